Source: an optimization exercise on an open RTL-to-GDS flow (aim: small area, a short achievable clock period and few clock cycles per item). Production flows keep margins and buffers that such runs may drop.
Function was checked by simulation only, so behaviour that the tests miss may differ from the original.
The runs stand in the order in which they began. Some may have run side by side, so a run need not build on the results above it, and the first need not be the original design.
The series may have gaps, and a smaller design here may also do less where the tests do not look.
Power and IR drop assume default switching activity.

--- design/flow/design.v ---
module sfa_datapath #(
  parameter int unsigned KeptAlignBits = 8
) (
  input  logic             mode_i,
  input  logic [31:0] a_bits_i,
  input  logic [31:0] b_bits_i,
  output logic [31:0] result_bits_o,
  output logic             range_error_o
);
  localparam int unsigned FracW = 23;
  localparam int unsigned ExpW  = 8;
  localparam int unsigned WordW = 32;
  localparam logic [FracW-1:0] FracMask = 23'h7fffff;
  localparam logic [ExpW-1:0]  ExpMax   = 8'd254;
  localparam int unsigned MagW = 24 + KeptAlignBits + 1;
  localparam int unsigned PosW = $clog2(MagW);
  logic [WordW-1:0] b_eff;
  logic             sa, sb, sign;
  logic [7:0]       ea, eb, gap;
  logic             a_zero, b_zero, a_big;
  logic [MagW-1:0]  ma, mb, mag, norm;
  logic [9:0]       ework, rexp;
  logic [PosW-1:0]  p;
  logic [FracW-1:0] frac;
  always_comb begin
    b_eff = b_bits_i ^ {mode_i, 31'd0};
    sa = a_bits_i[31];
    sb = b_eff[31];
    ea = a_bits_i[30:23];
    eb = b_eff[30:23];
    a_zero = (a_bits_i[30:0] == '0);
    b_zero = (b_eff[30:0] == '0);
    ma = MagW'({1'b1, a_bits_i[22:0]});
    mb = MagW'({1'b1, b_eff[22:0]});
    a_big = (ea >= eb);
    gap = a_big ? (ea - eb) : (eb - ea);
    ework = {2'b00, a_big ? eb : ea};
    if (gap <= 8'(KeptAlignBits)) begin
      if (a_big) ma = ma << gap;
      else mb = mb << gap;
    end else begin
      ework = {2'b00, a_big ? ea : eb};
      if (a_big) mb = (gap >= 8'd32) ? '0 : (mb >> gap);
      else ma = (gap >= 8'd32) ? '0 : (ma >> gap);
    end
    if (sa == sb) begin
      mag = ma + mb;
      sign = sa;
    end else if (ma >= mb) begin
      mag = ma - mb;
      sign = sa;
    end else begin
      mag = mb - ma;
      sign = sb;
    end
    p = '0;
    for (int i = 0; i < MagW; i++) begin
      if (mag[i]) p = PosW'(i);
    end
    norm = mag << (PosW'(MagW - 1) - p);
    frac = norm[MagW-2 -: FracW];
    rexp = ework + 10'(p) - 10'd23;
    range_error_o = 1'b0;
    if (a_zero) begin
      result_bits_o = b_zero ? '0 : b_eff;
    end else if (b_zero) begin
      result_bits_o = a_bits_i;
    end else if (mag == '0) begin
      result_bits_o = '0;
    end else if (!rexp[9] && rexp > {2'b00, ExpMax}) begin
      range_error_o = 1'b1;
      result_bits_o = {sign, 8'hff, 23'd0};
    end else if (rexp[9] || rexp == '0) begin
      range_error_o = 1'b1;
      result_bits_o = {sign, 31'd0};
    end else begin
      result_bits_o = {sign, rexp[7:0], frac & FracMask};
    end
  end
endmodule
module single_float_add_sub #(
  parameter int unsigned KEPT_ALIGN_BITS = 8
) (
  input  logic             clk_i,
  input  logic             rst_ni,
  input  logic             in_valid_i,
  output logic             in_stall_o,
  input  logic             mode_i,
  input  logic [31:0] a_bits_i,
  input  logic [31:0] b_bits_i,
  output logic             out_valid_o,
  input  logic             out_stall_i,
  output logic [31:0] result_bits_o,
  output logic             range_error_o
);
  localparam int unsigned WordW = 32;
  logic             valid_q;
  logic [WordW-1:0] res_q, res_d;
  logic             err_q, err_d;
  logic             load;
  sfa_datapath #(.KeptAlignBits(KEPT_ALIGN_BITS)) u_dp (
    .mode_i, .a_bits_i, .b_bits_i,
    .result_bits_o(res_d), .range_error_o(err_d)
  );
  assign in_stall_o = valid_q && out_stall_i;
  assign load = in_valid_i && !in_stall_o;
  always_ff @(posedge clk_i or negedge rst_ni) begin
    if (!rst_ni) begin
      valid_q <= 1'b0;
    end else if (!in_stall_o) begin
      valid_q <= in_valid_i;
    end
  end
  always_ff @(posedge clk_i) begin
    if (load) begin
      res_q <= res_d;
      err_q <= err_d;
    end
  end
  assign out_valid_o = valid_q;
  assign result_bits_o = res_q;
  assign range_error_o = err_q;
endmodule
--- design/flow/run.sh ---
#!/bin/bash
# synth_recipe.tcl (not shown) runs the flow's synth.tcl, then flattens the netlist and writes it again
# the make line also repeats each setting of config.mk as NAME=value (left out here)
make -C /OpenROAD-flow-scripts/flow DESIGN_CONFIG=/design/flow/config.mk WORK_HOME=/design/flow/orfs CLKGATE_MAP_FILE= SYNTH_SCRIPT=/design/flow/synth_recipe.tcl finish
--- design/flow/config.mk ---
export PLATFORM = sky130hd
export DESIGN_NAME = single_float_add_sub
export DESIGN_NICKNAME = single_float_add_sub
export VERILOG_FILES = /design/flow/design.v
export SDC_FILE = /design/flow/constraint.sdc
export NUM_CORES = 4
export LEC_CHECK = 0
export CAP_MARGIN = 20
export CORE_MARGIN = 2
export CORE_UTILIZATION = 40
export SLEW_MARGIN = 20
--- design/flow/constraint.sdc ---
create_clock -name core_clock -period 14.0 [get_ports {clk_i}]
set_input_delay 2.8000 -clock core_clock [delete_from_list [all_inputs] [get_ports {clk_i}]]
set_output_delay 2.8000 -clock core_clock [all_outputs]
set_load 0.01 [all_outputs]
==> impl_metrics.csv, run 1 <==
group,metric,value,unit
run_status,outcome,"timing/DRC/antenna clean",
worst_setup_path,critical_path_class,"input pin to register",
floorplanning,placementRows,75,
synth,yosysWarnings,2,
clock_network,path_clk_slew,0.05,ns
run,drv_cap,0,
power,leakagePower,10.9,nW
grt,antenna_found_initial,1,
grt,grt_start_max_net_pins,70,
clock_network,clkSinkCount,34,
clock_network,cts_root_buffer,"clkbuf_16",
grt,first_global_vias,22800,
worst_setup_path,critPathLaunch,"b_bits_i[23]",
route,via_per_inst,6.43,
synth,synth_edf_count,33,
synth,synthAdderAreaFrac,0.0979,
worst_setup_path,rr_startpoint,"valid_q",
worst_setup_path,worstPathMaxFanout,10,
worst_setup_path,endpoint_kind,"register",
route,drt_iter0_markers,3109,
timing,rsz0062_at_grt,"yes",
route,route.vias.total,24000,
final_layout,stdcell_area,24300,µm²
final_layout,mostFrequentLayoutCell,"buf_4",
timing,timing.hold.ws,0.666,ns
worst_setup_path,cp_common_cell,"buf_4",
power,power.total,5.97,mW
synth,synth-async-reset-ratio,0.0294,
grt,grt_pass1_wl,141000,µm
placed_design,port_buffers,103,
timing,skew,0.00531,ns
grt,grt.total_usage,0.420,
route,wl_per_cell,25.7,µm
worst_setup_path,slowest_stage,"or4_4",
timing,slew_violations,0,
clock_network,hold_buffers,0,
synth,synth_xor_area_frac,0.0176,
placed_design,dpl.cell_count,3713,
synth,avgSynthCellArea,6.68,µm²
synth,ys_seq_elements,34,
route,final_antenna_net_count,0,
synth,seq_area_frac_synth,0.0604,
placed_design,globalplace.congestion,1.10,
synth,synthMuxAreaShare,0.120,
synth,ys.flop_type,"edfxtp_1",
synth,synthesis.area,16800,µm²
synth,synth_simple_gate_area_frac,0.282,
placed_design,placed_area,23500,µm²
final_layout,syn2layout_area_growth,44.5,%
clock_network,clockBufferDepth,2,
synth,synth_comb_area_leader,"compound AO/OA/AOI/OAI gates",
worst_setup_path,cp-start-kind,"input pin",
timing,period_needed,13.67,ns
final_layout,stdcell_count,3740,
worst_setup_path,crit_arrival,13.69,ns
synth,synth_cell_type_count,112,
final_layout,nets,3395,
route,wl,96000,µm
route,drc,0,
grt,grt_overflow,0,
worst_setup_path,crit_path_end,"res_q[14]",
timing,fmax,73.2,MHz
floorplanning,ios,104,
final_layout,final_cell_mix,"buf_4, nor2_1, a21oi_1",
floorplanning,dieArea,43700,µm²
clock_network,clkLatencyLatePin,0.27,ns
floorplanning,coreArea,41800,µm²
clock_network,cts-buffers-inserted,5,
floorplanning,start_util,0.403,
synth,synth-compound-area-share,0.344,
worst_setup_path,rr_endpoint,"res_q[4]",
min_path,min-delay-path-class,"register to register",
floorplanning,dieWidth,209,µm
timing,hold_violations,0,
timing,timing.final.crit_share,0.976,
timing,setup_viol,0,
worst_setup_path,regToRegSetupSlack,12.62,ns
min_path,min_path_cells,2,
worst_setup_path,r2r_cells,3,
placed_design,dp_hpwl,78600,µm
floorplanning,die_h,209,µm
synth,synth_nets,2714,
route,dr.pass1.iters,6,
power,powerDensity,246,nW/µm²
clock_network,cts_tree,"built",
worst_setup_path,crit_required,14.03,ns
power,irDropWorstVdd,0.207,mV
synth,syn_inst,2517,
worst_setup_path,max_stage_delay,0.54,ns
final_layout,finish.utilization,0.582,
final_layout,nFillCells,4032,
clock_network,htree_levels,2,
timing,relSlewSlack,0.277,
final_layout,final_layout_size_suffix_gt1_frac,0.301,
timing,worstMarginPinSlew,1.08,ns
-- flip-flops by register name, summed over array words and instances, names as in the netlist --
name,flops
valid_q,1
res_q,32
err_q,1
-- metal layers --
layer  GRT usage  share of wire
met3      0.0890           0.10
met1       0.536           0.40
met2       0.670           0.44
met5           0              0
met4       0.212          0.059
-- how the worst min path moves through the flow --
stage	to	startpoint	slack [ns]
6_report	valid_q	valid_q	0.67
5_1_grt	valid_q	valid_q	0.71
4_1_cts	valid_q	valid_q	0.67
3_5_place_dp	valid_q	valid_q	0.65
3_3_place_gp	valid_q	valid_q	0.63
2_1_floorplan	valid_q	valid_q	0.73
-- power breakdown --
group          internal (mW)  switching (mW)  total (mW)
registers              0.244          0.0150       0.259
logic                   2.58            3.03        5.61
clock network         0.0652          0.0382       0.103
-- cell families after synthesis --
group / after synthesis
DFF: 34
adders and majority gates: 128
and+or+nand+nor: 963
muxes: 177
xor gates and xnor gates: 33
buffers and inverters: 315
AOI/OAI and AO/OA: 865
other: 2
-- through the flow --
stage / setup WS, ns / setup TNS (ns)
detailed placement: -0.564 / -10.40
CTS: 0.0128 / 0
global route: -0.131 / -1.06
global placement: -0.339 / -5.45
floorplan: 0.0103 / 0
finish: 0.334 / 0
-- layout make-up --
| type | count | area, µm² | area share |
|---|---|---|---|
| Tap cell | 539 | 674 | 0.0278 |
| Clock buffer | 6 | 129 | 0.00530 |
| Timing Repair Buffer | 848 | 6760 | 0.278 |
| Sequential cell | 34 | 1020 | 0.0418 |
| Clock inverter | 2 | 10.0 | 0.000412 |
| Antenna cell | 2 | 5.00 | 0.000206 |
| Multi-Input combinational cell | 2168 | 15200 | 0.624 |
| Inverter | 141 | 531 | 0.0218 |
-- Yosys cell counts (15+ instances only) --
cell type	n	area (µm²)
nor2_1	291	1090
a21oi_1	219	1100
nand2_1	199	747
o21ai_0	185	926
mux2i_1	137	1370
inv_1	133	499
ha_1	122	1530
clkbuf_1	121	454
nor3_1	112	561
nand3_1	77	385
o211ai_1	45	338
a211oi_1	44	330
nor4_1	39	244
o31ai_1	39	293
nand4_1	37	231
edfxtp_1	33	991
a22oi_1	31	233
nor2b_1	29	181
nand2b_1	28	175
o21bai_1	26	195
or3_1	26	163
and2_1	25	156
buf_2	25	125
a21o_1	24	180
xnor2_1	22	193
a221o_1	21	210
mux2_2	21	236
a31oi_1	20	125
and3_1	17	106
or2_2	17	106
mux4_2	16	360
buf_1	15	56.3
-- critical path, delay by kind of cell --
family	cells	cell delay (ns)
AND/OR/NAND/NOR	12	3.27
adder cells (fa/ha/maj)	6	1.81
XOR/XNOR	1	0.15
AO/OA/AOI/OAI	16	3.73
buffers and inverters	12	1.90
-- repair_timing --
item / CTS / global route
hold endpoints to repair: 0 / 0
endpoints found under the setup margin: 22 / 32
setup buffers: 0 / 17
pin swaps: 1 / 22
cloned: 0 / 0
resized for setup: 13 / 118
Testbench counts, summed over its fixed seeds: cycles 16,008, items 16,000.
==> run 2, diff against run 1 <==
==> design/flow/design.v (replaced) <==
module sfa_align #(
  parameter int unsigned KeptAlignBits = 8
) (
  input  logic        mode_i,
  input  logic [31:0] a_bits_i,
  input  logic [31:0] b_bits_i,
  output logic [22:0] l_frac_o,   
  output logic [7:0]  l_exp_o,    
  output logic [31:0] s_mag_o,    
  output logic        sign_o,     
  output logic        sub_o,      
  output logic        zero_op_o   
);
  logic [31:0] b_eff, l_w, s_w;
  logic        a_zero, b_zero, a_ge;
  logic [7:0]  gap;
  always_comb begin
    b_eff  = b_bits_i ^ {mode_i, 31'd0};
    a_zero = (a_bits_i[30:0] == '0);
    b_zero = (b_bits_i[30:0] == '0);
    a_ge   = (a_bits_i[30:0] >= b_bits_i[30:0]);
    l_w    = a_ge ? a_bits_i : b_eff;
    s_w    = a_ge ? b_eff : a_bits_i;
    gap    = l_w[30:23] - s_w[30:23];
    s_mag_o = {1'b1, s_w[22:0], 8'd0} >> gap;
    if (gap > 8'(KeptAlignBits)) s_mag_o[7:0] = 8'd0;
    zero_op_o = a_zero | b_zero;
    if (zero_op_o) s_mag_o = '0;
    l_frac_o = l_w[22:0];
    l_exp_o  = l_w[30:23];
    sign_o   = l_w[31] & ~(a_zero & b_zero);
    sub_o    = l_w[31] ^ s_w[31];
  end
endmodule
module sfa_norm (
  input  logic [22:0] l_frac_i,
  input  logic [7:0]  l_exp_i,
  input  logic [31:0] s_mag_i,
  input  logic        sign_i,
  input  logic        sub_i,
  input  logic        zero_op_i,
  output logic [31:0] result_bits_o,
  output logic        range_error_o
);
  logic [32:0] x, y, mag, norm;
  logic [5:0]  lz;
  logic [9:0]  rexp;
  always_comb begin
    x   = {2'b01, l_frac_i, 8'd0};
    y   = {1'b0, s_mag_i};
    mag = sub_i ? (x - y) : (x + y);
    lz = 6'd33;
    for (int i = 0; i < 33; i++) begin
      if (mag[i]) lz = 6'(32 - i);
    end
    norm = mag << lz;
    rexp = {2'b00, l_exp_i} + 10'd1 - {4'd0, lz};
    range_error_o = 1'b0;
    if (mag == '0) begin
      result_bits_o = '0;
    end else if (zero_op_i) begin
      result_bits_o = {sign_i, l_exp_i, l_frac_i};
    end else if (!rexp[9] && rexp > 10'd254) begin
      range_error_o = 1'b1;
      result_bits_o = {sign_i, 8'hff, 23'd0};
    end else if (rexp[9] || rexp == '0) begin
      range_error_o = 1'b1;
      result_bits_o = {sign_i, 31'd0};
    end else begin
      result_bits_o = {sign_i, rexp[7:0], norm[31:9]};
    end
  end
endmodule
module single_float_add_sub #(
  parameter int unsigned KEPT_ALIGN_BITS = 8
) (
  input  logic             clk_i,
  input  logic             rst_ni,
  input  logic             in_valid_i,
  output logic             in_stall_o,
  input  logic             mode_i,
  input  logic [31:0] a_bits_i,
  input  logic [31:0] b_bits_i,
  output logic             out_valid_o,
  input  logic             out_stall_i,
  output logic [31:0] result_bits_o,
  output logic             range_error_o
);
  logic        v1_q, v2_q, stall;
  logic [22:0] frac_d, frac_q;
  logic [7:0]  exp_d, exp_q;
  logic [31:0] smag_d, smag_q;
  logic        sign_d, sign_q, sub_d, sub_q, zop_d, zop_q;
  logic [31:0] res_d, res_q;
  logic        err_d, err_q;
  sfa_align #(.KeptAlignBits(KEPT_ALIGN_BITS)) u_align (
    .mode_i, .a_bits_i, .b_bits_i,
    .l_frac_o(frac_d), .l_exp_o(exp_d), .s_mag_o(smag_d),
    .sign_o(sign_d), .sub_o(sub_d), .zero_op_o(zop_d)
  );
  sfa_norm u_norm (
    .l_frac_i(frac_q), .l_exp_i(exp_q), .s_mag_i(smag_q),
    .sign_i(sign_q), .sub_i(sub_q), .zero_op_i(zop_q),
    .result_bits_o(res_d), .range_error_o(err_d)
  );
  assign stall = v2_q && out_stall_i;
  assign in_stall_o = stall;
  always_ff @(posedge clk_i or negedge rst_ni) begin
    if (!rst_ni) begin
      v1_q <= 1'b0;
      v2_q <= 1'b0;
    end else if (!stall) begin
      v1_q <= in_valid_i;
      v2_q <= v1_q;
    end
  end
  always_ff @(posedge clk_i) begin
    if (!stall) begin
      frac_q <= frac_d;
      exp_q  <= exp_d;
      smag_q <= smag_d;
      sign_q <= sign_d;
      sub_q  <= sub_d;
      zop_q  <= zop_d;
      res_q  <= res_d;
      err_q  <= err_d;
    end
  end
  assign out_valid_o = v2_q;
  assign result_bits_o = res_q;
  assign range_error_o = err_q;
endmodule
==> impl_metrics.csv, run 2 <==
group,metric,value,unit
final_layout,reg_top3,"res_q (32), smag_q (32), frac_q (23)",
grt,first_global_vias,11800,
run_status,outcome,"timing/DRC/antenna clean",
grt,grt.busiest_layer,"met2",
worst_setup_path,cp-start-kind,"register",
floorplanning,dieArea,33000,µm²
timing,period_needed,8.93,ns
final_layout,syn2layout_area_growth,12.8,%
timing,setup_viol,0,
synth,synth.area.top_cells,"edfxtp_1, mux2i_1, ha_1, mux2_2, a21oi_1",
route,route.vias.total,12300,
worst_setup_path,crit_family,"compound AO/OA/AOI/OAI gates",
final_layout,nets,1709,
final_layout,nFillCells,3043,
final_layout,seqCellArea,3020,µm²
timing,setup_ws,5.07,ns
floorplanning,start_util,0.403,
synth,synthesis.area,12600,µm²
synth,synth.top_cell.area_share,0.236,
synth,synth_simple_gate_area_frac,0.204,
power,irDropWorstVdd,0.0849,mV
synth,yosysWarnings,3,
clock_network,clockBufferDepth,2,
route,drt_iter0_markers,1527,
grt,met3_usage,0.0327,
grt,grt_pass1_wl,68200,µm
final_layout,final_layout_size_suffix_gt1_frac,0.0778,
synth,synthTopCellsByCount,"nor2_1, mux2i_1, a21oi_1",
worst_setup_path,rr_endpoint,"res_q[12]",
timing,rsz0062_at_grt,"no",
power,leakagePower,5.68,nW
placed_design,dp_hpwl,35500,µm
min_path,min_path_cells,1,
floorplanning,dieWidth,182,µm
clock_network,clkSinkCount,101,
final_layout,stdcell_area,14200,µm²
grt,grt.total_usage,0.266,
clock_network,cts_root_buffer,"clkbuf_16",
min_path,hold_end,"v2_q",
floorplanning,coreArea,31300,µm²
clock_network,htree_levels,3,
worst_setup_path,endpoint_kind,"register",
worst_setup_path,rr_startpoint,"frac_q[3]",
floorplanning,ios,104,
placed_design,placed_area,13900,µm²
synth,ys.flop_type,"edfxtp_1",
final_layout,mostFrequentLayoutCell,"nor2_1",
synth,syn_inst,1504,
grt,use_met2,0.438,
worst_setup_path,crit_arrival,9.12,ns
clock_network,path_clk_slew,0.08,ns
worst_setup_path,path_buf_inv,1,
timing,relSlewSlack,0.276,
timing,worstMarginPinSlew,1.08,ns
final_layout,final_cell_mix,"nor2_1, mux2i_1, a21oi_1",
placed_design,port_buffers,103,
clock_network,hold_buffers,0,
min_path,min-delay-path-class,"register to register",
run,drv_cap,0,
route,final_antenna_net_count,0,
clock_network,cts_tree,"built",
synth,seq_area_frac_synth,0.240,
timing,skew,0.0218,ns
grt,met1_usage,0.355,
worst_setup_path,crit_required,14.19,ns
timing,timing.final.crit_share,0.638,
synth,synth_edf_count,99,
route,dr.pass1.iters,6,
worst_setup_path,slowest_stage,"nor2_2",
route,drc,0,
timing,fin_setup_tns,0,ns
worst_setup_path,regToRegSetupSlack,5.07,ns
synth,synth-compound-area-share,0.240,
grt,antenna_found_initial,0,
worst_setup_path,worstPathMaxFanout,22,
final_layout,antenna_cells,0,
synth,synthAdderAreaFrac,0.0885,
synth,synth_comb_area_leader,"compound AO/OA/AOI/OAI gates",
synth,avgSynthCellArea,8.38,µm²
placed_design,globalplace.congestion,0.964,
grt,grt_start_max_net_pins,79,
synth,synth_top_area_cell,"edfxtp_1",
worst_setup_path,crit_chain,"ha_1, a41oi_1, o221ai_1, nor4_2, o31ai_1, a221oi_2, xnor2_1, nor3_1, nand4_2, nor2_2, inv_2, ha_1, a21boi_0, o21ai_0, a21boi_0, mux2_2, a32oi_1, mux2i_1, nand2_1, a211oi_1, o21a_1, a221oi_1, a211oi_1",
synth,synth_nets,1661,
synth,ys_seq_elements,101,
route,via_per_inst,6.29,
floorplanning,placementRows,65,
synth,yosysMostFrequentCell,"nor2_1",
power,powerDensity,164,nW/µm²
worst_setup_path,r2r_cells,23,
synth,synthMuxAreaShare,0.140,
route,wl_per_cell,22.6,µm
worst_setup_path,critical_path_class,"register to register",
placed_design,dp_slack,5.20,ns
timing,hold_violations,0,
route,wl,44200,µm
clock_network,clkLatencyLatePin,0.37,ns
worst_setup_path,max_stage_delay,0.95,ns
timing,fmax,112,MHz
floorplanning,die_h,182,µm
final_layout,finish.utilization,0.454,
timing,slew_violations,0,
synth,synth_xor_area_frac,0.0299,
clock_network,post_cts_resized,0,
min_path,hold_start,"v1_q",
synth,synth_cell_type_count,100,
synth,synth-async-reset-ratio,0.0198,
clock_network,cts-buffers-inserted,9,
final_layout,multi_input_area,8900,µm²
grt,grt_overflow,0,
clock_network,cts_setup_buffers,0,
[run 2: area by class of cell]
type	count	area share
Multi-Input combinational cell	1223	0.625
Sequential cell	101	0.212
Tap cell	402	0.0354
Clock buffer	9	0.0158
Inverter	99	0.0263
Timing Repair Buffer	118	0.0804
Clock inverter	5	0.00422
[run 2: kinds of logic (layout without fill, tap and decap cells)]
kind of cell	after synthesis	count (layout)
flops	101	101
buf+inv	180	231
simple gates	493	493
compound gates	430	430
fa+ha+maj	88	88
mux	169	169
xor+xnor	43	43
[run 2: per-layer routing]
layer / share of wire / vias to the layer above
li1: - / 5827
met1: 0.44 / 5852
met2: 0.46 / 531
met3: 0.059 / 104
met4: 0.042 / 0
met5: 0 / -
[run 2: report_power, final]
part | internal, mW | switching (mW) | total (mW)
sequential | 0.436 | 0.0578 | 0.494
combinational | 0.616 | 0.971 | 1.59
clock | 0.138 | 0.114 | 0.251
[run 2: worst max path at each step]
stage | end | slack [ns] | cells past startpoint | from
finish | res_q[12] | 5.07 | 23 | frac_q[3]
global route | res_q[22] | 4.56 | 25 | frac_q[3]
CTS | res_q[12] | 5.30 | 23 | frac_q[3]
detailed placement | smag_q[0] | 5.20 | 18 | b_bits_i[23]
global placement | smag_q[0] | 5.27 | 18 | b_bits_i[23]
floorplan | in_stall_o | 5.92 | 2 | out_stall_i
[run 2: stage by stage]
step | power (mW) | hold WS, ns | cells
6_report | 2.33 | 0.461 | 1957
5_1_grt | 2.47 | 0.487 | 1957
4_1_cts | 2.30 | 0.465 | 1957
3_5_place_dp | 2.04 | 0.459 | 1943
3_3_place_gp | 2.05 | 0.445 | 1943
2_1_floorplan | 1.56 | 0.430 | 1504
Testbench counts for the RTL of run 2, summed over its fixed seeds: cycles 16,016, items 16,000.
==> run 3, diff against run 2 <==
==> design/flow/design.v (replaced) <==
module sfa_stage_a (
  input  logic        mode_i,
  input  logic [31:0] a_bits_i,
  input  logic [31:0] b_bits_i,
  output logic [22:0] l_frac_o,
  output logic [22:0] s_frac_o,
  output logic [7:0]  l_exp_o,
  output logic [7:0]  gap_o,
  output logic        l_sign_o,   
  output logic        s_sign_o,
  output logic        zero_op_o   
);
  logic       b_sign, a_zero, b_zero, l_is_b;
  logic [8:0] d_ab, d_ba;
  always_comb begin
    b_sign = b_bits_i[31] ^ mode_i;
    a_zero = (a_bits_i[30:0] == '0);
    b_zero = (b_bits_i[30:0] == '0);
    d_ab   = {1'b0, a_bits_i[30:23]} - {1'b0, b_bits_i[30:23]};
    d_ba   = {1'b0, b_bits_i[30:23]} - {1'b0, a_bits_i[30:23]};
    l_is_b = a_zero | d_ab[8];
    l_frac_o  = l_is_b ? b_bits_i[22:0]  : a_bits_i[22:0];
    s_frac_o  = l_is_b ? a_bits_i[22:0]  : b_bits_i[22:0];
    l_exp_o   = l_is_b ? b_bits_i[30:23] : a_bits_i[30:23];
    gap_o     = d_ab[8] ? d_ba[7:0] : d_ab[7:0];
    l_sign_o  = l_is_b ? (b_sign & ~b_zero) : a_bits_i[31];
    s_sign_o  = l_is_b ? a_bits_i[31] : b_sign;
    zero_op_o = a_zero | b_zero;
  end
endmodule
module sfa_stage_b #(
  parameter int unsigned KeptAlignBits = 8
) (
  input  logic [22:0] l_frac_i,
  input  logic [22:0] s_frac_i,
  input  logic [7:0]  l_exp_i,
  input  logic [7:0]  gap_i,
  input  logic        l_sign_i,
  input  logic        s_sign_i,
  input  logic        zero_op_i,
  output logic [25:0] mag_o,      
  output logic [7:0]  l_exp_o,
  output logic        sign_o,
  output logic        zero_op_o
);
  logic [31:0] y;
  logic [25:0] x, yb;
  logic        sub, s_gt, sticky, cin, inv;
  logic [6:0]  low_or;
  logic [25:0] sum;
  always_comb begin
    sub  = (l_sign_i ^ s_sign_i) & ~zero_op_i;
    s_gt = (gap_i == 8'd0) && (s_frac_i > l_frac_i);
    y = {1'b1, s_frac_i, 8'd0} >> gap_i;
    if (gap_i > 8'(KeptAlignBits)) y[7:0] = 8'd0;
    if (zero_op_i) y = '0;
    low_or[0] = s_frac_i[0];
    for (int i = 1; i < 7; i++) low_or[i] = low_or[i-1] | s_frac_i[i];
    sticky = (gap_i >= 8'd2) && (gap_i <= 8'd8) && low_or[3'(gap_i - 8'd2)] && ~zero_op_i;
    x   = {2'b01, l_frac_i, 1'b0};
    yb  = {1'b0, y[31:7]} ^ {26{sub}};
    cin = sub & ~s_gt & ~sticky;
    inv = sub & s_gt;
    sum = x + yb + 26'(cin);
    mag_o = sum ^ {26{inv}};
    l_exp_o = l_exp_i;
    sign_o = s_gt ? s_sign_i : l_sign_i;
    zero_op_o = zero_op_i;
  end
endmodule
module sfa_stage_c (
  input  logic [25:0] mag_i,
  input  logic [7:0]  l_exp_i,
  input  logic        sign_i,
  input  logic        zero_op_i,
  output logic [31:0] result_bits_o,
  output logic        range_error_o
);
  logic [25:0] norm;
  logic [4:0]  lz;
  logic [9:0]  rexp;
  always_comb begin
    lz = 5'd0;
    for (int i = 0; i < 26; i++) begin
      if (mag_i[i]) lz = 5'(25 - i);
    end
    norm = mag_i << lz;
    rexp = {2'b00, l_exp_i} + 10'd1 - {5'd0, lz};
    range_error_o = 1'b0;
    if (mag_i == '0) begin
      result_bits_o = '0;
    end else if (zero_op_i) begin
      result_bits_o = {sign_i, l_exp_i, norm[24:2]};
    end else if (!rexp[9] && rexp > 10'd254) begin
      range_error_o = 1'b1;
      result_bits_o = {sign_i, 8'hff, 23'd0};
    end else if (rexp[9] || rexp == '0) begin
      range_error_o = 1'b1;
      result_bits_o = {sign_i, 31'd0};
    end else begin
      result_bits_o = {sign_i, rexp[7:0], norm[24:2]};
    end
  end
endmodule
module single_float_add_sub #(
  parameter int unsigned KEPT_ALIGN_BITS = 8
) (
  input  logic             clk_i,
  input  logic             rst_ni,
  input  logic             in_valid_i,
  output logic             in_stall_o,
  input  logic             mode_i,
  input  logic [31:0] a_bits_i,
  input  logic [31:0] b_bits_i,
  output logic             out_valid_o,
  input  logic             out_stall_i,
  output logic [31:0] result_bits_o,
  output logic             range_error_o
);
  logic        v1_q, v2_q, vo_q, vk_q;
  logic        adv, take, inc, o_load, k_load;
  logic [22:0] lf_d, lf_q, sf_d, sf_q;
  logic [7:0]  le1_d, le1_q, gap_d, gap_q;
  logic        ls_d, ls_q, ss_d, ss_q, z1_d, z1_q;
  logic [25:0] mag_d, mag_q;
  logic [7:0]  le2_d, le2_q;
  logic        sg2_d, sg2_q, z2_d, z2_q;
  logic [31:0] res_d, res_q, res_k;
  logic        err_d, err_q, err_k;
  sfa_stage_a u_a (
    .mode_i, .a_bits_i, .b_bits_i,
    .l_frac_o(lf_d), .s_frac_o(sf_d), .l_exp_o(le1_d), .gap_o(gap_d),
    .l_sign_o(ls_d), .s_sign_o(ss_d), .zero_op_o(z1_d)
  );
  sfa_stage_b #(.KeptAlignBits(KEPT_ALIGN_BITS)) u_b (
    .l_frac_i(lf_q), .s_frac_i(sf_q), .l_exp_i(le1_q), .gap_i(gap_q),
    .l_sign_i(ls_q), .s_sign_i(ss_q), .zero_op_i(z1_q),
    .mag_o(mag_d), .l_exp_o(le2_d), .sign_o(sg2_d), .zero_op_o(z2_d)
  );
  sfa_stage_c u_c (
    .mag_i(mag_q), .l_exp_i(le2_q), .sign_i(sg2_q), .zero_op_i(z2_q),
    .result_bits_o(res_d), .range_error_o(err_d)
  );
  assign adv = !vk_q;
  assign in_stall_o = vk_q;
  assign take = vo_q && !out_stall_i;
  assign inc = adv && v2_q;
  assign o_load = vk_q ? take : (inc && (!vo_q || take));
  assign k_load = !vk_q && inc && vo_q && !take;
  always_ff @(posedge clk_i or negedge rst_ni) begin
    if (!rst_ni) begin
      v1_q <= 1'b0;
      v2_q <= 1'b0;
      vo_q <= 1'b0;
      vk_q <= 1'b0;
    end else begin
      if (adv) begin
        v1_q <= in_valid_i;
        v2_q <= v1_q;
      end
      if (o_load) vo_q <= 1'b1;
      else if (take) vo_q <= 1'b0;
      if (k_load) vk_q <= 1'b1;
      else if (take) vk_q <= 1'b0;
    end
  end
  always_ff @(posedge clk_i) begin
    if (adv) begin
      lf_q  <= lf_d;
      sf_q  <= sf_d;
      le1_q <= le1_d;
      gap_q <= gap_d;
      ls_q  <= ls_d;
      ss_q  <= ss_d;
      z1_q  <= z1_d;
      mag_q <= mag_d;
      le2_q <= le2_d;
      sg2_q <= sg2_d;
      z2_q  <= z2_d;
    end
    if (o_load) begin
      res_q <= vk_q ? res_k : res_d;
      err_q <= vk_q ? err_k : err_d;
    end
    if (k_load) begin
      res_k <= res_d;
      err_k <= err_d;
    end
  end
  assign out_valid_o = vo_q;
  assign result_bits_o = res_q;
  assign range_error_o = err_q;
endmodule
==> design/flow/flow/run.sh (new file) <==
#!/bin/bash
# The standard layout, with timing repair aiming well below the clock period
# (setup margin), so that the achieved period is short.
set -euo pipefail
bash standard.sh SETUP_SLACK_MARGIN=9.5 finish > make_finish.log 2>&1
==> design/flow/standard.sh (new file) <==
#!/bin/bash
# synth_recipe.tcl (not shown) runs the flow's synth.tcl, then flattens the netlist and writes it again
# the make line also repeats each setting of config.mk as NAME=value (left out here)
make -C /OpenROAD-flow-scripts/flow DESIGN_CONFIG=/design/flow/config.mk WORK_HOME=/design/flow/orfs CLKGATE_MAP_FILE= SYNTH_SCRIPT=/design/flow/synth_recipe.tcl "${@:-finish}"
removed: design/flow/run.sh
==> impl_metrics.csv, run 3 <==
group,metric,value,unit
route,wl,37500,µm
route,wl_per_cell,18.7,µm
placed_design,placed_area,14800,µm²
synth,synth-async-reset-ratio,0.0234,
timing,slew_violations,0,
floorplanning,dieArea,34800,µm²
timing,fin_setup_tns,0,ns
route,drt_iter0_markers,852,
grt,first_global_vias,10600,
worst_setup_path,crit_required,14.20,ns
route,final_antenna_net_count,0,
worst_setup_path,regToRegSetupSlack,9.49,ns
worst_setup_path,crit_arrival,4.90,ns
final_layout,nets,1696,
placed_design,port_buffers,103,
floorplanning,start_util,0.407,
timing,skew,0.0200,ns
clock_network,cts_tree,"built",
synth,synth_top_area_cell,"edfxtp_1",
timing,worstMarginPinSlew,0.944,ns
synth,synthTopCellsByCount,"edfxtp_1, nand2_1, nor2_1",
worst_setup_path,crit_chain,"buf_4, inv_4, ha_4, nor2b_2, o21ai_2, a21oi_2, o41ai_4, buf_4, mux2_4, o21ai_2, a21oi_2, o221ai_2, xor2_1",
placed_design,globalplace.congestion,0.884,
grt,grt_pass1_wl,56700,µm
final_layout,multi_input_area,8400,µm²
worst_setup_path,max_stage_delay,0.31,ns
clock_network,htree_levels,4,
worst_setup_path,crit_path_end,"gap_q[5]",
synth,synthesis.area,13300,µm²
floorplanning,placementRows,66,
timing,rsz0062_at_grt,"yes",
synth,seq_area_frac_synth,0.384,
final_layout,stdcell_area,17400,µm²
clock_network,path_clk_slew,0.06,ns
synth,yosysWarnings,4,
timing,setup_viol,0,
run,drv_cap,0,
final_layout,syn2layout_area_growth,30.3,%
synth,synth_cell_type_count,88,
placed_design,dp_hpwl,26100,µm
worst_setup_path,cp-start-kind,"input pin",
synth,synth.top_cell.area_share,0.376,
synth,avgSynthCellArea,9.76,µm²
clock_network,hold_buffers,0,
worst_setup_path,rr_endpoint,"mag_q[25]",
worst_setup_path,endpoint_kind,"register",
worst_setup_path,slowest_stage,"mux2_4",
final_layout,final_cell_mix,"edfxtp_1, nand2_1, buf_4",
synth,synth_edf_count,167,
synth,synth_nets,1507,
floorplanning,die_h,186,µm
final_layout,antenna_cells,0,
grt,grt_overflow,0,
final_layout,final_layout_size_suffix_gt1_frac,0.273,
synth,yosysMostFrequentCell,"edfxtp_1",
final_layout,seqCellArea,5110,µm²
clock_network,clkLatencyLatePin,0.46,ns
timing,timing.final.crit_share,0.336,
route,via_per_inst,5.63,
worst_setup_path,critPathLaunch,"a_bits_i[25]",
clock_network,clkSinkCount,171,
timing,fmax,213,MHz
floorplanning,dieWidth,186,µm
grt,grt_start_max_net_pins,72,
floorplanning,ios,104,
synth,ys.flop_type,"edfxtp_1",
run_status,outcome,"timing/DRC/antenna clean",
route,route.vias.total,11300,
min_path,hold_start,"le1_q[2]",
grt,grt.total_usage,0.205,
final_layout,nFillCells,2956,
clock_network,clockBufferDepth,2,
grt,antenna_found_initial,0,
floorplanning,coreArea,32700,µm²
synth,ys_seq_elements,171,
timing,relSlewSlack,0.371,
final_layout,reg_top3,"res_k (32), res_q (32), mag_q (26)",
clock_network,cts_root_buffer,"clkbuf_16",
clock_network,cts-buffers-inserted,17,
worst_setup_path,rr_startpoint,"gap_q[0]",
synth,syn_inst,1365,
synth,synth.area.top_cells,"edfxtp_1, mux2_2, ha_1, xnor2_1, nand2_1",
worst_setup_path,critical_path_class,"input pin to register",
worst_setup_path,worstPathMaxFanout,5,
route,dr.pass1.iters,8,
min_path,min-delay-path-class,"register to register",
worst_setup_path,r2r_cells,16,
route,drc,0,
final_layout,mostFrequentLayoutCell,"edfxtp_1",
timing,hold_violations,0,
timing,period_needed,4.70,ns
## run 3: changes by cell type in the layout (fill, tap and decap cells not counted), sizes merged, moves of 18 or more
cell           previous run  this run
a21oi                   107        83
a211oi                   41        18
edfxtp                   99       167
inv                     100        77
xnor2                    35        55
mux2                     55        78
buf                      15       133
o211ai                   30        10
o21ai                    57        78
xor2                      8        29
nor3                     46        28
clkdlybuf4s50           103        78
mux2i                   114        33
## run 3: area by class of cell
| cell class | instances | area share |
|---|---|---|
| timing repair inverter | 1 | 0.000288 |
| multi-input combinational | 1054 | 0.484 |
| sequential | 171 | 0.295 |
| inverter | 76 | 0.0186 |
| clock buffer | 17 | 0.0245 |
| timing repair buffer | 233 | 0.136 |
| tap | 442 | 0.0319 |
| clock inverter | 15 | 0.0106 |
## run 3: kinds of logic after synthesis
family / synth area share
and+or+nand+nor: 0.153
buffers and inverters: 0.0431
muxes: 0.116
AOI/OAI and AO/OA: 0.177
DFF: 0.384
xor gates and xnor gates: 0.0552
adders and majority gates: 0.0708
## run 3: what timing repair did
action | 4_1_cts | 5_1_grt
endpoints found under the setup margin | 142 | 106
gates cloned | 9 | 3
setup buffers | 60 | 43
gates resized for setup | 170 | 78
pin swaps | 35 | 34
## run 3: worst min path at each step
stage          endpoint  cells past startpoint
4_1_cts        le2_q[2]                      0
3_5_place_dp   le2_q[2]                      0
3_3_place_gp   le2_q[5]                      0
6_report       le2_q[2]                      0
2_1_floorplan  le2_q[0]                      0
5_1_grt        le2_q[1]                      0
## run 3: layer usage
layer  wire (µm)  vias up  GRT usage
met5           0        -          0
met4         924        0     0.0739
met3        1710       57     0.0354
met2       18600      326      0.348
met1       16300     5437      0.262
li1            -     5483          -
## run 3: stage by stage
stage | setup slack [ns] | hold slack [ns] | std cells | util
after floorplan | 8.85 | 0.400 | 1365 | -
after global placement | 8.01 | 0.407 | 1861 | 0.453
after detailed placement | 7.94 | 0.407 | 1861 | 0.453
after CTS | 9.31 | 0.424 | 1962 | 0.508
after global routing | 9.22 | 0.432 | 2009 | 0.531
final | 9.30 | 0.428 | 2009 | 0.531
## run 3: worst max-delay path: cells and delay by family
kind	cells	cell delay [ns]
xor gates and xnor gates	1	0.09
and+or+nand+nor	1	0.15
buffers and inverters	3	0.43
AOI/OAI and AO/OA	6	0.94
adders and majority gates	1	0.19
muxes	1	0.31
Testbench counts for the RTL of run 3, summed over its fixed seeds: cycles 16,024, items 16,000.
Power of run 3 is not shown: the default activity estimate is doubtful for this run.
==> run 4, diff against run 3 <==
==> design/flow/design.v (replaced) <==
module sfa_stage_a (
  input  logic        mode_i,
  input  logic [31:0] a_bits_i,
  input  logic [31:0] b_bits_i,
  output logic [31:0] a_bits_o,
  output logic [31:0] b_eff_o,    
  output logic        a_zero_o,
  output logic        b_zero_o
);
  always_comb begin
    a_bits_o = a_bits_i;
    b_eff_o  = b_bits_i ^ {mode_i, 31'd0};
    a_zero_o = (a_bits_i[30:0] == '0);
    b_zero_o = (b_bits_i[30:0] == '0);
  end
endmodule
module sfa_stage_b #(
  parameter int unsigned KeptAlignBits = 8
) (
  input  logic [31:0] a_bits_i,
  input  logic [31:0] b_eff_i,
  input  logic        a_zero_i,
  input  logic        b_zero_i,
  output logic [22:0] l_frac_o,
  output logic [25:0] s_op_o,     
  output logic        cin_o,
  output logic        inv_o,
  output logic [7:0]  l_exp_o,
  output logic        sign_o,
  output logic        zero_op_o
);
  logic [22:0] a_frac, b_frac, s_frac;
  logic [7:0]  ea, eb, gap;
  logic [8:0]  d_ab, d_ba;
  logic        l_is_b, zero_op, sub, l_sign, s_gt, sticky;
  logic [31:0] y;
  logic [6:0]  low_or;
  always_comb begin
    a_frac = a_bits_i[22:0];
    b_frac = b_eff_i[22:0];
    ea = a_bits_i[30:23];
    eb = b_eff_i[30:23];
    d_ab = {1'b0, ea} - {1'b0, eb};
    d_ba = {1'b0, eb} - {1'b0, ea};
    l_is_b  = a_zero_i | d_ab[8];
    gap     = d_ab[8] ? d_ba[7:0] : d_ab[7:0];
    zero_op = a_zero_i | b_zero_i;
    sub     = (a_bits_i[31] ^ b_eff_i[31]) & ~zero_op;
    l_sign  = l_is_b ? (b_eff_i[31] & ~b_zero_i) : a_bits_i[31];
    l_frac_o = l_is_b ? b_frac : a_frac;
    s_frac   = l_is_b ? a_frac : b_frac;
    l_exp_o  = l_is_b ? eb : ea;
    s_gt = (gap == 8'd0) && (l_is_b ? (a_frac > b_frac) : (b_frac > a_frac));
    y = {1'b1, s_frac, 8'd0} >> gap;
    if (gap > 8'(KeptAlignBits)) y[7:0] = 8'd0;
    if (zero_op) y = '0;
    low_or[0] = s_frac[0];
    for (int i = 1; i < 7; i++) low_or[i] = low_or[i-1] | s_frac[i];
    sticky = (gap >= 8'd2) && (gap <= 8'd8) && low_or[3'(gap - 8'd2)] && ~zero_op;
    s_op_o = {1'b0, y[31:7]} ^ {26{sub}};
    cin_o = sub & ~s_gt & ~sticky;
    inv_o = sub & s_gt;
    sign_o = l_sign ^ (sub & s_gt);
    zero_op_o = zero_op;
  end
endmodule
module sfa_stage_c (
  input  logic [22:0] l_frac_i,
  input  logic [25:0] s_op_i,
  input  logic        cin_i,
  input  logic        inv_i,
  input  logic [7:0]  l_exp_i,
  input  logic        sign_i,
  input  logic        zero_op_i,
  output logic [25:0] mag_o,      
  output logic [4:0]  lz_o,
  output logic [7:0]  l_exp_o,
  output logic        sign_o,
  output logic        zero_op_o
);
  logic [25:0] sum;
  always_comb begin
    sum = {2'b01, l_frac_i, 1'b0} + s_op_i + 26'(cin_i);
    mag_o = sum ^ {26{inv_i}};
    lz_o = 5'd0;
    for (int i = 0; i < 26; i++) begin
      if (mag_o[i]) lz_o = 5'(25 - i);
    end
    l_exp_o = l_exp_i;
    sign_o = sign_i;
    zero_op_o = zero_op_i;
  end
endmodule
module sfa_stage_d (
  input  logic [25:0] mag_i,
  input  logic [4:0]  lz_i,
  input  logic [7:0]  l_exp_i,
  input  logic        sign_i,
  input  logic        zero_op_i,
  output logic [31:0] result_bits_o,
  output logic        range_error_o
);
  logic [25:0] norm;
  logic [9:0]  rexp;
  always_comb begin
    norm = mag_i << lz_i;
    rexp = {2'b00, l_exp_i} + 10'd1 - {5'd0, lz_i};
    range_error_o = 1'b0;
    if (mag_i == '0) begin
      result_bits_o = '0;
    end else if (zero_op_i) begin
      result_bits_o = {sign_i, l_exp_i, norm[24:2]};
    end else if (!rexp[9] && rexp > 10'd254) begin
      range_error_o = 1'b1;
      result_bits_o = {sign_i, 8'hff, 23'd0};
    end else if (rexp[9] || rexp == '0) begin
      range_error_o = 1'b1;
      result_bits_o = {sign_i, 31'd0};
    end else begin
      result_bits_o = {sign_i, rexp[7:0], norm[24:2]};
    end
  end
endmodule
module single_float_add_sub #(
  parameter int unsigned KEPT_ALIGN_BITS = 8
) (
  input  logic             clk_i,
  input  logic             rst_ni,
  input  logic             in_valid_i,
  output logic             in_stall_o,
  input  logic             mode_i,
  input  logic [31:0] a_bits_i,
  input  logic [31:0] b_bits_i,
  output logic             out_valid_o,
  input  logic             out_stall_i,
  output logic [31:0] result_bits_o,
  output logic             range_error_o
);
  logic        v1_q, v2_q, v3_q, vo_q, vk_q;
  logic        adv, take, inc, o_load, k_load;
  logic [31:0] a1_d, a1_q, b1_d, b1_q;
  logic        az1_d, az1_q, bz1_d, bz1_q;
  logic [22:0] lf_d, lf_q;
  logic [25:0] sop_d, sop_q;
  logic [7:0]  le2_d, le2_q;
  logic        cin_d, cin_q, inv_d, inv_q, sg2_d, sg2_q, z2_d, z2_q;
  logic [25:0] mag_d, mag_q;
  logic [4:0]  lz_d, lz_q;
  logic [7:0]  le3_d, le3_q;
  logic        sg3_d, sg3_q, z3_d, z3_q;
  logic [31:0] res_d, res_q, res_k;
  logic        err_d, err_q, err_k;
  sfa_stage_a u_a (
    .mode_i, .a_bits_i, .b_bits_i,
    .a_bits_o(a1_d), .b_eff_o(b1_d), .a_zero_o(az1_d), .b_zero_o(bz1_d)
  );
  sfa_stage_b #(.KeptAlignBits(KEPT_ALIGN_BITS)) u_b (
    .a_bits_i(a1_q), .b_eff_i(b1_q), .a_zero_i(az1_q), .b_zero_i(bz1_q),
    .l_frac_o(lf_d), .s_op_o(sop_d), .cin_o(cin_d), .inv_o(inv_d),
    .l_exp_o(le2_d), .sign_o(sg2_d), .zero_op_o(z2_d)
  );
  sfa_stage_c u_c (
    .l_frac_i(lf_q), .s_op_i(sop_q), .cin_i(cin_q), .inv_i(inv_q),
    .l_exp_i(le2_q), .sign_i(sg2_q), .zero_op_i(z2_q),
    .mag_o(mag_d), .lz_o(lz_d), .l_exp_o(le3_d), .sign_o(sg3_d), .zero_op_o(z3_d)
  );
  sfa_stage_d u_d (
    .mag_i(mag_q), .lz_i(lz_q), .l_exp_i(le3_q), .sign_i(sg3_q), .zero_op_i(z3_q),
    .result_bits_o(res_d), .range_error_o(err_d)
  );
  assign adv = !vk_q;
  assign in_stall_o = vk_q;
  assign take = vo_q && !out_stall_i;
  assign inc = adv && v3_q;
  assign o_load = vk_q ? take : (inc && (!vo_q || take));
  assign k_load = !vk_q && inc && vo_q && !take;
  always_ff @(posedge clk_i or negedge rst_ni) begin
    if (!rst_ni) begin
      v1_q <= 1'b0;
      v2_q <= 1'b0;
      v3_q <= 1'b0;
      vo_q <= 1'b0;
      vk_q <= 1'b0;
    end else begin
      if (adv) begin
        v1_q <= in_valid_i;
        v2_q <= v1_q;
        v3_q <= v2_q;
      end
      if (o_load) vo_q <= 1'b1;
      else if (take) vo_q <= 1'b0;
      if (k_load) vk_q <= 1'b1;
      else if (take) vk_q <= 1'b0;
    end
  end
  always_ff @(posedge clk_i) begin
    if (adv) begin
      a1_q   <= a1_d;
      b1_q   <= b1_d;
      az1_q  <= az1_d;
      bz1_q  <= bz1_d;
      lf_q   <= lf_d;
      sop_q  <= sop_d;
      cin_q  <= cin_d;
      inv_q  <= inv_d;
      le2_q  <= le2_d;
      sg2_q  <= sg2_d;
      z2_q   <= z2_d;
      mag_q  <= mag_d;
      lz_q   <= lz_d;
      le3_q  <= le3_d;
      sg3_q  <= sg3_d;
      z3_q   <= z3_d;
    end
    if (o_load) begin
      res_q <= vk_q ? res_k : res_d;
      err_q <= vk_q ? err_k : err_d;
    end
    if (k_load) begin
      res_k <= res_d;
      err_k <= err_d;
    end
  end
  assign out_valid_o = vo_q;
  assign result_bits_o = res_q;
  assign range_error_o = err_q;
endmodule
==> design/flow/flow/run.sh (replaced) <==
#!/bin/bash
# The standard layout, with timing repair aiming well below the clock period
# (setup margin), so that the achieved period is short.
set -euo pipefail
bash standard.sh SETUP_SLACK_MARGIN=10 finish > make_finish.log 2>&1
==> impl_metrics.csv, run 4 <==
group,metric,value,unit
run_status,outcome,"timing/DRC/antenna clean",
grt,grt_pass1_wl,60600,µm
synth,yosysWarnings,5,
grt,met3_usage,0.0220,
worst_setup_path,crit_arrival,1.21,ns
grt,met1_usage,0.232,
synth,synth.area.top_cells,"edfxtp_1, ha_1, mux4_2, mux2i_1, nand2_1",
clock_network,cts_tree,"built",
synth,yosysMostFrequentCell,"edfxtp_1",
worst_setup_path,regToRegSetupSlack,10.14,ns
synth,synth_top_area_cell,"edfxtp_1",
route,drc,0,
final_layout,syn2layout_area_growth,17.7,%
grt,grt.busiest_layer,"met2",
floorplanning,coreArea,38500,µm²
synth,seq_area_frac_synth,0.460,
worst_setup_path,endpoint_kind,"output pin",
final_layout,nFillCells,3552,
synth,ys_seq_elements,239,
final_layout,antenna_cells,0,
synth,syn_inst,1435,
synth,synthTopCellsByCount,"edfxtp_1, nand2_1, inv_1",
route,drt_iter0_markers,850,
timing,relSlewSlack,0.331,
synth,synth_edf_count,234,
synth,synth.top_cell.area_share,0.452,
clock_network,clkSinkCount,239,
min_path,min-delay-path-class,"register to register",
clock_network,hold_buffers,0,
timing,worstMarginPinSlew,1.00,ns
clock_network,cts-buffers-inserted,27,
final_layout,seqCellArea,7150,µm²
placed_design,globalplace.congestion,0.891,
worst_setup_path,cp-start-kind,"register",
clock_network,cts_root_buffer,"clkbuf_16",
timing,fmax,249,MHz
final_layout,final_layout_size_suffix_gt1_frac,0.142,
final_layout,mostFrequentLayoutCell,"edfxtp_1",
route,dr.pass1.iters,7,
route,wl,38500,µm
route,wl_per_cell,18.4,µm
final_layout,final_cell_mix,"edfxtp_1, nand2_1, inv_1",
clock_network,clockBufferDepth,3,
route,via_per_inst,5.62,
floorplanning,ios,104,
grt,grt_start_max_net_pins,95,
grt,grt.total_usage,0.185,
floorplanning,placementRows,72,
synth,ys.flop_type,"edfxtp_1",
grt,antenna_found_initial,0,
floorplanning,dieArea,40400,µm²
placed_design,dp_hpwl,27600,µm
run,drv_cap,0,
timing,slew_violations,0,
worst_setup_path,worstPathMaxFanout,2,
grt,grt_overflow,0,
grt,first_global_vias,11300,
clock_network,clkLatencyLatePin,0.55,ns
timing,hold_violations,0,
timing,period_needed,4.01,ns
floorplanning,start_util,0.404,
route,route.vias.total,11700,
placed_design,port_buffers,103,
timing,timing.final.crit_share,0.287,
clock_network,path_clk_slew,0.06,ns
timing,setup_viol,0,
final_layout,nets,1690,
synth,synthesis.area,15500,µm²
worst_setup_path,critical_path_class,"register to output pin",
timing,skew,0.0145,ns
route,final_antenna_net_count,0,
synth,avgSynthCellArea,10.8,µm²
clock_network,htree_levels,1,
final_layout,multi_input_area,7930,µm²
synth,synth_nets,1577,
synth,synth_cell_type_count,100,
timing,rsz0062_at_grt,"yes",
timing,fin_setup_tns,0,ns
grt,use_met2,0.328,
synth,synth-async-reset-ratio,0.0209,
worst_setup_path,crit_required,11.20,ns
floorplanning,die_h,201,µm
floorplanning,dieWidth,201,µm
run 4: cell count changes after synthesis, sizes merged, moves of 18 or more:
| cell | previous run | this run |
|---|---|---|
| a21oi | 83 | 62 |
| edfxtp | 167 | 234 |
| mux2 | 78 | 15 |
| mux2i | 33 | 54 |
| nand2 | 123 | 143 |
| nand3 | 45 | 27 |
| nor2 | 111 | 76 |
run 4: layout make-up:
type | count | area share
multi-input cells | 1045 | 0.433
flip-flops and latches | 239 | 0.391
repair buffers | 146 | 0.0735
clock buffers | 31 | 0.0378
well taps | 518 | 0.0354
inverters | 87 | 0.0188
clock inverters | 19 | 0.00964
repair inverters | 2 | 0.000684
run 4: metal layers:
layer / up-vias / wire (µm)
met3: 96 / 1760
met2: 369 / 19000
met5: - / 0
met1: 5544 / 16400
li1: 5712 / -
met4: 0 / 1310
run 4: worst paths after layout:
check / startpoint / to / cells after the start
max: vk_q / in_stall_o / 2
min in group asynchronous: rst_ni / vo_q / 1
min: le2_q[4] / le3_q[4] / 0
max reg2reg: le3_q[1] / res_q[0] / 12
min reg2reg: le2_q[4] / le3_q[4] / 0
max in group asynchronous: rst_ni / vk_q / 1
run 4: kinds of logic after synthesis:
family,count (synthesis),share of synthesized area
adders and majority gates,73,0.0607
and+or+nand+nor,449,0.147
muxes,101,0.0930
xor gates and xnor gates,81,0.0461
DFF,239,0.460
buffers and inverters,155,0.0428
AOI/OAI and AO/OA,337,0.151
run 4: metrics by stage:
step / instances / hold WS, ns / area (µm²) / utilization / setup WS (ns)
after floorplan: 1435 / 0.400 / 15600 / - / 10.02
after CTS: 2075 / 0.417 / 18200 / 0.472 / 9.96
after global placement: 1999 / 0.406 / 17000 / 0.442 / 9.13
final: 2087 / 0.413 / 18300 / 0.476 / 9.99
after global routing: 2087 / 0.423 / 18300 / 0.476 / 9.95
after detailed placement: 1999 / 0.405 / 17000 / 0.442 / 9.04
run 4: timing repair:
item                       CTS  global route
setup buffers               20            10
setup endpoints to repair  160           127
cloned                       6             2
resized for setup          110            47
pin swaps                    1             5
run 4: critical path, cell delays in order, from the launching register on:
cell and delay (ns):
dfrtp_2 0.42, buf_12 0.13, buf_6 0.11
Testbench counts for the RTL of run 4, summed over its fixed seeds: cycles 16,032, items 16,000.
Power of run 4 is left out: the tool's default activity adds up to more than one toggle a clock period on the data nets, which glitch-free logic cannot reach.
==> run 5, diff against run 4 <==
==> design/flow/flow/run.sh (replaced) <==
#!/bin/bash
# The standard layout with these changes to how it is made:
# - timing repair aims well below the clock period (setup margin 10 ns),
#   so that the achieved period is short;
# - ABC's area script in synthesis;
# - larger clock-tree sink clusters (fewer, shallower clock buffers);
# - buf_2 cells as the port buffers.
set -euo pipefail
bash standard.sh SETUP_SLACK_MARGIN=10 ABC_AREA=1 \
  CTS_CLUSTER_SIZE=25 CTS_CLUSTER_DIAMETER=200 \
  "BUFFER_PORTS_ARGS=-buffer_cell sky130_fd_sc_hd__buf_2" \
  finish > make_finish.log 2>&1
==> impl_metrics.csv, run 5 <==
group,metric,value,unit
final_layout,final_layout_size_suffix_gt1_frac,0.114,
clock_network,cts-buffers-inserted,13,
final_layout,antenna_cells,0,
synth,synth_nets,1954,
clock_network,cts_tree,"built",
timing,skew,0.0182,ns
floorplanning,start_util,0.405,
clock_network,hold_buffers,0,
worst_setup_path,crit_arrival,1.15,ns
clock_network,clkLatencyLatePin,0.50,ns
synth,synth_edf_count,234,
min_path,min_path_cells,0,
route,dr.pass1.iters,5,
timing,setup_ws,10.05,ns
route,route.vias.total,11900,
final_layout,multi_input_area,7010,µm²
worst_setup_path,crit_chain,"buf_2",
placed_design,globalplace.congestion,0.957,
synth,ys_seq_elements,239,
route,wl,34900,µm
route,drc,0,
grt,grt_start_max_net_pins,116,
worst_setup_path,endpoint_kind,"output pin",
timing,period_needed,3.95,ns
worst_setup_path,path_buf_inv,1,
clock_network,cts_root_buffer,"clkbuf_16",
run_status,outcome,"timing/DRC/antenna clean",
run,drv_cap,0,
synth,synth.area.top_cells,"edfxtp_1, nand2_1, ha_1, inv_1, o21ai_0",
timing,setup_viol,0,
worst_setup_path,crit_family,"flip-flops",
min_path,min-delay-path-class,"register to register",
clock_network,path_clk_slew,0.10,ns
synth,synth.top_cell.area_share,0.462,
worst_setup_path,cp-start-kind,"register",
floorplanning,ios,104,
synth,synth_top_area_cell,"edfxtp_1",
worst_setup_path,max_stage_delay,0.49,ns
timing,fin_setup_tns,0,ns
final_layout,nets,2037,
synth,syn_inst,1812,
clock_network,htree_levels,1,
worst_setup_path,worstPathMaxFanout,5,
worst_setup_path,crit_required,11.20,ns
synth,synth_cell_type_count,57,
grt,first_global_vias,11300,
floorplanning,dieArea,39600,µm²
synth,yosysWarnings,5,
floorplanning,coreArea,37600,µm²
route,final_antenna_net_count,0,
grt,grt_pass1_wl,56700,µm
timing,rsz0062_at_grt,"no",
synth,yosysMostFrequentCell,"nand2_1",
worst_setup_path,r2r_cells,17,
worst_setup_path,path_depth,1,
placed_design,port_buffers,103,
synth,ys.flop_type,"edfxtp_1",
route,drt_iter0_markers,828,
route,via_per_inst,4.95,
synth,avgSynthCellArea,8.39,µm²
placed_design,dp_hpwl,26800,µm
clock_network,clkSinkCount,239,
clock_network,clockBufferDepth,3,
timing,relSlewSlack,0.293,
final_layout,mostFrequentLayoutCell,"nand2_1",
route,wl_per_cell,14.5,µm
timing,timing.final.crit_share,0.282,
grt,antenna_found_initial,0,
timing,slew_violations,0,
worst_setup_path,slowest_stage,"dfrtp_2",
final_layout,final_cell_mix,"nand2_1, edfxtp_1, inv_1",
timing,hold_violations,0,
final_layout,seqCellArea,7150,µm²
placed_design,dp_slack,9.43,ns
final_layout,nFillCells,3748,
grt,grt.total_usage,0.178,
timing,worstMarginPinSlew,1.06,ns
synth,synthTopCellsByCount,"nand2_1, edfxtp_1, inv_1",
floorplanning,die_h,199,µm
worst_setup_path,critical_path_class,"register to output pin",
synth,synthesis.area,15200,µm²
grt,grt_overflow,0,
floorplanning,dieWidth,199,µm
synth,seq_area_frac_synth,0.470,
placed_design,dpl.cell_count,2370,
floorplanning,placementRows,71,
final_layout,stdcell_count,2412,
final_layout,syn2layout_area_growth,10.4,%
synth,synth-async-reset-ratio,0.0209,
timing,fmax,253,MHz
run 5: stage by stage:
step | util | area, µm² | hold WS, ns
after global placement | 0.430 | 16200 | 0.401
after global routing | 0.447 | 16800 | 0.417
after CTS | 0.441 | 16600 | 0.417
final | 0.447 | 16800 | 0.417
after detailed placement | 0.430 | 16200 | 0.405
after floorplan | - | 15200 | 0.400
run 5: cell families (layout without fill, tap and decap cells):
family          Yosys count  count (layout)  synth area share
simple gates            857             857             0.242
buf+inv                 285             374            0.0751
compound gates          279             279             0.103
flops                   239             239             0.470
fa+ha+maj                73              73            0.0620
xor+xnor                 64              64            0.0374
mux                      15              15           0.00987
run 5: timing repair:
item | CTS | global route
gates resized for setup | 6 | 17
setup endpoints to repair | 88 | 46
cloned | 2 | 0
setup buffers | 3 | 15
pin swaps | 0 | 1
run 5: area by class of cell:
class,count,share of cell area
Timing Repair Buffer,130,0.0455
Inverter,221,0.0507
Timing Repair inverter,2,0.000596
Clock inverter,1,0.000969
Clock buffer,20,0.0209
Tap cell,511,0.0381
Sequential cell,239,0.426
Multi-Input combinational cell,1288,0.417
run 5: worst paths after layout:
check | end | slack, ns | start
min in group asynchronous | vo_q | 2.10 | rst_ni
max in group asynchronous | vo_q | 11.75 | rst_ni
worst min register to register | le3_q[5] | 0.42 | le2_q[5]
worst max register to register | res_q[2] | 10.33 | le3_q[0]
worst min-delay path | le3_q[5] | 0.42 | le2_q[5]
worst max-delay path | out_valid_o | 10.05 | vo_q
run 5: metal layers:
metal / share of wire / track usage
met1: 0.47 / 0.241
met2: 0.47 / 0.303
met3: 0.036 / 0.0188
met4: 0.025 / 0.0492
met5: 0 / 0
Power of run 5 is left out for the same reason.
==> run 6, diff against run 5 <==
==> design/flow/flow/run.sh (replaced) <==
#!/bin/bash
# The standard layout with these changes to how it is made:
# - synthesis maps with the ABC script flow/abc.script (flow/synth.tcl);
# - timing repair aims well below the clock period (setup margin 10 ns),
#   so that the achieved period is short;
# - larger clock-tree sink clusters (fewer, shallower clock buffers);
# - buf_2 cells as the port buffers;
# - denser placement.
set -euo pipefail
here="$(cd "$(dirname "${BASH_SOURCE[0]}")" && pwd)"
export FLOW_ABC_SCRIPT="$here/abc.script"
bash standard.sh SYNTH_SCRIPT="$here/synth.tcl" \
  SETUP_SLACK_MARGIN=10 \
  CTS_CLUSTER_SIZE=25 CTS_CLUSTER_DIAMETER=200 \
  "BUFFER_PORTS_ARGS=-buffer_cell sky130_fd_sc_hd__buf_2" \
  CORE_UTILIZATION=60 PLACE_DENSITY=0.75 \
  finish > make_finish.log 2>&1
==> design/flow/flow/abc.script (new file) <==
strash
&get -n
&dch
&nf
&put
topo
stime -c
buffer -c
upsize -c
dnsize -c
==> design/flow/flow/synth.tcl (new file) <==
# The standard flow's synthesis script (synth_recipe.tcl), except that ABC maps with the
# script in flow/abc.script instead of ORFS's speed or area script. Only the
# combinational mapping changes; the registers are those of the standard
# synthesis.
proc synth {args} { yosys synth -nofsm -noshare {*}$args }
proc abc {args} {
  set i [lsearch -exact $args -script]
  if {$i >= 0} { lset args [expr {$i + 1}] $::env(FLOW_ABC_SCRIPT) }
  yosys abc {*}$args
}
source $::env(SCRIPTS_DIR)/synth.tcl
# left out here: clear keep_hierarchy, flatten, clean up, hide names made inside functions, write 1_2_yosys.v
==> impl_metrics.csv, run 6 <==
group,metric,value,unit
final_layout,final_layout_size_suffix_gt1_frac,0.199,
worst_setup_path,crit_required,14.21,ns
timing,relSlewSlack,0.425,
grt,grt_pass1_wl,50500,µm
final_layout,nets,1610,
floorplanning,die_h,158,µm
synth,ys_seq_elements,239,
final_layout,syn2layout_area_growth,12.4,%
grt,grt_start_max_net_pins,129,
worst_setup_path,slowest_stage,"or3_4",
worst_setup_path,crit_chain,"inv_1, ha_2, inv_2, fa_2, nand3_2, nand2_2, a21oi_4, buf_6, mux2i_4, xor2_4, or3_4, o22ai_2, nor2_1, nor2_2, o21ai_1, and2_1, o21ai_1, nand3_1, xnor2_1",
route,route.vias.total,10500,
grt,met1_usage,0.333,
floorplanning,placementRows,56,
worst_setup_path,path_buf_inv,3,
synth,synth_comb_area_leader,"compound AO/OA/AOI/OAI gates",
timing,period_needed,3.96,ns
timing,worstMarginPinSlew,0.862,ns
synth,synth.area.top_cells,"edfxtp_1, ha_1, a21oi_1, xnor2_1, nor2_1",
synth,synthesis.area,14300,µm²
final_layout,multi_input_area,7000,µm²
clock_network,path_clk_slew,0.10,ns
worst_setup_path,crit_arrival,4.17,ns
floorplanning,start_util,0.611,
timing,fin_setup_tns,0,ns
synth,synth_simple_gate_area_frac,0.128,
final_layout,final_cell_mix,"edfxtp_1, nor2_1, nand2_1",
grt,grt_overflow,0,
clock_network,cts_root_buffer,"clkbuf_16",
final_layout,antenna_cells,0,
synth,yosysWarnings,5,
clock_network,clkLatencyLatePin,0.48,ns
floorplanning,coreArea,23400,µm²
min_path,min-delay-path-class,"register to register",
floorplanning,dieArea,25100,µm²
grt,grt.total_usage,0.254,
final_layout,seqCellArea,7150,µm²
grt,antenna_found_initial,1,
grt,use_met2,0.444,
clock_network,cts-buffers-inserted,13,
synth,synth_cell_type_count,72,
synth,synthMuxAreaShare,0.0579,
synth,synth_xor_area_frac,0.0604,
synth,synth_edf_count,234,
worst_setup_path,worstPathMaxFanout,8,
timing,timing.final.crit_share,0.283,
clock_network,clockBufferDepth,3,
synth,seq_area_frac_synth,0.500,
worst_setup_path,cp_common_cell,"o21ai_1",
final_layout,stdcell_count,1790,
route,wl_per_cell,17.6,µm
grt,met3_usage,0.0264,
synth,synthAdderAreaFrac,0.0660,
placed_design,dp_hpwl,22900,µm
clock_network,cts_tree,"built",
worst_setup_path,endpoint_kind,"register",
worst_setup_path,crit_family,"simple AND/OR/NAND/NOR gates",
timing,timing.hold.ws,0.426,ns
synth,yosysMostFrequentCell,"edfxtp_1",
synth,ys.flop_type,"edfxtp_1",
grt,first_global_vias,10100,
timing,rsz0062_at_grt,"yes",
placed_design,port_buffers,103,
route,dr.pass1.iters,5,
floorplanning,dieWidth,158,µm
synth,avgSynthCellArea,10.4,µm²
route,wl,31500,µm
run_status,outcome,"timing/DRC/antenna clean",
synth,synth_top_area_cell,"edfxtp_1",
timing,fmax,253,MHz
synth,synth-compound-area-share,0.149,
final_layout,mostFrequentLayoutCell,"edfxtp_1",
route,drc,0,
route,via_per_inst,5.86,
placed_design,globalplace.congestion,0.976,
timing,setup_viol,0,
worst_setup_path,cp-start-kind,"register",
synth,synth_nets,1514,
route,final_antenna_net_count,0,
worst_setup_path,max_stage_delay,0.47,ns
route,drt_iter0_markers,585,
synth,synth.top_cell.area_share,0.492,
final_layout,nFillCells,1803,
timing,slew_violations,0,
clock_network,clkSinkCount,239,
grt,grt.busiest_layer,"met2",
synth,synth-async-reset-ratio,0.0209,
clock_network,htree_levels,1,
floorplanning,ios,104,
worst_setup_path,critical_path_class,"register to register",
timing,hold_violations,0,
synth,syn_inst,1372,
synth,synthTopCellsByCount,"edfxtp_1, nor2_1, a21oi_1",
timing,skew,0.0138,ns
run,drv_cap,0,
placed_design,dpl.cell_count,1740,
## run 6: cell type report
class	instances	area share
Clock buffer	17	0.0212
Clock inverter	1	0.00101
Inverter	72	0.0177
Multi-Input combinational cell	1001	0.436
Sequential cell	239	0.445
Tap cell	319	0.0249
Timing Repair Buffer	141	0.0541
## run 6: worst paths after layout
check / startpoint / to / slack, ns / cells after the start
setup / recovery: a1_q[23] / sop_q[7] / 10.04 / 19
max in group asynchronous: rst_ni / vo_q / 11.75 / 1
hold / removal: le2_q[1] / le3_q[1] / 0.43 / 0
hold reg to reg: le2_q[1] / le3_q[1] / 0.43 / 0
min in group asynchronous: rst_ni / vk_q / 2.11 / 1
setup reg to reg: a1_q[23] / sop_q[7] / 10.04 / 19
## run 6: cells by family (layout without fill, tap and decap cells)
kind of cell / count (synthesis) / after routing
simple gates: 408 / 413
compound gates: 343 / 343
flops: 239 / 239
buf+inv: 137 / 231
xor+xnor: 94 / 94
mux: 78 / 78
fa+ha+maj: 73 / 73
## run 6: worst reg2reg max path, stage by stage (launching register included)
cell and delay (ns):
edfxtp_1 0.40, inv_1 0.09, ha_2 0.20, inv_2 0.04, fa_2 0.35, nand3_2 0.09
nand2_2 0.08, a21oi_4 0.16, buf_6 0.15, mux2i_4 0.28, xor2_4 0.16, or3_4 0.47
o22ai_2 0.21, nor2_1 0.08, nor2_2 0.19, o21ai_1 0.11, and2_1 0.20, o21ai_1 0.15
nand3_1 0.12, xnor2_1 0.17
## run 6: repair_timing
item                                    CTS  global route
cloned                                    6             0
endpoints found under the setup margin  109            76
resized for setup                        40            37
endpoints found under the hold margin     0             0
pin swaps                                14            13
setup buffers                            14            11
hold buffers                              0             0
## run 6: routing by layer
metal  vias up  share of wire
met5         -              0
met4         0          0.032
li1       5206              -
met1      4898           0.43
met3        68          0.046
met2       315           0.49
## run 6: metrics by stage
step	cell area, µm²	util	setup slack [ns]
floorplan	14300	-	9.83
global placement	15100	0.644	8.15
detailed placement	15100	0.644	7.96
CTS	15800	0.674	10.00
global route	16100	0.686	9.90
finish	16100	0.686	10.04
Power of run 6 is left out for the same reason.
==> run 7, diff against run 6 <==
--- a/design/flow/design.v
+++ b/design/flow/design.v
@@ -22,7 +22,8 @@
   input  logic        a_zero_i,
   input  logic        b_zero_i,
   output logic [22:0] l_frac_o,
-  output logic [25:0] s_op_o,     
+  output logic [24:0] s_mag_o,    
+  output logic        sub_o,
   output logic        cin_o,
   output logic        inv_o,
   output logic [7:0]  l_exp_o,
@@ -50,14 +51,15 @@
     l_frac_o = l_is_b ? b_frac : a_frac;
     s_frac   = l_is_b ? a_frac : b_frac;
     l_exp_o  = l_is_b ? eb : ea;
-    s_gt = (gap == 8'd0) && (l_is_b ? (a_frac > b_frac) : (b_frac > a_frac));
+    s_gt = (ea == eb) && (b_frac > a_frac);
     y = {1'b1, s_frac, 8'd0} >> gap;
     if (gap > 8'(KeptAlignBits)) y[7:0] = 8'd0;
     if (zero_op) y = '0;
     low_or[0] = s_frac[0];
     for (int i = 1; i < 7; i++) low_or[i] = low_or[i-1] | s_frac[i];
     sticky = (gap >= 8'd2) && (gap <= 8'd8) && low_or[3'(gap - 8'd2)] && ~zero_op;
-    s_op_o = {1'b0, y[31:7]} ^ {26{sub}};
+    s_mag_o = y[31:7];
+    sub_o = sub;
     cin_o = sub & ~s_gt & ~sticky;
     inv_o = sub & s_gt;
     sign_o = l_sign ^ (sub & s_gt);
@@ -66,26 +68,24 @@
 endmodule
 module sfa_stage_c (
   input  logic [22:0] l_frac_i,
-  input  logic [25:0] s_op_i,
+  input  logic [24:0] s_mag_i,
+  input  logic        sub_i,
   input  logic        cin_i,
   input  logic        inv_i,
   input  logic [7:0]  l_exp_i,
   input  logic        sign_i,
   input  logic        zero_op_i,
   output logic [25:0] mag_o,      
-  output logic [4:0]  lz_o,
   output logic [7:0]  l_exp_o,
   output logic        sign_o,
   output logic        zero_op_o
 );
-  logic [25:0] sum;
-  always_comb begin
-    sum = {2'b01, l_frac_i, 1'b0} + s_op_i + 26'(cin_i);
-    mag_o = sum ^ {26{inv_i}};
-    lz_o = 5'd0;
-    for (int i = 0; i < 26; i++) begin
-      if (mag_o[i]) lz_o = 5'(25 - i);
-    end
+  logic [25:0] s_op;
+  logic [26:0] sum27;
+  always_comb begin
+    s_op = {1'b0, s_mag_i} ^ {26{sub_i}};
+    sum27 = {2'b01, l_frac_i, 1'b0, cin_i} + {s_op, cin_i};
+    mag_o = sum27[26:1] ^ {26{inv_i}};
     l_exp_o = l_exp_i;
     sign_o = sign_i;
     zero_op_o = zero_op_i;
@@ -93,7 +93,6 @@
 endmodule
 module sfa_stage_d (
   input  logic [25:0] mag_i,
-  input  logic [4:0]  lz_i,
   input  logic [7:0]  l_exp_i,
   input  logic        sign_i,
   input  logic        zero_op_i,
@@ -101,23 +100,30 @@
   output logic        range_error_o
 );
   logic [25:0] norm;
-  logic [9:0]  rexp;
-  always_comb begin
-    norm = mag_i << lz_i;
-    rexp = {2'b00, l_exp_i} + 10'd1 - {5'd0, lz_i};
+  logic [4:0]  lz;
+  logic [7:0]  rexp;
+  logic        over, under;
+  always_comb begin
+    lz = 5'd0;
+    for (int i = 0; i < 26; i++) begin
+      if (mag_i[i]) lz = 5'(25 - i);
+    end
+    norm  = mag_i << lz;
+    rexp  = l_exp_i + 8'd1 - {3'd0, lz};
+    over  = ~zero_op_i & ((l_exp_i == 8'd255 && lz <= 5'd1) ||
+                          (l_exp_i == 8'd254 && lz == 5'd0));
+    under = ~zero_op_i & ({3'd0, lz} > l_exp_i);
     range_error_o = 1'b0;
     if (mag_i == '0) begin
       result_bits_o = '0;
-    end else if (zero_op_i) begin
-      result_bits_o = {sign_i, l_exp_i, norm[24:2]};
-    end else if (!rexp[9] && rexp > 10'd254) begin
+    end else if (over) begin
       range_error_o = 1'b1;
       result_bits_o = {sign_i, 8'hff, 23'd0};
-    end else if (rexp[9] || rexp == '0) begin
+    end else if (under) begin
       range_error_o = 1'b1;
       result_bits_o = {sign_i, 31'd0};
     end else begin
-      result_bits_o = {sign_i, rexp[7:0], norm[24:2]};
+      result_bits_o = {sign_i, rexp, norm[24:2]};
     end
   end
 endmodule
@@ -141,11 +147,10 @@
   logic [31:0] a1_d, a1_q, b1_d, b1_q;
   logic        az1_d, az1_q, bz1_d, bz1_q;
   logic [22:0] lf_d, lf_q;
-  logic [25:0] sop_d, sop_q;
+  logic [24:0] sm_d, sm_q;
   logic [7:0]  le2_d, le2_q;
-  logic        cin_d, cin_q, inv_d, inv_q, sg2_d, sg2_q, z2_d, z2_q;
+  logic        sub_d, sub_q, cin_d, cin_q, inv_d, inv_q, sg2_d, sg2_q, z2_d, z2_q;
   logic [25:0] mag_d, mag_q;
-  logic [4:0]  lz_d, lz_q;
   logic [7:0]  le3_d, le3_q;
   logic        sg3_d, sg3_q, z3_d, z3_q;
   logic [31:0] res_d, res_q, res_k;
@@ -156,16 +161,16 @@
   );
   sfa_stage_b #(.KeptAlignBits(KEPT_ALIGN_BITS)) u_b (
     .a_bits_i(a1_q), .b_eff_i(b1_q), .a_zero_i(az1_q), .b_zero_i(bz1_q),
-    .l_frac_o(lf_d), .s_op_o(sop_d), .cin_o(cin_d), .inv_o(inv_d),
+    .l_frac_o(lf_d), .s_mag_o(sm_d), .sub_o(sub_d), .cin_o(cin_d), .inv_o(inv_d),
     .l_exp_o(le2_d), .sign_o(sg2_d), .zero_op_o(z2_d)
   );
   sfa_stage_c u_c (
-    .l_frac_i(lf_q), .s_op_i(sop_q), .cin_i(cin_q), .inv_i(inv_q),
+    .l_frac_i(lf_q), .s_mag_i(sm_q), .sub_i(sub_q), .cin_i(cin_q), .inv_i(inv_q),
     .l_exp_i(le2_q), .sign_i(sg2_q), .zero_op_i(z2_q),
-    .mag_o(mag_d), .lz_o(lz_d), .l_exp_o(le3_d), .sign_o(sg3_d), .zero_op_o(z3_d)
+    .mag_o(mag_d), .l_exp_o(le3_d), .sign_o(sg3_d), .zero_op_o(z3_d)
   );
   sfa_stage_d u_d (
-    .mag_i(mag_q), .lz_i(lz_q), .l_exp_i(le3_q), .sign_i(sg3_q), .zero_op_i(z3_q),
+    .mag_i(mag_q), .l_exp_i(le3_q), .sign_i(sg3_q), .zero_op_i(z3_q),
     .result_bits_o(res_d), .range_error_o(err_d)
   );
   assign adv = !vk_q;
@@ -200,14 +205,14 @@
       az1_q  <= az1_d;
       bz1_q  <= bz1_d;
       lf_q   <= lf_d;
-      sop_q  <= sop_d;
+      sm_q   <= sm_d;
+      sub_q  <= sub_d;
       cin_q  <= cin_d;
       inv_q  <= inv_d;
       le2_q  <= le2_d;
       sg2_q  <= sg2_d;
       z2_q   <= z2_d;
       mag_q  <= mag_d;
-      lz_q   <= lz_d;
       le3_q  <= le3_d;
       sg3_q  <= sg3_d;
       z3_q   <= z3_d;
==> design/flow/flow/abc.script (replaced) <==
strash
dch
map -a
topo
stime -c
buffer -c
upsize -c
dnsize -c
==> impl_metrics.csv, run 7 <==
group,metric,value,unit
clock_network,clockBufferDepth,3,
worst_setup_path,crit_arrival,4.53,ns
grt,grt.total_usage,0.261,
synth,yosysWarnings,5,
worst_setup_path,crit_required,14.36,ns
grt,grt_overflow,0,
synth,seq_area_frac_synth,0.493,
worst_setup_path,crit_path_end,"sm_q[5]",
floorplanning,coreArea,23300,µm²
worst_setup_path,regToRegSetupSlack,9.82,ns
final_layout,antenna_cells,0,
grt,grt_start_max_net_pins,114,
worst_setup_path,path_buf_inv,5,
timing,fmax,239,MHz
worst_setup_path,critical_path_class,"register to register",
timing,timing.hold.ws,0.422,ns
final_layout,final_layout_size_suffix_gt1_frac,0.236,
run_status,outcome,"timing/DRC/antenna clean",
floorplanning,ios,104,
worst_setup_path,rr_endpoint,"sm_q[5]",
worst_setup_path,crit_family,"compound AO/OA/AOI/OAI gates",
route,route.vias.total,11400,
synth,synth.top_cell.area_share,0.484,
placed_design,port_buffers,103,
synth,synth_top_area_cell,"edfxtp_1",
final_layout,mostFrequentLayoutCell,"nand2_1",
worst_setup_path,r2r_cells,21,
clock_network,cts_root_buffer,"clkbuf_16",
worst_setup_path,rr_startpoint,"a1_q[23]",
synth,synth_cell_type_count,66,
min_path,min-delay-path-class,"register to register",
synth,synth.area.top_cells,"edfxtp_1, nand2_1, ha_1, xor2_1, a21oi_1",
final_layout,nets,1864,
timing,relSlewSlack,0.297,
floorplanning,dieArea,24900,µm²
synth,synthesis.area,14200,µm²
worst_setup_path,cp-start-kind,"register",
timing,rsz0062_at_grt,"yes",
final_layout,nFillCells,1707,
placed_design,dp_hpwl,23300,µm
synth,avgSynthCellArea,9.17,µm²
timing,timing.final.crit_share,0.298,
timing,setup_viol,0,
clock_network,htree_levels,1,
floorplanning,dieWidth,158,µm
clock_network,hold_buffers,0,
route,wl_per_cell,16.6,µm
route,drc,0,
grt,grt_pass1_wl,51800,µm
final_layout,multi_input_area,6990,µm²
worst_setup_path,slowest_stage,"edfxtp_1",
clock_network,cts-buffers-inserted,13,
route,wl,33700,µm
worst_setup_path,path_depth,21,
clock_network,clkLatencyLatePin,0.50,ns
timing,skew,0.0239,ns
synth,yosysMostFrequentCell,"nand2_1",
clock_network,path_clk_slew,0.10,ns
route,final_antenna_net_count,0,
final_layout,seqCellArea,7000,µm²
timing,worstMarginPinSlew,1.05,ns
placed_design,globalplace.congestion,0.949,
worst_setup_path,worstPathMaxFanout,6,
worst_setup_path,crit_chain,"inv_1, ha_2, inv_2, fa_2, a221o_1, and2_4, nor2_8, buf_4, o21ai_1, o2111ai_1, xor2_2, nand2_4, buf_6, inv_4, nand3_1, nand2_2, o21ai_2, nand2_1, o21ai_1, o22ai_1, a22o_1",
grt,first_global_vias,10500,
timing,slew_violations,0,
floorplanning,die_h,158,µm
final_layout,final_cell_mix,"nand2_1, edfxtp_1, inv_1",
synth,synth-async-reset-ratio,0.0214,
worst_setup_path,cp_common_cell,"o21ai_1",
final_layout,syn2layout_area_growth,18.5,%
synth,ys_seq_elements,234,
synth,synth_edf_count,229,
timing,fin_setup_tns,0,ns
route,dr.pass1.iters,6,
timing,period_needed,4.18,ns
route,drt_iter0_markers,883,
worst_setup_path,max_stage_delay,0.39,ns
worst_setup_path,critPathLaunch,"a1_q[23]",
synth,synth_nets,1702,
synth,syn_inst,1549,
clock_network,clkSinkCount,234,
timing,hold_violations,0,
synth,synthTopCellsByCount,"nand2_1, edfxtp_1, nor2_1",
floorplanning,placementRows,56,
synth,ys.flop_type,"edfxtp_1",
grt,antenna_found_initial,0,
clock_network,cts_tree,"built",
route,via_per_inst,5.62,
run,drv_cap,0,
floorplanning,start_util,0.609,
worst_setup_path,endpoint_kind,"register",
[run 7: cell count changes after synthesis, sizes merged, moves of 20 or more]
cell,before,now
xnor2,69,7
a21oi,145,124
xor2,24,81
inv,71,143
mux2i,41,3
mux2,37,0
nand3,26,46
o21ai,79,152
nand2,139,342
[run 7: worst min path at each step]
stage                  start  endpoint  slack, ns  cells past startpoint
floorplan           le2_q[0]  le3_q[0]       0.40                      0
global placement    le2_q[5]  le3_q[5]       0.40                      0
detailed placement      z2_q      z3_q       0.40                      0
CTS                 le2_q[3]  le3_q[3]       0.42                      0
global route        le2_q[4]  le3_q[4]       0.44                      0
finish              le2_q[3]  le3_q[3]       0.42                      0
[run 7: cells by family (layout without fill, tap and decap cells)]
family	Yosys count	in the layout	share of synthesized area
and+or+nand+nor	581	583	0.170
AOI/OAI and AO/OA	350	350	0.144
DFF	234	234	0.493
buffers and inverters	209	372	0.0598
xor gates and xnor gates	88	88	0.0553
adders and majority gates	84	84	0.0756
muxes	3	3	0.00211
[run 7: repair_timing]
item | 4_1_cts | 5_1_grt
gates cloned | 6 | 3
gates resized for setup | 65 | 125
setup buffers | 22 | 64
setup endpoints to repair | 76 | 79
pin swaps | 24 | 66
[run 7: metrics by stage]
step	instance area, µm²	setup slack (ns)	instances	util
after floorplan	14200	9.86	1549	-
after global placement	14900	9.53	1919	0.640
after detailed placement	14900	9.48	1919	0.640
after CTS	15800	9.92	1965	0.677
after global routing	16800	9.71	2033	0.721
final	16800	9.82	2033	0.721
[run 7: per-layer routing]
layer / GRT usage / share of wire / vias to the layer above / wire length, µm
li1: - / - / 5661 / -
met1: 0.343 / 0.41 / 5280 / 13900
met2: 0.439 / 0.49 / 383 / 16500
met3: 0.0263 / 0.052 / 101 / 1750
met4: 0.121 / 0.049 / 0 / 1650
met5: 0 / 0 / - / 0
[run 7: worst reg2reg max path, cell delays in order, from the launching register on]
cell and delay [ns]:
edfxtp_1 0.39, inv_1 0.07, ha_2 0.19, inv_2 0.05, fa_2 0.34, a221o_1 0.32, and2_4 0.18, nor2_8 0.17
buf_4 0.16, o21ai_1 0.10, o2111ai_1 0.34, xor2_2 0.33, nand2_4 0.19, buf_6 0.17, inv_4 0.08, nand3_1 0.09
nand2_2 0.14, o21ai_2 0.07, nand2_1 0.07, o21ai_1 0.10, o22ai_1 0.29, a22o_1 0.20
[run 7: cell type report]
type	instances	area share
Sequential cell	234	0.416
Tap cell	319	0.0237
Timing Repair Buffer	204	0.0868
Clock buffer	16	0.0200
Timing Repair inverter	3	0.00134
Clock inverter	2	0.00149
Inverter	147	0.0355
Multi-Input combinational cell	1108	0.415
Testbench counts for the RTL of run 7, summed over its fixed seeds: cycles 16,032, items 16,000.
Power of run 7 is left out for the same reason.
==> run 8, diff against run 7 <==
==> design/flow/design.v: back to that of run 4 <==
==> impl_metrics.csv, run 8 <==
group,metric,value,unit
final_layout,final_layout_size_suffix_gt1_frac,0.172,
route,route.vias.total,11400,
placed_design,placed_area,15100,µm²
clock_network,cts-buffers-inserted,13,
final_layout,multi_input_area,6720,µm²
placed_design,port_buffers,103,
clock_network,path_clk_slew,0.10,ns
clock_network,clockBufferDepth,3,
route,via_per_inst,5.69,
clock_network,clkSinkCount,239,
timing,fin_setup_tns,0,ns
min_path,min-delay-path-class,"register to register",
floorplanning,die_h,158,µm
timing,slew_violations,0,
worst_setup_path,critPathLaunch,"res_q[0]",
final_layout,mostFrequentLayoutCell,"nand2_1",
worst_setup_path,critical_path_class,"register to output pin",
synth,synth.top_cell.area_share,0.491,
route,drt_iter0_markers,861,
synth,ys_seq_elements,239,
timing,timing.final.crit_share,0.277,
route,final_antenna_net_count,0,
timing,fmax,258,MHz
worst_setup_path,max_stage_delay,0.43,ns
synth,yosysWarnings,5,
clock_network,cts_root_buffer,"clkbuf_16",
timing,skew,0.0254,ns
worst_setup_path,slowest_stage,"edfxtp_1",
synth,avgSynthCellArea,9.20,µm²
grt,antenna_found_initial,0,
final_layout,nets,1816,
synth,synthTopCellsByCount,"nand2_1, edfxtp_1, inv_1",
grt,grt.total_usage,0.265,
timing,timing.hold.ws,0.409,ns
timing,relSlewSlack,0.291,
timing,rsz0062_at_grt,"yes",
synth,synthesis.area,14300,µm²
placed_design,globalplace.congestion,0.925,
timing,hold_violations,0,
timing,setup_viol,0,
synth,synth_edf_count,234,
synth,yosysMostFrequentCell,"nand2_1",
worst_setup_path,crit_required,11.20,ns
synth,syn_inst,1556,
timing,setup_ws,10.12,ns
timing,worstMarginPinSlew,1.06,ns
route,wl,34000,µm
placed_design,dp_slack,9.04,ns
route,dr.pass1.iters,5,
run_status,outcome,"timing/DRC/antenna clean",
synth,synth-async-reset-ratio,0.0209,
final_layout,seqCellArea,7150,µm²
grt,grt_overflow,0,
worst_setup_path,crit_chain,"buf_2",
synth,seq_area_frac_synth,0.500,
clock_network,clkLatencyLatePin,0.49,ns
synth,synth_cell_type_count,57,
min_path,hold_start,"z2_q",
worst_setup_path,crit_arrival,1.08,ns
run,drv_cap,0,
worst_setup_path,endpoint_kind,"output pin",
final_layout,final_cell_mix,"nand2_1, edfxtp_1, inv_1",
synth,synth_top_area_cell,"edfxtp_1",
final_layout,antenna_cells,0,
grt,grt_start_max_net_pins,88,
floorplanning,placementRows,56,
worst_setup_path,worstPathMaxFanout,1,
route,drc,0,
placed_design,dp_hpwl,24800,µm
floorplanning,ios,104,
synth,ys.flop_type,"edfxtp_1",
floorplanning,start_util,0.610,
clock_network,htree_levels,1,
worst_setup_path,path_buf_inv,1,
floorplanning,coreArea,23500,µm²
route,wl_per_cell,17.0,µm
final_layout,stdcell_area,16300,µm²
worst_setup_path,crit_family,"flip-flops",
grt,grt_pass1_wl,52000,µm
grt,first_global_vias,10300,
synth,synth.area.top_cells,"edfxtp_1, nand2_1, ha_1, xor2_1, o21ai_0",
final_layout,syn2layout_area_growth,13.6,%
floorplanning,dieArea,25100,µm²
worst_setup_path,rr_startpoint,"a1_q[23]",
floorplanning,dieWidth,158,µm
synth,synth_nets,1698,
worst_setup_path,cp-start-kind,"register",
final_layout,nFillCells,1837,
timing,period_needed,3.88,ns
clock_network,cts_tree,"built",
-- run 8: cell count changes after synthesis, sizes merged, moves of 11 or more --
cell,before,now
nand2,342,376
nor2,146,120
o21ai,152,126
a21oi,124,101
mux2i,3,25
xnor2,7,21
o22ai,7,20
ha,81,69
xor2,81,70
-- run 8: final cells by class --
type                            count  share of cell area
Sequential cell                   239               0.440
Tap cell                          319              0.0245
Inverter                          154              0.0381
Timing Repair inverter              4             0.00138
Clock inverter                      2             0.00154
Clock buffer                       18              0.0212
Timing Repair Buffer              157              0.0606
Multi-Input combinational cell   1105               0.413
-- run 8: worst register-to-register path: stages, from the launching register on --
cell      delay (ns)
edfxtp_1        0.39
inv_1           0.07
ha_2            0.17
inv_1           0.05
fa_2            0.34
inv_2           0.09
o31ai_4         0.08
inv_2           0.10
nor4_4          0.04
nor2_2          0.16
clkinv_2        0.14
o21ai_2         0.17
xor2_1          0.19
nand2_2         0.18
nor2_4          0.25
inv_8           0.06
o22ai_2         0.19
mux2i_2         0.12
or2_1           0.25
o21ai_2         0.09
inv_2           0.05
nor2_2          0.12
o21ai_1         0.08
nor2_1          0.14
xor2_1          0.08
-- run 8: cells by family (layout without fill, tap and decap cells) --
group | Yosys count | count (layout) | share of synthesized area
adder cells (fa/ha/maj) | 73 | 73 | 0.0659
AO/OA/AOI/OAI | 323 | 323 | 0.132
AND/OR/NAND/NOR | 592 | 593 | 0.170
multiplexers | 25 | 25 | 0.0177
flip-flops | 239 | 239 | 0.500
XOR/XNOR | 91 | 91 | 0.0562
buffers and inverters | 213 | 335 | 0.0585
-- run 8: final timing paths --
path	end	slack (ns)	cells after the start
min in group asynchronous	vo_q	2.10	1
max in group asynchronous	vk_q	11.76	1
worst min-delay path	z3_q	0.41	0
worst max-delay path	result_bits_o[0]	10.12	1
worst max register to register	sop_q[2]	10.17	24
worst min register to register	z3_q	0.41	0
-- run 8: through the flow --
| stage | util | cells |
|---|---|---|
| 5_1_grt | 0.693 | 1998 |
| 6_report | 0.693 | 1998 |
| 4_1_cts | 0.669 | 1967 |
| 3_5_place_dp | 0.643 | 1932 |
| 2_1_floorplan | - | 1556 |
| 3_3_place_gp | 0.643 | 1932 |
-- run 8: layer usage --
layer,GRT usage,part of all wire
met1,0.354,0.42
met2,0.450,0.49
met3,0.0318,0.050
met4,0.0914,0.037
met5,0,0
-- run 8: timing repair --
item,CTS,global route
pin swaps,5,29
gates resized for setup,29,84
setup endpoints to repair,82,73
cloned,3,4
hold buffers,0,0
setup buffers,12,27
Testbench counts for the RTL of run 8, summed over its fixed seeds: cycles 16,032, items 16,000.
Power of run 8 is left out for the same reason.
==> run 9, diff against run 8 <==
--- a/design/flow/design.v
+++ b/design/flow/design.v
@@ -50,7 +50,7 @@
     l_frac_o = l_is_b ? b_frac : a_frac;
     s_frac   = l_is_b ? a_frac : b_frac;
     l_exp_o  = l_is_b ? eb : ea;
-    s_gt = (gap == 8'd0) && (l_is_b ? (a_frac > b_frac) : (b_frac > a_frac));
+    s_gt = (ea == eb) && (b_frac > a_frac);
     y = {1'b1, s_frac, 8'd0} >> gap;
     if (gap > 8'(KeptAlignBits)) y[7:0] = 8'd0;
     if (zero_op) y = '0;
@@ -78,10 +78,10 @@
   output logic        sign_o,
   output logic        zero_op_o
 );
-  logic [25:0] sum;
-  always_comb begin
-    sum = {2'b01, l_frac_i, 1'b0} + s_op_i + 26'(cin_i);
-    mag_o = sum ^ {26{inv_i}};
+  logic [26:0] sum27;
+  always_comb begin
+    sum27 = {2'b01, l_frac_i, 1'b0, cin_i} + {s_op_i, cin_i};
+    mag_o = sum27[26:1] ^ {26{inv_i}};
     lz_o = 5'd0;
     for (int i = 0; i < 26; i++) begin
       if (mag_o[i]) lz_o = 5'(25 - i);
@@ -101,23 +101,25 @@
   output logic        range_error_o
 );
   logic [25:0] norm;
-  logic [9:0]  rexp;
-  always_comb begin
-    norm = mag_i << lz_i;
-    rexp = {2'b00, l_exp_i} + 10'd1 - {5'd0, lz_i};
+  logic [7:0]  rexp;
+  logic        over, under;
+  always_comb begin
+    norm  = mag_i << lz_i;
+    rexp  = l_exp_i + 8'd1 - {3'd0, lz_i};
+    over  = ~zero_op_i & ((l_exp_i == 8'd255 && lz_i <= 5'd1) ||
+                          (l_exp_i == 8'd254 && lz_i == 5'd0));
+    under = ~zero_op_i & ({3'd0, lz_i} > l_exp_i);
     range_error_o = 1'b0;
     if (mag_i == '0) begin
       result_bits_o = '0;
-    end else if (zero_op_i) begin
-      result_bits_o = {sign_i, l_exp_i, norm[24:2]};
-    end else if (!rexp[9] && rexp > 10'd254) begin
+    end else if (over) begin
       range_error_o = 1'b1;
       result_bits_o = {sign_i, 8'hff, 23'd0};
-    end else if (rexp[9] || rexp == '0) begin
+    end else if (under) begin
       range_error_o = 1'b1;
       result_bits_o = {sign_i, 31'd0};
     end else begin
-      result_bits_o = {sign_i, rexp[7:0], norm[24:2]};
+      result_bits_o = {sign_i, rexp, norm[24:2]};
     end
   end
 endmodule
==> impl_metrics.csv, run 9 <==
group,metric,value,unit
synth,yosysMostFrequentCell,"nand2_1",
timing,slew_violations,0,
clock_network,clkLatencyLatePin,0.49,ns
grt,grt.total_usage,0.255,
timing,rsz0062_at_grt,"yes",
synth,synth_nets,1734,
route,via_per_inst,5.67,
timing,relSlewSlack,0.304,
floorplanning,dieArea,25300,µm²
run,drv_cap,0,
final_layout,mostFrequentLayoutCell,"nand2_1",
synth,syn_inst,1581,
grt,first_global_vias,10300,
timing,timing.hold.ws,0.430,ns
synth,synth.area.top_cells,"edfxtp_1, nand2_1, ha_1, nor2_1, a21oi_1",
grt,grt_overflow,0,
final_layout,nFillCells,1866,
clock_network,clockBufferDepth,3,
route,final_antenna_net_count,0,
synth,synthesis.area,14400,µm²
final_layout,multi_input_area,6820,µm²
synth,avgSynthCellArea,9.12,µm²
final_layout,syn2layout_area_growth,13.2,%
route,wl,34500,µm
timing,hold_violations,0,
clock_network,htree_levels,1,
timing,period_needed,3.99,ns
placed_design,dp_hpwl,24800,µm
grt,met3_usage,0.0284,
grt,use_met2,0.429,
grt,grt_start_max_net_pins,125,
placed_design,port_buffers,103,
timing,setup_viol,0,
grt,grt_pass1_wl,52300,µm
floorplanning,ios,104,
grt,met1_usage,0.352,
synth,ys_seq_elements,239,
synth,yosysWarnings,5,
clock_network,clkSinkCount,239,
timing,timing.final.crit_share,0.285,
floorplanning,coreArea,23500,µm²
synth,synth_edf_count,234,
placed_design,globalplace.congestion,0.951,
timing,worstMarginPinSlew,1.04,ns
route,route.vias.total,11400,
worst_setup_path,crit_required,14.24,ns
timing,skew,0.0212,ns
worst_setup_path,critical_path_class,"register to register",
run_status,outcome,"timing/DRC/antenna clean",
worst_setup_path,endpoint_kind,"register",
synth,synth.top_cell.area_share,0.487,
timing,fin_setup_tns,0,ns
clock_network,hold_buffers,0,
route,dr.pass1.iters,5,
route,drt_iter0_markers,1122,
grt,antenna_found_initial,0,
clock_network,cts_root_buffer,"clkbuf_16",
synth,synthTopCellsByCount,"nand2_1, edfxtp_1, nor2_1",
floorplanning,start_util,0.613,
final_layout,seqCellArea,7150,µm²
final_layout,final_cell_mix,"nand2_1, edfxtp_1, nor2_1",
synth,synth-async-reset-ratio,0.0209,
clock_network,path_clk_slew,0.10,ns
final_layout,final_layout_size_suffix_gt1_frac,0.179,
final_layout,antenna_cells,0,
worst_setup_path,crit_arrival,4.22,ns
floorplanning,placementRows,56,
synth,synth_cell_type_count,65,
synth,ys.flop_type,"edfxtp_1",
synth,synth_top_area_cell,"edfxtp_1",
worst_setup_path,cp-start-kind,"register",
route,drc,0,
floorplanning,die_h,159,µm
clock_network,cts_tree,"built",
final_layout,nets,1845,
grt,grt.busiest_layer,"met2",
synth,seq_area_frac_synth,0.496,
clock_network,cts-buffers-inserted,13,
worst_setup_path,worstPathMaxFanout,8,
timing,fmax,251,MHz
route,wl_per_cell,17.2,µm
floorplanning,dieWidth,159,µm
min_path,min-delay-path-class,"register to register",
-- run 9: cell families (layout without fill, tap and decap cells) --
| logic type | after synthesis | after routing | synth area share |
|---|---|---|---|
| AO/OA/AOI/OAI | 324 | 324 | 0.135 |
| flip-flops | 239 | 239 | 0.496 |
| multiplexers | 5 | 5 | 0.00347 |
| XOR/XNOR | 84 | 84 | 0.0510 |
| AND/OR/NAND/NOR | 620 | 620 | 0.179 |
| buffers and inverters | 225 | 338 | 0.0605 |
| adder cells (fa/ha/maj) | 84 | 84 | 0.0744 |
-- run 9: routing by layer --
| layer | wire [µm] | up-vias |
|---|---|---|
| li1 | - | 5643 |
| met4 | 1080 | 0 |
| met3 | 1810 | 72 |
| met1 | 15000 | 5336 |
| met5 | 0 | - |
| met2 | 16700 | 361 |
-- run 9: worst paths after layout --
check	startpoint	cells after the start	endpoint	slack (ns)
setup / recovery	b1_q[26]	24	sop_q[4]	10.01
hold / removal	le2_q[4]	0	le3_q[4]	0.43
setup reg to reg	b1_q[26]	24	sop_q[4]	10.01
hold reg to reg	le2_q[4]	0	le3_q[4]	0.43
max in group asynchronous	rst_ni	1	v3_q	11.75
min in group asynchronous	rst_ni	1	vo_q	2.11
-- run 9: repair_timing --
item / in CTS / in global routing
setup endpoints to repair: 27 / 30
pin swaps: 1 / 38
setup buffers: 0 / 37
endpoints found under the hold margin: 0 / 0
gates cloned: 1 / 3
gates resized for setup: 10 / 98
-- run 9: critical path, stage by stage, from the launching register on --
cell and delay, ns:
edfxtp_1 0.44, ha_4 0.34, inv_4 0.05, nor2_4 0.12, nand2_1 0.06, and3_4 0.16, nor4_4 0.28, nor2_4 0.10
inv_4 0.11, o21ai_4 0.07, o221ai_2 0.16, xor2_1 0.19, nand2_2 0.20, nor2_4 0.23, clkinv_4 0.14, nor2_2 0.09
a21oi_1 0.07, nand2_1 0.13, o21ai_2 0.07, or2_1 0.22, o21ai_2 0.07, inv_2 0.06, nor2_4 0.08, o211ai_1 0.10
xor2_1 0.17
-- run 9: cell type report --
cell class / count / share of cell area
clock inverters: 1 / 0.000996
flip-flops and latches: 239 / 0.438
clock buffers: 16 / 0.0206
repair inverters: 2 / 0.000843
well taps: 319 / 0.0244
repair buffers: 155 / 0.0583
multi-input cells: 1117 / 0.418
inverters: 164 / 0.0393
-- run 9: per-stage QoR --
stage,instances,setup slack (ns),instance area (µm²),util
after floorplan,1581,9.71,14500,-
after global placement,1955,9.74,15200,0.647
after detailed placement,1955,9.70,15200,0.647
after CTS,1973,10.02,15600,0.664
after global routing,2013,9.85,16300,0.694
final,2013,10.01,16300,0.694
Testbench counts for the RTL of run 9, summed over its fixed seeds: cycles 16,032, items 16,000.
Power of run 9 is left out for the same reason.
==> run 10, diff against run 9 <==
--- a/design/flow/design.v
+++ b/design/flow/design.v
@@ -50,7 +50,7 @@
     l_frac_o = l_is_b ? b_frac : a_frac;
     s_frac   = l_is_b ? a_frac : b_frac;
     l_exp_o  = l_is_b ? eb : ea;
-    s_gt = (ea == eb) && (b_frac > a_frac);
+    s_gt = (gap == 8'd0) && (l_is_b ? (a_frac > b_frac) : (b_frac > a_frac));
     y = {1'b1, s_frac, 8'd0} >> gap;
     if (gap > 8'(KeptAlignBits)) y[7:0] = 8'd0;
     if (zero_op) y = '0;
@@ -78,10 +78,10 @@
   output logic        sign_o,
   output logic        zero_op_o
 );
-  logic [26:0] sum27;
-  always_comb begin
-    sum27 = {2'b01, l_frac_i, 1'b0, cin_i} + {s_op_i, cin_i};
-    mag_o = sum27[26:1] ^ {26{inv_i}};
+  logic [25:0] sum;
+  always_comb begin
+    sum = {2'b01, l_frac_i, 1'b0} + s_op_i + 26'(cin_i);
+    mag_o = sum ^ {26{inv_i}};
     lz_o = 5'd0;
     for (int i = 0; i < 26; i++) begin
       if (mag_o[i]) lz_o = 5'(25 - i);
@@ -101,25 +101,23 @@
   output logic        range_error_o
 );
   logic [25:0] norm;
-  logic [7:0]  rexp;
-  logic        over, under;
-  always_comb begin
-    norm  = mag_i << lz_i;
-    rexp  = l_exp_i + 8'd1 - {3'd0, lz_i};
-    over  = ~zero_op_i & ((l_exp_i == 8'd255 && lz_i <= 5'd1) ||
-                          (l_exp_i == 8'd254 && lz_i == 5'd0));
-    under = ~zero_op_i & ({3'd0, lz_i} > l_exp_i);
+  logic [9:0]  rexp;
+  always_comb begin
+    norm = mag_i << lz_i;
+    rexp = {2'b00, l_exp_i} + 10'd1 - {5'd0, lz_i};
     range_error_o = 1'b0;
     if (mag_i == '0) begin
       result_bits_o = '0;
-    end else if (over) begin
+    end else if (zero_op_i) begin
+      result_bits_o = {sign_i, l_exp_i, norm[24:2]};
+    end else if (!rexp[9] && rexp > 10'd254) begin
       range_error_o = 1'b1;
       result_bits_o = {sign_i, 8'hff, 23'd0};
-    end else if (under) begin
+    end else if (rexp[9] || rexp == '0) begin
       range_error_o = 1'b1;
       result_bits_o = {sign_i, 31'd0};
     end else begin
-      result_bits_o = {sign_i, rexp, norm[24:2]};
+      result_bits_o = {sign_i, rexp[7:0], norm[24:2]};
     end
   end
 endmodule
==> design/flow/flow/run.sh (replaced) <==
#!/bin/bash
# The standard layout with these changes to how it is made:
# - synthesis maps with the ABC script flow/abc.script (flow/synth.tcl);
# - timing repair aims well below the clock period (setup margin 9.8 ns),
#   so that the achieved period is short;
# - larger clock-tree sink clusters (fewer, shallower clock buffers);
# - buf_2 cells as the port buffers;
# - denser placement.
set -euo pipefail
here="$(cd "$(dirname "${BASH_SOURCE[0]}")" && pwd)"
export FLOW_ABC_SCRIPT="$here/abc.script"
bash standard.sh SYNTH_SCRIPT="$here/synth.tcl" \
  SETUP_SLACK_MARGIN=9.8 \
  CTS_CLUSTER_SIZE=25 CTS_CLUSTER_DIAMETER=200 \
  "BUFFER_PORTS_ARGS=-buffer_cell sky130_fd_sc_hd__buf_2" \
  CORE_UTILIZATION=60 PLACE_DENSITY=0.75 \
  finish > make_finish.log 2>&1
==> impl_metrics.csv, run 10 <==
group,metric,value,unit
run_status,outcome,"timing/DRC/antenna clean",
synth,synth_nets,1698,
worst_setup_path,crit_required,14.33,ns
timing,skew,0.0235,ns
floorplanning,dieArea,25100,µm²
placed_design,port_buffers,103,
timing,fin_setup_tns,0,ns
floorplanning,coreArea,23500,µm²
final_layout,syn2layout_area_growth,11.0,%
final_layout,antenna_cells,0,
worst_setup_path,worstPathMaxFanout,3,
route,wl_per_cell,16.8,µm
timing,setup_viol,0,
floorplanning,placementRows,56,
clock_network,clkLatencyLatePin,0.49,ns
synth,avgSynthCellArea,9.20,µm²
timing,slew_violations,0,
grt,antenna_found_initial,0,
placed_design,dp_slack,9.04,ns
clock_network,clkSinkCount,239,
min_path,min-delay-path-class,"register to register",
synth,ys_seq_elements,239,
clock_network,cts_root_buffer,"clkbuf_16",
final_layout,mostFrequentLayoutCell,"nand2_1",
timing,timing.final.crit_share,0.279,
synth,seq_area_frac_synth,0.500,
final_layout,multi_input_area,6480,µm²
grt,grt_pass1_wl,51400,µm
timing,fmax,256,MHz
worst_setup_path,crit_arrival,4.24,ns
route,dr.pass1.iters,8,
route,via_per_inst,5.66,
final_layout,stdcell_count,1982,
placed_design,dpl.cell_count,1932,
clock_network,clockBufferDepth,3,
worst_setup_path,endpoint_kind,"register",
clock_network,cts_tree,"built",
run,drv_cap,0,
synth,yosysWarnings,5,
route,drt_iter0_markers,959,
synth,synth.area.top_cells,"edfxtp_1, nand2_1, ha_1, xor2_1, o21ai_0",
final_layout,final_layout_size_suffix_gt1_frac,0.139,
synth,synth-async-reset-ratio,0.0209,
placed_design,globalplace.congestion,0.925,
synth,synth_top_area_cell,"edfxtp_1",
grt,grt_start_max_net_pins,88,
timing,setup_ws,10.09,ns
synth,synthTopCellsByCount,"nand2_1, edfxtp_1, inv_1",
timing,relSlewSlack,0.297,
route,final_antenna_net_count,0,
timing,period_needed,3.91,ns
route,wl,33300,µm
synth,synth.top_cell.area_share,0.491,
placed_design,dp_hpwl,24800,µm
timing,hold_violations,0,
clock_network,cts-buffers-inserted,13,
synth,synth_edf_count,234,
floorplanning,dieWidth,158,µm
final_layout,nets,1800,
floorplanning,die_h,158,µm
worst_setup_path,critical_path_class,"register to register",
final_layout,nFillCells,1895,
grt,grt.total_usage,0.261,
synth,ys.flop_type,"edfxtp_1",
clock_network,path_clk_slew,0.10,ns
grt,first_global_vias,10200,
timing,rsz0062_at_grt,"no",
timing,worstMarginPinSlew,1.05,ns
final_layout,final_cell_mix,"nand2_1, edfxtp_1, inv_1",
final_layout,seqCellArea,7150,µm²
floorplanning,ios,104,
synth,synth_cell_type_count,57,
worst_setup_path,cp-start-kind,"register",
synth,syn_inst,1556,
clock_network,htree_levels,1,
route,drc,0,
synth,synthesis.area,14300,µm²
grt,grt_overflow,0,
clock_network,hold_buffers,0,
route,route.vias.total,11200,
synth,yosysMostFrequentCell,"nand2_1",
floorplanning,start_util,0.610,
run 10: cells by family (layout without fill, tap and decap cells):
logic type                 count (synthesis)  in the layout  share of synthesized area
AOI/OAI and AO/OA                        323            323                      0.132
xor gates and xnor gates                  91             91                     0.0562
adders and majority gates                 73             73                     0.0659
buffers and inverters                    213            319                     0.0585
DFF                                      239            239                      0.500
muxes                                     25             25                     0.0177
and+or+nand+nor                          592            593                      0.170
run 10: metrics by stage:
stage	hold WS, ns	utilization	instance area (µm²)
6_report	0.411	0.677	15900
5_1_grt	0.427	0.677	15900
4_1_cts	0.419	0.664	15600
3_5_place_dp	0.406	0.643	15100
3_3_place_gp	0.403	0.643	15100
2_1_floorplan	0.400	-	14300
run 10: critical path: stages, from the launching register on:
cell and delay [ns]:
edfxtp_1 0.39, ha_2 0.22, inv_1 0.05, fa_1 0.41, o21ai_2 0.16, nand3_1 0.08
nand2_1 0.11, nand3_1 0.07, nand2_1 0.11, nand3_1 0.08, nand2_1 0.10, nand3_1 0.09
nand2_2 0.11, a31oi_2 0.13, o31ai_2 0.28, nand3_1 0.13, nand2_2 0.10, nand3_1 0.07
nand2_1 0.10, a21oi_1 0.08, o21bai_1 0.18, xnor2_1 0.18, inv_2 0.09, nor2_2 0.12
nand4_1 0.14, nor3_1 0.18
run 10: routing by layer:
layer / vias up / share of wire / global-route usage
li1: 5576 / - / -
met1: 5183 / 0.43 / 0.351
met2: 376 / 0.49 / 0.445
met3: 74 / 0.048 / 0.0313
met4: 0 / 0.036 / 0.0845
met5: - / 0 / 0
run 10: what timing repair did:
action                                  CTS  global route
endpoints found under the setup margin   76            57
cloned                                    2             3
pin swaps                                 2            11
hold endpoints to repair                  0             0
resized for setup                        17            35
setup buffers                             8            17
run 10: final timing paths:
path / startpoint / to / slack, ns / cells past startpoint
worst max-delay path: cin_q / lz_q[4] / 10.09 / 25
worst min register to register: z2_q / z3_q / 0.41 / 0
worst min-delay path: z2_q / z3_q / 0.41 / 0
min in group asynchronous: rst_ni / vo_q / 2.10 / 1
max in group asynchronous: rst_ni / vk_q / 11.76 / 1
worst max register to register: cin_q / lz_q[4] / 10.09 / 25
run 10: area by class of cell:
class	count	area share
inverters	154	0.0385
clock buffers	18	0.0217
clock inverters	2	0.00158
repair buffers	143	0.0542
flip-flops and latches	239	0.450
multi-input cells	1105	0.408
well taps	319	0.0251
repair inverters	2	0.000630
Testbench counts for the RTL of run 10, summed over its fixed seeds: cycles 16,032, items 16,000.
Power of run 10 is left out for the same reason.

[port drivers added, routing unchanged]
How much do the figures lean on ideal ports? The routed layouts below were timed once more, with nothing changed but the port constraints. Step 1: set_driving_cell puts a clkbuf_16 on clk_i and a buf_2 on each other input, an assumption about the parent block. Step 2 also shifts input and output timing later by t, the mid clock arrival at the registers, as if the neighbouring blocks saw the same clock. Slacks: no drivers / after step 1 / after step 2; pairs: no drivers / after step 1.
run	shift t [ns]	setup slack, ns	worst setup path after step 2	worst data-port slew with drivers (ns)	cell pins on the clock port's net
run 1	0.309	0.334 / 0.348 / 0.039	input to register	0.04	1
run 2	0.409	5.074 / 5.074 / 5.074	register to register	0.04	1
run 3	0.504	9.295 / 9.300 / 8.796	input to register	0.06	1
run 4	0.595	9.988 / 9.939 / 9.507	input to register	0.04	1
run 5	0.546	10.049 / 9.994 / 9.959	input to register	0.05	1
run 6	0.518	10.044 / 10.009 / 10.032	input to register	0.03	1
run 7	0.538	9.823 / 9.823 / 9.733	input to register	0.03	1
run 8	0.528	10.118 / 10.069 / 9.664	input to register	0.04	1
run 9	0.533	10.014 / 10.014 / 9.866	input to register	0.04	1
run 10	0.530	10.091 / 10.072 / 9.664	input to register	0.04	1
After both steps setup and hold are still met in every run listed. The setup slack of run 3, which loses most, moves by +0.005 ns with the drivers and by -0.499 ns with both steps.
